From an optimization exercise on the open Yosys and OpenROAD flow, aimed at small area and a short achievable clock period; shortcuts taken in it are not production practice. In this exercise RTL edits were held to simulation tests only and were not proved equivalent to the original. Runs are listed by start time; runs that overlapped did not see each other's results, and the first one shown may already differ from the original design. The series may have gaps, and a smaller design here may also do less where the tests do not look. Power is estimated from default activity; no workload was simulated.

===== design/flow/design.v =====
package rab_axi_pkg;
  localparam int ADDR_VIRT_WIDTH = 32;
  localparam int ADDR_PHYS_WIDTH = 40;
  localparam int USER_WIDTH      = 6;   
  localparam int SIZE_LSB_WIDTH  = 3;   
  localparam int LEN_WIDTH         = 8;
  localparam int SIZE_WIDTH        = 3;
  localparam int BURST_BYTES_WIDTH = 16;
  typedef logic [ADDR_VIRT_WIDTH-1:0] virt_addr_t;
  typedef logic [ADDR_PHYS_WIDTH-1:0] phys_addr_t;
  typedef struct packed {
    virt_addr_t            addr;
    logic [LEN_WIDTH-1:0]  len;    
    logic [SIZE_WIDTH-1:0] size;   
    logic                  rw;     
    logic [USER_WIDTH-1:0] ctrl;
  } axi_req_t;
  typedef struct packed {
    virt_addr_t addr_min;   
    virt_addr_t addr_max;   
    logic       rw;
    logic       skip;       
  } burst_range_t;
endpackage
package rab_slice_pkg;
  localparam int N_SLICES       = 4;
  localparam int REGS_PER_SLICE = 4;
  localparam int CFG_ADDR_WIDTH = 4;
  localparam int CFG_DATA_WIDTH = 64;
  localparam int FIELD_WIDTH     = $clog2(REGS_PER_SLICE);
  localparam int SLICE_IDX_WIDTH = CFG_ADDR_WIDTH - FIELD_WIDTH;
  localparam int HIT_CNT_WIDTH   = $clog2(N_SLICES + 1);
  localparam logic [FIELD_WIDTH-1:0] REG_ADDR_START = 2'd0;
  localparam logic [FIELD_WIDTH-1:0] REG_ADDR_END   = 2'd1;
  localparam logic [FIELD_WIDTH-1:0] REG_OFFSET     = 2'd2;
  localparam logic [FIELD_WIDTH-1:0] REG_FLAGS      = 2'd3;
  typedef struct packed {
    logic en;
    logic rd_ok;
    logic wr_ok;
  } slice_flags_t;
  typedef struct packed {
    logic [31:0] addr_start;
    logic [31:0] addr_end;     
    logic [39:0] offset;     
    slice_flags_t            flags;
  } slice_entry_t;
  typedef struct packed {
    logic [CFG_ADDR_WIDTH-1:0] addr;
    logic [CFG_DATA_WIDTH-1:0] data;
  } cfg_write_t;
  typedef struct packed {
    logic [39:0] out_addr;
    logic                    hit;
    logic                    prot;
    logic                    multi;
  } lookup_t;
endpackage
import rab_axi_pkg::*;
module rab_burst_range (
  input  rab_axi_pkg::axi_req_t     req,
  output rab_axi_pkg::burst_range_t range
);
  logic [BURST_BYTES_WIDTH-1:0] burst_bytes;
  logic [SIZE_LSB_WIDTH-1:0]    mask;
  rab_axi_pkg::virt_addr_t                   align_addr;
  always_comb
  begin
    burst_bytes = (BURST_BYTES_WIDTH'(req.len) + 1'b1) << req.size;
    case (req.size)
      3'd1:    mask = 3'b110;
      3'd2:    mask = 3'b100;
      3'd3:    mask = 3'b000;
      default: mask = 3'b111;   
    endcase
    align_addr = {req.addr[ADDR_VIRT_WIDTH-1:SIZE_LSB_WIDTH],
                  req.addr[SIZE_LSB_WIDTH-1:0] & mask};
  end
  always_comb
  begin
    range.addr_min = req.addr;
    range.addr_max = align_addr + rab_axi_pkg::virt_addr_t'(burst_bytes) - 1'b1;
    range.rw       = req.rw;
    range.skip     = (req.ctrl == '1);
  end
endmodule
import rab_axi_pkg::*;
import rab_slice_pkg::*;
module rab_slice_table (
  input  logic                      Clk_CI,
  input  logic                      Rst_RBI,
  input  logic                      cfg_wen,
  input  rab_slice_pkg::cfg_write_t cfg_wr,
  input  rab_axi_pkg::burst_range_t sel_range,
  output rab_slice_pkg::lookup_t    result
);
  rab_axi_pkg::virt_addr_t    start_q  [N_SLICES];
  rab_axi_pkg::virt_addr_t    end_q    [N_SLICES];   
  rab_axi_pkg::phys_addr_t    offset_q [N_SLICES];
  logic [N_SLICES-1:0]        en_q;
  logic [N_SLICES-1:0]        rd_ok_q;
  logic [N_SLICES-1:0]        wr_ok_q;
  logic [SLICE_IDX_WIDTH-1:0] slice_sel;
  logic [FIELD_WIDTH-1:0]     field_sel;
  logic [N_SLICES-1:0]        slice_hit;
  logic [HIT_CNT_WIDTH-1:0]   hit_cnt;
  logic [SLICE_IDX_WIDTH-1:0] hit_idx;
  rab_axi_pkg::virt_addr_t                 hit_delta;   
  assign slice_sel = cfg_wr.addr[CFG_ADDR_WIDTH-1:FIELD_WIDTH];
  assign field_sel = cfg_wr.addr[FIELD_WIDTH-1:0];
  always_ff @(posedge Clk_CI or negedge Rst_RBI)
  begin
    if (!Rst_RBI)
    begin
      for (int i = 0; i < N_SLICES; i++)
      begin
        start_q[i]  <= '0;
        end_q[i]    <= '0;
        offset_q[i] <= '0;
        en_q[i]     <= 1'b0;
        rd_ok_q[i]  <= 1'b0;
        wr_ok_q[i]  <= 1'b0;
      end
    end
    else if (cfg_wen)
    begin
      case (field_sel)
        REG_ADDR_START:
          start_q[slice_sel] <= cfg_wr.data[ADDR_VIRT_WIDTH-1:0];
        REG_ADDR_END:
          end_q[slice_sel] <= cfg_wr.data[ADDR_VIRT_WIDTH-1:0];
        REG_OFFSET:
          offset_q[slice_sel] <= cfg_wr.data[ADDR_PHYS_WIDTH-1:0];
        default:
        begin
          en_q[slice_sel]    <= cfg_wr.data[0];
          rd_ok_q[slice_sel] <= cfg_wr.data[1];
          wr_ok_q[slice_sel] <= cfg_wr.data[2];
        end
      endcase
    end
  end
  always_comb
  begin
    for (int i = 0; i < N_SLICES; i++)
    begin
      slice_hit[i] = en_q[i]
                     && (start_q[i] <= sel_range.addr_min)
                     && (sel_range.addr_max <= end_q[i]);
    end
  end
  always_comb
  begin
    hit_cnt = '0;
    hit_idx = '0;
    for (int i = N_SLICES - 1; i >= 0; i--)
    begin
      if (slice_hit[i])
      begin
        hit_cnt = hit_cnt + 1'b1;
        hit_idx = SLICE_IDX_WIDTH'(i);
      end
    end
  end
  always_comb
  begin
    hit_delta    = sel_range.addr_min - start_q[hit_idx];
    result.hit   = |slice_hit;
    result.multi = (hit_cnt > HIT_CNT_WIDTH'(1));
    if (sel_range.rw)
    begin
      result.prot = result.hit & ~wr_ok_q[hit_idx];
    end
    else
    begin
      result.prot = result.hit & ~rd_ok_q[hit_idx];
    end
    result.out_addr = offset_q[hit_idx] + rab_axi_pkg::phys_addr_t'(hit_delta);
  end
endmodule
import rab_axi_pkg::*;
module rab_port_ctrl (
  input  logic                      Clk_CI,
  input  logic                      Rst_RBI,
  input  logic                      port1_valid,
  input  logic                      port2_valid,
  input  logic                      port1_sent,
  input  logic                      port2_sent,
  input  rab_axi_pkg::burst_range_t port1_range,
  input  rab_axi_pkg::burst_range_t port2_range,
  input  rab_slice_pkg::lookup_t    result,
  output rab_axi_pkg::burst_range_t sel_range,
  output logic                      port1_accept,
  output logic                      port1_drop,
  output logic                      port2_accept,
  output logic                      port2_drop,
  output logic                      int_miss,
  output logic                      int_prot,
  output logic                      int_multi,
  output rab_axi_pkg::phys_addr_t   out_addr
);
  typedef enum logic [1:0] {
    ST_IDLE,
    ST_ACCEPT,   
    ST_DROP      
  } state_t;
  state_t     state_q;
  logic       prio_p1_q;     
  logic       served_p1_q;   
  logic       select_p1;
  logic       req_valid;
  logic       sent;
  logic       dec_accept;
  logic       dec_miss;
  logic       dec_prot;
  logic       dec_multi;
  rab_axi_pkg::phys_addr_t dec_addr;
  assign select_p1 = (prio_p1_q & port1_valid) | ~port2_valid;
  assign sel_range = select_p1 ? port1_range : port2_range;
  assign req_valid = port1_valid | port2_valid;
  assign sent      = served_p1_q ? port1_sent : port2_sent;
  always_comb
  begin
    dec_accept = 1'b0;
    dec_miss   = 1'b0;
    dec_prot   = 1'b0;
    dec_multi  = 1'b0;
    dec_addr   = result.out_addr;
    if (sel_range.skip)
    begin
      dec_accept = 1'b1;
      dec_addr   = rab_axi_pkg::phys_addr_t'(sel_range.addr_min);   
    end
    else if (result.multi)
      dec_multi = 1'b1;
    else if (!result.hit)
      dec_miss = 1'b1;
    else if (result.prot)
      dec_prot = 1'b1;
    else
      dec_accept = 1'b1;
  end
  always_ff @(posedge Clk_CI or negedge Rst_RBI)
  begin
    if (!Rst_RBI)
    begin
      state_q      <= ST_IDLE;
      prio_p1_q    <= 1'b0;   
      served_p1_q  <= 1'b0;
      port1_accept <= 1'b0;
      port2_accept <= 1'b0;
      port1_drop   <= 1'b0;
      port2_drop   <= 1'b0;
      int_miss     <= 1'b0;
      int_prot     <= 1'b0;
      int_multi    <= 1'b0;
      out_addr     <= '0;
    end
    else
    begin
      port1_drop <= 1'b0;
      port2_drop <= 1'b0;
      int_miss   <= 1'b0;
      int_prot   <= 1'b0;
      int_multi  <= 1'b0;
      case (state_q)
        ST_IDLE:
          if (req_valid)
          begin
            served_p1_q  <= select_p1;
            prio_p1_q    <= ~select_p1;   
            port1_accept <= dec_accept & select_p1;
            port2_accept <= dec_accept & ~select_p1;
            port1_drop   <= ~dec_accept & select_p1;
            port2_drop   <= ~dec_accept & ~select_p1;
            int_miss     <= dec_miss;
            int_prot     <= dec_prot;
            int_multi    <= dec_multi;
            if (dec_accept)
            begin
              out_addr <= dec_addr;
              state_q  <= ST_ACCEPT;
            end
            else
              state_q <= ST_DROP;
          end
        ST_ACCEPT:
          if (sent)
          begin
            port1_accept <= 1'b0;
            port2_accept <= 1'b0;
            state_q      <= ST_IDLE;
          end
        default:
          state_q <= ST_IDLE;   
      endcase
    end
  end
endmodule
import rab_axi_pkg::*;
import rab_slice_pkg::*;
module rab_core (
  input  logic                      Clk_CI,
  input  logic                      Rst_RBI,
  input  rab_axi_pkg::axi_req_t     port1_req,
  input  rab_axi_pkg::axi_req_t     port2_req,
  input  logic                      port1_valid,
  input  logic                      port2_valid,
  input  logic                      port1_sent,
  input  logic                      port2_sent,
  input  logic                      cfg_wen,
  input  rab_slice_pkg::cfg_write_t cfg_wr,
  output logic                      port1_accept,
  output logic                      port1_drop,
  output logic                      port2_accept,
  output logic                      port2_drop,
  output logic                      int_miss,
  output logic                      int_prot,
  output logic                      int_multi,
  output rab_axi_pkg::phys_addr_t   out_addr
);
  rab_axi_pkg::burst_range_t port1_range;
  rab_axi_pkg::burst_range_t port2_range;
  rab_axi_pkg::burst_range_t sel_range;   
  rab_slice_pkg::lookup_t    result;
  rab_burst_range u_port1_range (
    .req   (port1_req),
    .range (port1_range)
  );
  rab_burst_range u_port2_range (
    .req   (port2_req),
    .range (port2_range)
  );
  rab_slice_table u_slice_table (
    .Clk_CI    (Clk_CI),
    .Rst_RBI   (Rst_RBI),
    .cfg_wen   (cfg_wen),
    .cfg_wr    (cfg_wr),
    .sel_range (sel_range),
    .result    (result)
  );
  rab_port_ctrl u_port_ctrl (
    .Clk_CI       (Clk_CI),
    .Rst_RBI      (Rst_RBI),
    .port1_valid  (port1_valid),
    .port2_valid  (port2_valid),
    .port1_sent   (port1_sent),
    .port2_sent   (port2_sent),
    .port1_range  (port1_range),
    .port2_range  (port2_range),
    .result       (result),
    .sel_range    (sel_range),
    .port1_accept (port1_accept),
    .port1_drop   (port1_drop),
    .port2_accept (port2_accept),
    .port2_drop   (port2_drop),
    .int_miss     (int_miss),
    .int_prot     (int_prot),
    .int_multi    (int_multi),
    .out_addr     (out_addr)
  );
endmodule
module rab_top (
  input  logic        Clk_CI,
  input  logic        Rst_RBI,
  input  logic [31:0] port1_addr,
  input  logic [7:0]  port1_len,
  input  logic [2:0]  port1_size,
  input  logic        port1_rw,
  input  logic [5:0]  port1_ctrl,
  input  logic [31:0] port2_addr,
  input  logic [7:0]  port2_len,
  input  logic [2:0]  port2_size,
  input  logic        port2_rw,
  input  logic [5:0]  port2_ctrl,
  input  logic        port1_valid,
  input  logic        port2_valid,
  input  logic        port1_sent,
  input  logic        port2_sent,
  input  logic        cfg_wen,
  input  logic [3:0]  cfg_addr,
  input  logic [63:0] cfg_data,
  output logic        port1_accept,
  output logic        port1_drop,
  output logic        port2_accept,
  output logic        port2_drop,
  output logic        int_miss,
  output logic        int_prot,
  output logic        int_multi,
  output logic [39:0] out_addr
);
  rab_axi_pkg::axi_req_t     port1_req;
  rab_axi_pkg::axi_req_t     port2_req;
  rab_slice_pkg::cfg_write_t cfg_wr;
  assign port1_req.addr = port1_addr;
  assign port1_req.len  = port1_len;
  assign port1_req.size = port1_size;
  assign port1_req.rw   = port1_rw;
  assign port1_req.ctrl = port1_ctrl;
  assign port2_req.addr = port2_addr;
  assign port2_req.len  = port2_len;
  assign port2_req.size = port2_size;
  assign port2_req.rw   = port2_rw;
  assign port2_req.ctrl = port2_ctrl;
  assign cfg_wr.addr    = cfg_addr;
  assign cfg_wr.data    = cfg_data;
  rab_core u_core (
    .Clk_CI       (Clk_CI),
    .Rst_RBI      (Rst_RBI),
    .port1_req    (port1_req),
    .port2_req    (port2_req),
    .port1_valid  (port1_valid),
    .port2_valid  (port2_valid),
    .port1_sent   (port1_sent),
    .port2_sent   (port2_sent),
    .cfg_wen      (cfg_wen),
    .cfg_wr       (cfg_wr),
    .port1_accept (port1_accept),
    .port1_drop   (port1_drop),
    .port2_accept (port2_accept),
    .port2_drop   (port2_drop),
    .int_miss     (int_miss),
    .int_prot     (int_prot),
    .int_multi    (int_multi),
    .out_addr     (out_addr)
  );
endmodule

===== design/flow/constraint.sdc =====
create_clock -name core_clock -period 16.0 [get_ports {Clk_CI}]
set_input_delay 3.2000 -clock core_clock [delete_from_list [all_inputs] [get_ports {Clk_CI}]]
set_output_delay 3.2000 -clock core_clock [all_outputs]
set_load 0.01 [all_outputs]

===== design/flow/run.sh =====
#!/bin/bash
# synth_recipe.tcl (not shown) runs the flow's synth.tcl, then flattens the netlist and writes it again
# the make line also repeats each setting of config.mk as NAME=value (left out here)
make -C /OpenROAD-flow-scripts/flow DESIGN_CONFIG=/design/flow/config.mk WORK_HOME=/design/flow/orfs CLKGATE_MAP_FILE= SYNTH_SCRIPT=/design/flow/synth_recipe.tcl finish

===== design/flow/config.mk =====
export PLATFORM = sky130hd
export DESIGN_NAME = rab_top
export DESIGN_NICKNAME = rab_top
export VERILOG_FILES = /design/flow/design.v
export SDC_FILE = /design/flow/constraint.sdc
export NUM_CORES = 4
export LEC_CHECK = 0
export CAP_MARGIN = 20
export CORE_MARGIN = 2
export CORE_UTILIZATION = 40
export SLEW_MARGIN = 20

==> flow_metrics.tcl, run 1 <==
set metrics [dict create \
    dpl-instance-area_um2 40470 \
    synth.area.top_cells "dfrtp_1 34%, ha_1 15%, mux2_2 14%, a21oi_1 4.4%, nand2_1 4.1%" \
    mostFrequentLayoutCell "dfrtp_1" \
    power_density_nw_per_um2 189.8 \
    drive_gt1_share_pct 22.69 \
    hold_ws_ns 0.4889 \
    area_growth_pct 22.29 \
    maxCapViolations 0 \
    outcome "no timing/DRC/antenna violations" \
    hold_viol_final 0 \
    hold_class "flip-flop to flip-flop" \
    tns_ns 0 \
    fin_worst_skew_ns 0.06441 \
    cp_data_required_time_ns 16.53 \
    setup_slack_ns 0.8358 \
    endpoint_kind "flip-flop" \
    start_kind "input pin" \
    viasPerCell 5.372 \
    syn-cell-area_um2 34820 \
    grt_pass1_vias 28860 \
    cts_buffers 54 \
    ir_drop_uv 146.5 \
    synthesis.nets 4274 \
    synth_top_area_share_pct 34.42 \
    clock-sinks 479 \
    grt_pass1_wl_mm 165.5 \
    final_cell_mix "479 x dfrtp_1, 418 x mux2_2, 418 x ha_1, 379 x nand2_1, 369 x buf_4" \
    first_pass_iters 8 \
    dieWidth_um 299.1 \
    placementRows 108 \
    clk_pin_slew_ns 0.07 \
    wl_per_cell_um 19.81 \
    yosys_warnings 6 \
    num_vias 28670 \
    synthCells 3675 \
    die_y_um 299.1 \
    ant_nets 0 \
    slowest_delay_ns 0.51 \
    gp_congestion 0.9018 \
    worstMarginPinSlew_ns 1.072 \
    io_pins 222 \
    setup_viol 0 \
    cts.path.max_buffers 3 \
    synth-simple-area-share_pct 11.53 \
    dp_hpwl_mm 80.85 \
    drt_iter0_markers 2040 \
    pre_cts_slack_ns -0.6480 \
    ctsRootBufferMaster "clkbuf_16" \
    synth-xor-area-share_pct 3.068 \
    max-slew-margin-rel_pct 26.48 \
    arrival_ns 15.69 \
    ys_types 85 \
    synth_edf_count 0 \
    critPathMostFrequentCell "ha_1" \
    start_util_pct 40.27 \
    gr-total-overflow 0 \
    htreeDepth 2 \
    synth-seq-cells 479 \
    synth_top_area_cell "dfrtp_1" \
    finalCritPeriodShare_pct 94.78 \
    io_buffers 197 \
    period_needed_ns 15.16 \
    wl_mm 105.7 \
    crit_type "input pin to flip-flop" \
    leakage_uw 0.02039 \
    fin_area_um2 42590 \
    syn_avg_cell_area_um2 9.476 \
    antenna_found_initial 7 \
    fin_nets 4736 \
    fillers 8206 \
    yosys-mux-area-fraction_pct 15.03 \
    async_flop_share_pct 100.0 \
    synth_compound_area_share_pct 15.14 \
    tritoncts "built" \
    worstSkewPairLatency_ns 0.65 \
    core_um2 86480 \
    drc_errors 0 \
    clock.fmax_mhz 65.94 \
    synth_comb_area_leader "adder cells" \
    synth_adder_area_share_pct 15.32 \
    crit_fanout 5 \
    yosysSeqAreaShare_pct 34.42 \
    drv_slew 0 \
    dieArea_um2 89430 \
    synth_ff_type "dfrtp_1" \
    crit_slowest_cell "clkdlybuf4s50_1" \
    grt_max_degree 145 \
    grt_use_total_pct 23.65 \
]
## cell families after synthesis
family / Yosys count
simple gates: 863
mux: 467
compound gates: 821
flops: 479
xor+xnor: 122
fa+ha+maj: 424
buf+inv: 499
## worst paths after layout
kind                                                             startpoint  cells past startpoint                                              end  slack [ns]
worst max-delay path                                           port2_len[0]                     65      u_core.u_port_ctrl.out_addr[36]$_DFFE_PN0P_        0.84
worst min-delay path            u_core.u_port_ctrl.out_addr[16]$_DFFE_PN0P_                      1      u_core.u_port_ctrl.out_addr[16]$_DFFE_PN0P_        0.49
worst max register to register     u_core.u_port_ctrl.prio_p1_q$_DFFE_PN0P_                     42      u_core.u_port_ctrl.out_addr[36]$_DFFE_PN0P_        5.65
worst min register to register  u_core.u_port_ctrl.out_addr[16]$_DFFE_PN0P_                      1      u_core.u_port_ctrl.out_addr[16]$_DFFE_PN0P_        0.49
max in group asynchronous                                           Rst_RBI                      4  u_core.u_slice_table.start_q[2][16]$_DFFE_PN0P_       10.74
min in group asynchronous                                           Rst_RBI                      1      u_core.u_port_ctrl.out_addr[10]$_DFFE_PN0P_        2.56
## timing repair
item | 4_1_cts | 5_1_grt
hold buffers | 0 | 0
setup buffers | 0 | 1
gates resized for setup | 1 | 39
pin swaps | 0 | 8
endpoints found under the setup margin | 1 | 24
## synth_stat cells, drive strengths merged (5+ instances only)
cell type and n:
nand4 56, a22oi 5, a222oi 27, clkbuf 129
and2 13, a221oi 8, and3 19, ha 420
a21boi 5, o21a 19, nand2b 27, or3 13
xnor2 87, o21bai 23, xor2 35, o21ai 175
a211oi 28, inv 336, mux2i 21, o211ai 9
nor2 157, nand2 384, a311oi 6, nor2b 36
and4 13, o31ai 15, nor3b 5, mux2 446
nor4 15, nand3 65, a31oi 18, dfrtp 479
buf 34, a21o 62, nor3 40, a211o 6
a221o 40, a21oi 307, a22o 26, o22ai 9
## worst max-delay path: cells and delay by family
family / cells / cell delay, ns
buffers and inverters: 8 / 1.39
and+or+nand+nor: 18 / 3.48
adders and majority gates: 6 / 1.71
xor gates and xnor gates: 3 / 0.44
AOI/OAI and AO/OA: 30 / 5.47
## where the power goes
group          leakage, uW  switching (uW)  internal, uW  total (uW)
clock             0.000954             539           825        1360
combinational       0.0135            2580          2430        5010
sequential         0.00590             192          1520        1710
total               0.0204            3310          4780        8080
## state kept, by name, indices dropped and copies added, names as in the netlist
signal                           cells
u_core.u_port_ctrl.int_miss          1
u_core.u_port_ctrl.int_multi         1
u_core.u_port_ctrl.int_prot          1
u_core.u_port_ctrl.out_addr         40
u_core.u_port_ctrl.port1_accept      1
u_core.u_port_ctrl.port1_drop        1
u_core.u_port_ctrl.port2_accept      1
u_core.u_port_ctrl.port2_drop        1
u_core.u_port_ctrl.prio_p1_q         1
u_core.u_port_ctrl.served_p1_q       1
u_core.u_port_ctrl.state_q           2
u_core.u_slice_table.en_q            4
u_core.u_slice_table.end_q         128
u_core.u_slice_table.offset_q      160
u_core.u_slice_table.rd_ok_q         4
u_core.u_slice_table.start_q       128
u_core.u_slice_table.wr_ok_q         4
## area by class of cell
class,instances,area (um^2),share of cell area (%)
Timing Repair Buffer,569,4798,11.27
Clock buffer,73,1554,3.649
Antenna cell,3,7.507,0.01763
Inverter,336,1261,2.961
Multi-Input combinational cell,2697,21140,49.64
Clock inverter,24,394.1,0.9255
Tap cell,1155,1445,3.393
Sequential cell,479,11990,28.15
## stage by stage
step	total power (uW)	instances	utilization, %
floorplan	4717	3675	-
global placement	6618	5234	46.78
detailed placement	6691	5235	46.79
CTS	8098	5332	49.05
global route	8773	5336	49.24
finish	8084	5336	49.24
## routing by layer
layer / GRT usage, % / wire, um / vias to the layer above / share of wire, %
li1: - / - / 14060 / -
met1: 30.59 / 46740 / 13850 / 44
met2: 39.86 / 50110 / 564 / 47
met3: 2.732 / 3996 / 192 / 3.8
met4: 10.44 / 4846 / 6 / 4.6
met5: 0 / 31 / - / 0.029
==> run 2: changes to the inputs <==
==> design/flow/design.v (replaced) <==
package rab_axi_pkg;
  localparam int ADDR_VIRT_WIDTH = 32;
  localparam int ADDR_PHYS_WIDTH = 40;
  localparam int USER_WIDTH      = 6;   
  localparam int SIZE_LSB_WIDTH  = 3;   
  localparam int LEN_WIDTH         = 8;
  localparam int SIZE_WIDTH        = 3;
  localparam int BURST_BYTES_WIDTH = 16;
  typedef logic [ADDR_VIRT_WIDTH-1:0] virt_addr_t;
  typedef logic [ADDR_PHYS_WIDTH-1:0] phys_addr_t;
  typedef struct packed {
    virt_addr_t            addr;
    logic [LEN_WIDTH-1:0]  len;    
    logic [SIZE_WIDTH-1:0] size;   
    logic                  rw;     
    logic [USER_WIDTH-1:0] ctrl;
  } axi_req_t;
  typedef struct packed {
    virt_addr_t addr_min;   
    virt_addr_t addr_max;   
    logic       rw;
    logic       skip;       
  } burst_range_t;
endpackage
package rab_slice_pkg;
  localparam int N_SLICES       = 4;
  localparam int REGS_PER_SLICE = 4;
  localparam int CFG_ADDR_WIDTH = 4;
  localparam int CFG_DATA_WIDTH = 64;
  localparam int FIELD_WIDTH     = $clog2(REGS_PER_SLICE);
  localparam int SLICE_IDX_WIDTH = CFG_ADDR_WIDTH - FIELD_WIDTH;
  localparam int HIT_CNT_WIDTH   = $clog2(N_SLICES + 1);
  localparam logic [FIELD_WIDTH-1:0] REG_ADDR_START = 2'd0;
  localparam logic [FIELD_WIDTH-1:0] REG_ADDR_END   = 2'd1;
  localparam logic [FIELD_WIDTH-1:0] REG_OFFSET     = 2'd2;
  localparam logic [FIELD_WIDTH-1:0] REG_FLAGS      = 2'd3;
  typedef struct packed {
    logic en;
    logic rd_ok;
    logic wr_ok;
  } slice_flags_t;
  typedef struct packed {
    logic [31:0] addr_start;
    logic [31:0] addr_end;     
    logic [39:0] offset;     
    slice_flags_t            flags;
  } slice_entry_t;
  typedef struct packed {
    logic [CFG_ADDR_WIDTH-1:0] addr;
    logic [CFG_DATA_WIDTH-1:0] data;
  } cfg_write_t;
  typedef struct packed {
    logic [39:0] out_addr;
    logic                    hit;
    logic                    prot;
    logic                    multi;
  } lookup_t;
endpackage
import rab_axi_pkg::*;
module rab_burst_range (
  input  rab_axi_pkg::axi_req_t     req,
  output rab_axi_pkg::burst_range_t range
);
  logic [14:0] bytes_m1;
  logic [2:0]  low_keep;   
  always_comb
  begin
    bytes_m1 = (15'(req.len) << req.size) | ~(15'h7fff << req.size);
    case (req.size)
      3'd1:    low_keep = 3'b110;
      3'd2:    low_keep = 3'b100;
      3'd3:    low_keep = 3'b000;
      default: low_keep = 3'b111;
    endcase
  end
  always_comb
  begin
    range.addr_min = req.addr;
    range.addr_max = {req.addr[31:3], req.addr[2:0] & low_keep} + 32'(bytes_m1);
    range.rw       = req.rw;
    range.skip     = &req.ctrl;
  end
endmodule
import rab_axi_pkg::*;
import rab_slice_pkg::*;
module rab_slice_table (
  input  logic                      Clk_CI,
  input  logic                      Rst_RBI,
  input  logic                      cfg_wen,
  input  rab_slice_pkg::cfg_write_t cfg_wr,
  input  rab_axi_pkg::burst_range_t sel_range,
  output logic [N_SLICES-1:0]       slice_hit,
  output logic [N_SLICES-1:0]       slice_perm,   
  output rab_axi_pkg::phys_addr_t   xlat_addr     
);
  logic [31:0]         start_q  [N_SLICES];
  logic [31:0]         end_q    [N_SLICES];
  logic [39:0]         offset_q [N_SLICES];
  logic [N_SLICES-1:0] start_wr_q, end_wr_q, offset_wr_q;
  logic [N_SLICES-1:0] en_q, rd_ok_q, wr_ok_q;
  logic [1:0] slice_sel;
  logic [1:0] field_sel;
  assign slice_sel = cfg_wr.addr[3:2];
  assign field_sel = cfg_wr.addr[1:0];
  always_ff @(posedge Clk_CI)
  begin
    for (int i = 0; i < N_SLICES; i++)
    begin
      if (cfg_wen && slice_sel == 2'(i) && field_sel == REG_ADDR_START)
        start_q[i] <= cfg_wr.data[31:0];
      if (cfg_wen && slice_sel == 2'(i) && field_sel == REG_ADDR_END)
        end_q[i] <= cfg_wr.data[31:0];
      if (cfg_wen && slice_sel == 2'(i) && field_sel == REG_OFFSET)
        offset_q[i] <= cfg_wr.data[39:0];
    end
  end
  always_ff @(posedge Clk_CI or negedge Rst_RBI)
  begin
    if (!Rst_RBI)
    begin
      start_wr_q  <= '0;
      end_wr_q    <= '0;
      offset_wr_q <= '0;
      en_q        <= '0;
      rd_ok_q     <= '0;
      wr_ok_q     <= '0;
    end
    else
    begin
      for (int i = 0; i < N_SLICES; i++)
      begin
        if (cfg_wen && slice_sel == 2'(i))
        begin
          case (field_sel)
            REG_ADDR_START: start_wr_q[i]  <= 1'b1;
            REG_ADDR_END:   end_wr_q[i]    <= 1'b1;
            REG_OFFSET:     offset_wr_q[i] <= 1'b1;
            default:
            begin
              en_q[i]    <= cfg_wr.data[0];
              rd_ok_q[i] <= cfg_wr.data[1];
              wr_ok_q[i] <= cfg_wr.data[2];
            end
          endcase
        end
      end
    end
  end
  function automatic logic le32(input logic [31:0] a, input logic [31:0] b);
    logic [31:0] gt, lt;
    gt = a & ~b;
    lt = ~a & b;
    for (int w = 1; w < 32; w = w * 2)
      for (int j = 0; j < 32; j = j + 2 * w)
      begin
        gt[j] = gt[j + w] | (~lt[j + w] & gt[j]);
        lt[j] = lt[j + w] | (~gt[j + w] & lt[j]);
      end
    le32 = !gt[0];
  endfunction
  logic        max_is_zero;
  logic [39:0] off_sel;
  logic [31:0] start_sel;
  assign max_is_zero = ~|sel_range.addr_max;
  always_comb
  begin
    off_sel   = '0;
    start_sel = '0;
    for (int i = 0; i < N_SLICES; i++)
    begin
      slice_hit[i]  = en_q[i]
                      && (!start_wr_q[i] || le32(start_q[i], sel_range.addr_min))
                      && (end_wr_q[i] ? le32(sel_range.addr_max, end_q[i]) : max_is_zero);
      slice_perm[i] = sel_range.rw ? wr_ok_q[i] : rd_ok_q[i];
      if (slice_hit[i] && !sel_range.skip)
      begin
        if (offset_wr_q[i]) off_sel   = off_sel   | offset_q[i];
        if (start_wr_q[i])  start_sel = start_sel | start_q[i];
      end
    end
    xlat_addr = off_sel + 40'(sel_range.addr_min) - 40'(start_sel);
  end
endmodule
import rab_axi_pkg::*;
module rab_port_ctrl (
  input  logic                      Clk_CI,
  input  logic                      Rst_RBI,
  input  logic                      port1_valid,
  input  logic                      port2_valid,
  input  logic                      port1_sent,
  input  logic                      port2_sent,
  input  logic                      sel_skip,
  input  logic [3:0]                slice_hit,
  input  logic [3:0]                slice_perm,
  input  rab_axi_pkg::phys_addr_t   xlat_addr,
  output logic                      select_p1,
  output logic                      port1_accept,
  output logic                      port1_drop,
  output logic                      port2_accept,
  output logic                      port2_drop,
  output logic                      int_miss,
  output logic                      int_prot,
  output logic                      int_multi,
  output rab_axi_pkg::phys_addr_t   out_addr
);
  logic prio_p1_q;
  logic idle;
  logic decide;
  logic any_hit, multi_hit, perm_ok;
  logic dec_accept;
  assign idle      = ~(port1_accept | port2_accept | port1_drop | port2_drop);
  assign decide    = idle & (port1_valid | port2_valid);
  assign select_p1 = (prio_p1_q & port1_valid) | ~port2_valid;
  assign any_hit   = |slice_hit;
  assign multi_hit = (slice_hit[0] & (slice_hit[1] | slice_hit[2] | slice_hit[3]))
                   | (slice_hit[1] & (slice_hit[2] | slice_hit[3]))
                   | (slice_hit[2] & slice_hit[3]);
  assign perm_ok   = |(slice_hit & slice_perm);
  assign dec_accept = sel_skip | (any_hit & ~multi_hit & perm_ok);
  always_ff @(posedge Clk_CI or negedge Rst_RBI)
  begin
    if (!Rst_RBI)
    begin
      prio_p1_q    <= 1'b0;   
      port1_accept <= 1'b0;
      port2_accept <= 1'b0;
      port1_drop   <= 1'b0;
      port2_drop   <= 1'b0;
      int_miss     <= 1'b0;
      int_prot     <= 1'b0;
      int_multi    <= 1'b0;
    end
    else
    begin
      if (decide)
        prio_p1_q <= ~select_p1;
      port1_accept <= decide ? (dec_accept & select_p1)  : (port1_accept & ~port1_sent);
      port2_accept <= decide ? (dec_accept & ~select_p1) : (port2_accept & ~port2_sent);
      port1_drop   <= decide & ~dec_accept & select_p1;
      port2_drop   <= decide & ~dec_accept & ~select_p1;
      int_miss     <= decide & ~sel_skip & ~any_hit;
      int_prot     <= decide & ~sel_skip & any_hit & ~multi_hit & ~perm_ok;
      int_multi    <= decide & ~sel_skip & multi_hit;
    end
  end
  always_ff @(posedge Clk_CI or negedge Rst_RBI)
  begin
    if (!Rst_RBI)
      out_addr <= '0;
    else if (idle)
      out_addr <= xlat_addr;
  end
endmodule
import rab_axi_pkg::*;
import rab_slice_pkg::*;
module rab_core (
  input  logic                      Clk_CI,
  input  logic                      Rst_RBI,
  input  rab_axi_pkg::axi_req_t     port1_req,
  input  rab_axi_pkg::axi_req_t     port2_req,
  input  logic                      port1_valid,
  input  logic                      port2_valid,
  input  logic                      port1_sent,
  input  logic                      port2_sent,
  input  logic                      cfg_wen,
  input  rab_slice_pkg::cfg_write_t cfg_wr,
  output logic                      port1_accept,
  output logic                      port1_drop,
  output logic                      port2_accept,
  output logic                      port2_drop,
  output logic                      int_miss,
  output logic                      int_prot,
  output logic                      int_multi,
  output rab_axi_pkg::phys_addr_t   out_addr
);
  logic                      select_p1;
  rab_axi_pkg::axi_req_t     sel_req;     
  rab_axi_pkg::burst_range_t sel_range;
  logic [N_SLICES-1:0]       slice_hit;
  logic [N_SLICES-1:0]       slice_perm;
  rab_axi_pkg::phys_addr_t   xlat_addr;
  assign sel_req = select_p1 ? port1_req : port2_req;
  rab_burst_range u_range (
    .req   (sel_req),
    .range (sel_range)
  );
  rab_slice_table u_slice_table (
    .Clk_CI     (Clk_CI),
    .Rst_RBI    (Rst_RBI),
    .cfg_wen    (cfg_wen),
    .cfg_wr     (cfg_wr),
    .sel_range  (sel_range),
    .slice_hit  (slice_hit),
    .slice_perm (slice_perm),
    .xlat_addr  (xlat_addr)
  );
  rab_port_ctrl u_port_ctrl (
    .Clk_CI       (Clk_CI),
    .Rst_RBI      (Rst_RBI),
    .port1_valid  (port1_valid),
    .port2_valid  (port2_valid),
    .port1_sent   (port1_sent),
    .port2_sent   (port2_sent),
    .sel_skip     (sel_range.skip),
    .slice_hit    (slice_hit),
    .slice_perm   (slice_perm),
    .xlat_addr    (xlat_addr),
    .select_p1    (select_p1),
    .port1_accept (port1_accept),
    .port1_drop   (port1_drop),
    .port2_accept (port2_accept),
    .port2_drop   (port2_drop),
    .int_miss     (int_miss),
    .int_prot     (int_prot),
    .int_multi    (int_multi),
    .out_addr     (out_addr)
  );
endmodule
module rab_top (
  input  logic        Clk_CI,
  input  logic        Rst_RBI,
  input  logic [31:0] port1_addr,
  input  logic [7:0]  port1_len,
  input  logic [2:0]  port1_size,
  input  logic        port1_rw,
  input  logic [5:0]  port1_ctrl,
  input  logic [31:0] port2_addr,
  input  logic [7:0]  port2_len,
  input  logic [2:0]  port2_size,
  input  logic        port2_rw,
  input  logic [5:0]  port2_ctrl,
  input  logic        port1_valid,
  input  logic        port2_valid,
  input  logic        port1_sent,
  input  logic        port2_sent,
  input  logic        cfg_wen,
  input  logic [3:0]  cfg_addr,
  input  logic [63:0] cfg_data,
  output logic        port1_accept,
  output logic        port1_drop,
  output logic        port2_accept,
  output logic        port2_drop,
  output logic        int_miss,
  output logic        int_prot,
  output logic        int_multi,
  output logic [39:0] out_addr
);
  rab_axi_pkg::axi_req_t     port1_req;
  rab_axi_pkg::axi_req_t     port2_req;
  rab_slice_pkg::cfg_write_t cfg_wr;
  assign port1_req.addr = port1_addr;
  assign port1_req.len  = port1_len;
  assign port1_req.size = port1_size;
  assign port1_req.rw   = port1_rw;
  assign port1_req.ctrl = port1_ctrl;
  assign port2_req.addr = port2_addr;
  assign port2_req.len  = port2_len;
  assign port2_req.size = port2_size;
  assign port2_req.rw   = port2_rw;
  assign port2_req.ctrl = port2_ctrl;
  assign cfg_wr.addr    = cfg_addr;
  assign cfg_wr.data    = cfg_data;
  rab_core u_core (
    .Clk_CI       (Clk_CI),
    .Rst_RBI      (Rst_RBI),
    .port1_req    (port1_req),
    .port2_req    (port2_req),
    .port1_valid  (port1_valid),
    .port2_valid  (port2_valid),
    .port1_sent   (port1_sent),
    .port2_sent   (port2_sent),
    .cfg_wen      (cfg_wen),
    .cfg_wr       (cfg_wr),
    .port1_accept (port1_accept),
    .port1_drop   (port1_drop),
    .port2_accept (port2_accept),
    .port2_drop   (port2_drop),
    .int_miss     (int_miss),
    .int_prot     (int_prot),
    .int_multi    (int_multi),
    .out_addr     (out_addr)
  );
endmodule
==> run 2 against run 1 <==
Compared with the run above: clock power down 5%; final cell count down 29%; synthesized area shrank 20%; wire length decreased by 15%; setup slack worse by 0.046 ns; die area is 20% lower.
==> flow_metrics.tcl, run 2 <==
set metrics [dict create \
    synth_top_area_share_pct 45.10 \
    synth.area.top_cells "edfxtp_1 45%, dfrtp_1 6.5%, a21oi_1 3.0%, o21ai_0 2.9%, inv_1 2.5%" \
    mostFrequentLayoutCell "edfxtp_1" \
    async_flop_share_pct 14.75 \
    synth_top_cells_by_count "416 x edfxtp_1, 184 x inv_1, 178 x nand2_1" \
    synthCells 2501 \
    dieWidth_um 267.2 \
    syn_avg_cell_area_um2 11.08 \
    tritoncts "built" \
    endpoint_kind "flip-flop" \
    io_pins 222 \
    comb_power_share_pct 47.0 \
    whs_path_depth 2 \
    largest_reg_flops 160 \
    io_buffers 197 \
    r2r_cells 45 \
    synthesis.nets 2764 \
    p_seq_share_pct 28.9 \
    cts_resized 0 \
    start_kind "input pin" \
    fin_nets 3062 \
    wl_per_cell_um 23.92 \
    grt_pass1_vias 21170 \
    synth_most_common_cell "edfxtp_1" \
    synth_ff_type "edfxtp_1" \
    first_pass_iters 6 \
    gp_congestion 0.9103 \
    dp_hpwl_mm 66.94 \
    fin_worst_skew_ns 0.01532 \
    hold_class "flip-flop to flip-flop" \
    clock.fmax_mhz 65.75 \
    p_int_uw 3324 \
    crit_slowest_cell "clkdlybuf4s50_1" \
    hold_viol_final 0 \
    cts_buffers 52 \
    synth_edf_count 416 \
    drt_iter0_markers 2385 \
    ir_drop_uv 108.4 \
    power.share.clock_pct 24.1 \
    outcome "no timing/DRC/antenna violations" \
    final_util_pct 48.87 \
    grt_pass1_wl_mm 133.4 \
    htreeDepth 2 \
    clk_pin_slew_ns 0.06 \
    viasPerCell 5.875 \
    grt_max_degree 75 \
    die_y_um 267.2 \
    yosysSeqAreaShare_pct 51.60 \
    fin_area_um2 33520 \
    max-slew-margin-rel_pct 32.91 \
    final_cell_mix "416 x edfxtp_1, 196 x clkdlybuf4s50_1, 184 x inv_1, 178 x nand2_1, 165 x a21oi_1" \
    setup_viol 0 \
    yosys_warnings 6 \
    arrival_ns 15.74 \
    gr-total-overflow 0 \
    finalCritPeriodShare_pct 95.06 \
    cts_setup_buffers 0 \
    core_um2 68590 \
    placementRows 96 \
    dpl-instance-area_um2 31610 \
    worstSkewPairLatency_ns 0.61 \
    regMostFlops "u_core.u_slice_table.offset_q" \
    ant_nets 0 \
    clock-sinks 488 \
    ctsHoldBuffers 0 \
    cp_data_required_time_ns 16.53 \
    net-switching-power_uw 2010 \
    slowest_delay_ns 0.75 \
    wl_mm 90.25 \
    diodes 0 \
    maxCapViolations 0 \
    worstMarginPinSlew_ns 1.006 \
    num_vias 22170 \
    leakage_uw 0.01239 \
    drv_slew 0 \
    dieArea_um2 71370 \
    area_growth_pct 21.00 \
    rsz0062_at_grt "false" \
    power_density_nw_per_um2 159.2 \
    ctsRootBufferMaster "clkbuf_16" \
    synth_top_area_cell "edfxtp_1" \
    drc_errors 0 \
    synth-seq-cells 488 \
    ys_types 100 \
    cts.path.max_buffers 3 \
    grt_use_total_pct 24.89 \
    antenna_found_initial 2 \
    tns_ns 0 \
    period_needed_ns 15.21 \
    drive_gt1_share_pct 12.63 \
    syn-cell-area_um2 27700 \
    p_sw_share_pct 37.68 \
    crit_fanout 10 \
    top_regs "u_core.u_slice_table.offset_q: 160 flops, u_core.u_slice_table.end_q: 128 flops, u_core.u_slice_table.start_q: 128 flops" \
    crit_type "input pin to flip-flop" \
    start_util_pct 40.39 \
]
[run 2: changes by cell type after synthesis, moves of 66 or more]
cell / delta
a21oi_1: -142
dfrtp_1: -407
mux2_2: -397
maj3_1: +69
xnor2_1: -66
edfxtp_1: +416
nand2_1: -206
ha_1: -365
inv_1: -150
[run 2: logic make-up (layout without fill, tap and decap cells)]
logic type,Yosys count,in the layout,synth area share [%]
flip-flops,488,488,51.60
adder cells (fa/ha/maj),168,168,7.810
buffers and inverters,291,632,4.165
multiplexers,73,73,2.733
AO/OA/AOI/OAI,851,851,21.89
AND/OR/NAND/NOR,582,582,10.17
XOR/XNOR,48,48,1.626
[run 2: final cells by class]
class / count / area (um^2)
clock buffers: 66 / 1416
clock inverters: 31 / 400.4
fillers: 6155 / 35070
inverters: 186 / 698.2
multi-input cells: 1722 / 12360
flip-flops and latches: 488 / 14290
well taps: 931 / 1165
repair buffers: 349 / 3184
[run 2: through the flow]
step | setup slack (ns) | hold WS [ns] | total power (uW) | cells
floorplan | 2.154 | 0.4394 | 3061 | 2501
global placement | 0.5935 | 0.4517 | 3993 | 3672
detailed placement | 0.3984 | 0.4626 | 4039 | 3672
CTS | 0.9740 | 0.4789 | 5337 | 3769
global route | 0.09425 | 0.4882 | 5657 | 3773
finish | 0.7899 | 0.4763 | 5334 | 3773
[run 2: metal layers]
layer | GRT usage, % | share of wire, % | vias up | wire (um)
li1 | - | - | 10280 | -
met2 | 41.35 | 47 | 839 | 42320
met1 | 33.81 | 44 | 10900 | 39580
met3 | 3.264 | 6.3 | 146 | 5658
met4 | 7.759 | 3.0 | 0 | 2688
met5 | 0 | 0 | - | 0
[run 2: power groups by stage]
stage	sequential (uW)	clock (uW)	combinational, uW
6_report	1540	1290	2510
5_1_grt	1550	1360	2750
4_1_cts	1540	1310	2490
3_5_place_dp	1570	0	2470
3_3_place_gp	1560	0	2430
2_1_floorplan	1580	0	1480
[run 2: path summary, 6_finish.rpt]
check / startpoint / to / slack (ns)
setup / recovery: port2_valid / u_core.u_port_ctrl.out_addr[39]$_DFFE_PN0N_ / 0.79
hold / removal: u_core.u_port_ctrl.out_addr[29]$_DFFE_PN0N_ / u_core.u_port_ctrl.out_addr[29]$_DFFE_PN0N_ / 0.48
setup reg to reg: u_core.u_port_ctrl.prio_p1_q$_DFFE_PN0P_ / u_core.u_port_ctrl.out_addr[39]$_DFFE_PN0N_ / 3.79
hold reg to reg: u_core.u_port_ctrl.out_addr[29]$_DFFE_PN0N_ / u_core.u_port_ctrl.out_addr[29]$_DFFE_PN0N_ / 0.48
max in group asynchronous: Rst_RBI / u_core.u_port_ctrl.out_addr[20]$_DFFE_PN0N_ / 12.81
min in group asynchronous: Rst_RBI / u_core.u_port_ctrl.out_addr[38]$_DFFE_PN0N_ / 2.64
[run 2: worst max-delay path: cells and delay by family]
family          cells  cell delay (ns)
fa+ha+maj           5             1.74
mux                 1             0.56
simple gates        6             1.22
compound gates     26             6.94
buf+inv             7             1.65
xor+xnor            1             0.37
==> run 3: changes to the inputs <==
--- a/design/flow/config.mk
+++ b/design/flow/config.mk
@@ -8,4 +8,5 @@
 export CAP_MARGIN = 20
 export CORE_MARGIN = 2
-export CORE_UTILIZATION = 40
+export CORE_UTILIZATION = 60
+export SETUP_SLACK_MARGIN = 5
 export SLEW_MARGIN = 20
==> run 3 against run 2 <==
Compared with the run above: sequential power hardly changed; register-to-register slack improved by 1.8 ns; clock skew up 0.0035 ns; still clean; first-iteration DRC count rose by 40%; final cell count shrank 7.2%; combinational power up 22%; setup slack gained 2.6 ns; synthesized area is the same; core utilization grew 28 points; sequential share of layout area decreased by 1.8 points; die area down 33%; largest cell class unchanged.
==> flow_metrics.tcl, run 3 <==
set metrics [dict create \
    synthCells 2501 \
    diodes 0 \
    ctsHoldBuffers 0 \
    endpoint_kind "flip-flop" \
    worstSkewPairLatency_ns 0.62 \
    dieWidth_um 218.9 \
    mostFrequentLayoutCell "edfxtp_1" \
    grt_use_total_pct 37.31 \
    clock.fmax_mhz 79.10 \
    ys_types 100 \
    grt_pass1_vias 22270 \
    ir_drop_uv 170.5 \
    leakage_uw 0.01292 \
    io_pins 222 \
    worstMarginPinSlew_ns 1.166 \
    max-slew-margin-rel_pct 21.88 \
    drv_slew 0 \
    synth_top_cells_by_count "416 x edfxtp_1, 184 x inv_1, 178 x nand2_1" \
    cts.path.max_buffers 3 \
    net-switching-power_uw 2266 \
    ant_nets 0 \
    die_y_um 218.9 \
    synth_ff_type "edfxtp_1" \
    synth_edf_count 416 \
    clock-sinks 488 \
    maxCapViolations 0 \
    htreeDepth 2 \
    syn_avg_cell_area_um2 11.08 \
    period_needed_ns 12.64 \
    placementRows 78 \
    synth_top_area_cell "edfxtp_1" \
    io_buffers 197 \
    antenna_found_initial 1 \
    clk_pin_slew_ns 0.06 \
    p_seq_share_pct 26.7 \
    crit_slowest_cell "fa_1" \
    fin_worst_skew_ns 0.01879 \
    cp_data_required_time_ns 16.52 \
    rsz0062_at_grt "true" \
    r2r_cells 42 \
    hold_viol_final 0 \
    yosysSeqAreaShare_pct 51.60 \
    crit_type "input pin to flip-flop" \
    gp_congestion 0.9960 \
    setup_slack_ns 3.357 \
    gr-total-overflow 0 \
    num_vias 23530 \
    tritoncts "built" \
    regMostFlops "u_core.u_slice_table.offset_q" \
    drc_errors 0 \
    final_cell_mix "416 x edfxtp_1, 192 x clkdlybuf4s50_1, 184 x buf_4, 180 x inv_1, 174 x nand2_1" \
    ctsRootBufferMaster "clkbuf_16" \
    first_pass_iters 6 \
    area_growth_pct 26.29 \
    async_flop_share_pct 14.75 \
    wl_mm 91.24 \
    synth-seq-cells 488 \
    core_um2 45480 \
    yosys_warnings 6 \
    tns_ns 0 \
    p_sw_share_pct 39.00 \
    slowest_delay_ns 0.56 \
    dieArea_um2 47900 \
    arrival_ns 13.17 \
    whs_path_depth 2 \
    total_power_uw 5809 \
    start_util_pct 60.91 \
    wl_per_cell_um 26.05 \
    synthesis.nets 2764 \
    power.share.clock_pct 20.6 \
    synth_most_common_cell "edfxtp_1" \
    synth.area.top_cells "edfxtp_1 45%, dfrtp_1 6.5%, a21oi_1 3.0%, o21ai_0 2.9%, inv_1 2.5%" \
    finalCritPeriodShare_pct 79.02 \
    drt_iter0_markers 3346 \
    cts_buffers 52 \
    fin_nets 3124 \
    syn-cell-area_um2 27700 \
    setup_viol 0 \
    outcome "no timing/DRC/antenna violations" \
    pre_cts_slack_ns 0.7910 \
    p_int_uw 3543 \
    viasPerCell 6.718 \
    critPathMostFrequentCell "buf_4" \
    grt_max_degree 75 \
    grt_pass1_wl_mm 133.3 \
    top_regs "u_core.u_slice_table.offset_q: 160 flops, u_core.u_slice_table.end_q: 128 flops, u_core.u_slice_table.start_q: 128 flops" \
    start_kind "input pin" \
    largest_reg_flops 160 \
    comb_power_share_pct 52.7 \
    synth_top_area_share_pct 45.10 \
    power_density_nw_per_um2 166.1 \
    drive_gt1_share_pct 20.64 \
    dp_hpwl_mm 63.53 \
    crit_fanout 15 \
    hold_class "flip-flop to flip-flop" \
]
[run 3: layer usage]
metal | up-vias | track usage, % | part of all wire (%)
li1 | 10390 | - | -
met1 | 11560 | 52.21 | 40
met2 | 1391 | 59.05 | 47
met3 | 186 | 5.863 | 10
met4 | 0 | 14.26 | 3.6
met5 | - | 0 | 0
[run 3: final timing paths]
path	start	to	slack (ns)
worst min register to register	u_core.u_port_ctrl.out_addr[29]$_DFFE_PN0N_	u_core.u_port_ctrl.out_addr[29]$_DFFE_PN0N_	0.46
worst min-delay path	u_core.u_port_ctrl.out_addr[29]$_DFFE_PN0N_	u_core.u_port_ctrl.out_addr[29]$_DFFE_PN0N_	0.46
worst max register to register	u_core.u_port_ctrl.prio_p1_q$_DFFE_PN0P_	u_core.u_port_ctrl.out_addr[39]$_DFFE_PN0N_	5.61
max in group asynchronous	Rst_RBI	u_core.u_port_ctrl.out_addr[22]$_DFFE_PN0N_	12.60
worst max-delay path	port1_valid	u_core.u_port_ctrl.out_addr[39]$_DFFE_PN0N_	3.36
min in group asynchronous	Rst_RBI	u_core.u_port_ctrl.out_addr[35]$_DFFE_PN0N_	2.74
[run 3: cell families after synthesis]
| kind of cell | Yosys count | share of synthesized area [%] |
|---|---|---|
| AOI/OAI and AO/OA | 851 | 21.89 |
| and+or+nand+nor | 582 | 10.17 |
| DFF | 488 | 51.60 |
| buffers and inverters | 291 | 4.165 |
| adders and majority gates | 168 | 7.810 |
| muxes | 73 | 2.733 |
| xor gates and xnor gates | 48 | 1.626 |
[run 3: area by class of cell]
cell class / instances / area (um^2)
timing repair buffer: 411 / 3807
clock inverter: 27 / 239.0
tap: 600 / 750.7
inverter: 186 / 704.4
sequential: 488 / 14290
multi-input combinational: 1722 / 13760
clock buffer: 68 / 1424
fill: 2903 / 10500
[run 3: repair_timing]
item,in CTS,in global routing
pin swaps,71,73
resized for setup,169,110
endpoints found under the setup margin,40,34
setup buffers,57,41
cloned,0,1
[run 3: power groups by stage]
stage	logic, uW	registers, uW	clock network [uW]
after floorplan	1580	1580	0
after global placement	2400	1570	0
after detailed placement	2470	1570	0
after CTS	2750	1550	1200
after global routing	3270	1550	1250
final	3060	1550	1200
[run 3: critical path, delay by kind of cell]
kind                     cells  cell delay, ns
AO/OA/AOI/OAI               21            4.34
AND/OR/NAND/NOR              9            2.37
adder cells (fa/ha/maj)      3            1.16
buffers and inverters        6            1.02
multiplexers                 3            0.75
XOR/XNOR                     1            0.24
[run 3: per-stage QoR]
step / instances / instance area (um^2) / util (%) / hold WS, ns
2_1_floorplan: 2501 / 28010 / - / 0.4394
3_3_place_gp: 3305 / 31170 / 68.54 / 0.4513
3_5_place_dp: 3305 / 31170 / 68.54 / 0.4619
4_1_cts: 3457 / 34040 / 74.85 / 0.4761
5_1_grt: 3502 / 34980 / 76.92 / 0.4874
6_report: 3502 / 34980 / 76.92 / 0.4625
==> run 4: changes to the inputs <==
--- a/design/flow/config.mk
+++ b/design/flow/config.mk
@@ -8,5 +8,5 @@
 export CAP_MARGIN = 20
 export CORE_MARGIN = 2
-export CORE_UTILIZATION = 60
+export CORE_UTILIZATION = 40
 export SETUP_SLACK_MARGIN = 5
 export SLEW_MARGIN = 20
==> run 4 against run 3 <==
Compared with the run above: final cell count up 9.8%; synthesized cell count unchanged; still clean on timing, DRC and antenna; hold slack better by 0.0045 ns; non-clock buffer count up 7; cell area up 0.35%.
==> flow_metrics.tcl, run 4 <==
set metrics [dict create \
    cts.path.max_buffers 3 \
    drive_gt1_share_pct 19.84 \
    ir_drop_uv 114.2 \
    cp_top_family "compound AO/OA/AOI/OAI gates" \
    clock.fmax_mhz 78.82 \
    synth_ff_type "edfxtp_1" \
    fillers 6057 \
    ys_types 100 \
    clock-sinks 488 \
    yosysSeqAreaShare_pct 51.60 \
    first_pass_iters 7 \
    fin_nets 3132 \
    tritoncts "built" \
    seq_area_um2 14290 \
    die_y_um 267.2 \
    top_regs "u_core.u_slice_table.offset_q: 160 flops, u_core.u_slice_table.end_q: 128 flops, u_core.u_slice_table.start_q: 128 flops" \
    wl_mm 91.63 \
    ant_nets 0 \
    syn-cell-area_um2 27700 \
    start_kind "input pin" \
    maxCapViolations 0 \
    core_um2 68590 \
    rsz0062_at_grt "true" \
    synth-seq-cells 488 \
    grt_pass1_vias 22110 \
    slowest_delay_ns 0.48 \
    syn_avg_cell_area_um2 11.08 \
    worstMarginPinSlew_ns 1.100 \
    io_pins 222 \
    diodes 0 \
    synth_top_cells_by_count "416 x edfxtp_1, 184 x inv_1, 178 x nand2_1" \
    start_util_pct 40.39 \
    cts_buffers 53 \
    synthCells 2501 \
    grt_pass1_wl_mm 137.0 \
    synth_most_common_cell "edfxtp_1" \
    synthesis.nets 2764 \
    num_vias 22850 \
    crit_type "input pin to flip-flop" \
    mostFrequentLayoutCell "edfxtp_1" \
    hold_ws_ns 0.4670 \
    period_needed_ns 12.69 \
    worstSkewPairLatency_ns 0.61 \
    gp_congestion 0.9076 \
    synth_edf_count 416 \
    yosys_warnings 6 \
    multi_input_area_um2 13420 \
    max-slew-margin-rel_pct 26.34 \
    power_density_nw_per_um2 163.0 \
    finalCritPeriodShare_pct 79.30 \
    pre_cts_slack_ns 0.8157 \
    hold_viol_final 0 \
    dp_hpwl_mm 67.20 \
    crit_fanout 6 \
    synth_top_area_cell "edfxtp_1" \
    gr-total-overflow 0 \
    io_buffers 197 \
    outcome "no timing/DRC/antenna violations" \
    cp_data_required_time_ns 16.46 \
    hold_class "flip-flop to flip-flop" \
    regMostFlops "u_core.u_slice_table.offset_q" \
    setup_slack_ns 3.313 \
    critPathMostFrequentCell "a21o_1" \
    grt_use_total_pct 25.33 \
    drc_errors 0 \
    ctsRootBufferMaster "clkbuf_16" \
    synth.area.top_cells "edfxtp_1 45%, dfrtp_1 6.5%, a21oi_1 3.0%, o21ai_0 2.9%, inv_1 2.5%" \
    endpoint_kind "flip-flop" \
    tns_ns 0 \
    viasPerCell 5.943 \
    total_power_uw 5722 \
    fin_worst_skew_ns 0.03008 \
    crit_buf_inv 8 \
    final_util_pct 51.19 \
    final_cell_mix "416 x edfxtp_1, 198 x buf_4, 192 x clkdlybuf4s50_1, 181 x inv_1, 175 x nand2_1" \
    async_flop_share_pct 14.75 \
    crit_slowest_cell "fa_1" \
    antenna_found_initial 1 \
    drv_slew 0 \
    wl_per_cell_um 23.84 \
    placementRows 96 \
    largest_reg_flops 160 \
    synth_top_area_share_pct 45.10 \
    leakage_uw 0.01293 \
    area_growth_pct 26.74 \
    htreeDepth 2 \
    clk_pin_slew_ns 0.06 \
    arrival_ns 13.15 \
    dieArea_um2 71370 \
    setup_viol 0 \
    drt_iter0_markers 2304 \
    dieWidth_um 267.2 \
    grt_max_degree 75 \
]
==> run 4: area by class of cell <==
cell class / count / share of cell area [%]
multi-input combinational: 1722 / 38.23
inverter: 186 / 1.989
clock buffer: 72 / 4.266
sequential: 488 / 40.72
tap: 931 / 3.318
timing repair buffer: 418 / 10.84
clock inverter: 27 / 0.6380
==> run 4: repair_timing <==
item                       in CTS  in global routing
setup endpoints to repair      39                 34
setup buffers                  55                 12
pin swaps                      62                 35
resized for setup             129                 78
hold buffers                    0                  0
gates cloned                    1                  0
==> run 4: power by group <==
group	switching [uW]	leakage [uW]	internal, uW
sequential	59.6	0.00461	1490
combinational	1620	0.00748	1340
clock	515	0.000843	704
==> run 4: path summary, 6_finish.rpt <==
path                                                             start                                          end  slack, ns  cells after the start
setup / recovery                                           port2_valid  u_core.u_port_ctrl.out_addr[27]$_DFFE_PN0N_       3.31                     46
hold / removal             u_core.u_port_ctrl.out_addr[29]$_DFFE_PN0N_  u_core.u_port_ctrl.out_addr[29]$_DFFE_PN0N_       0.47                      2
setup reg to reg              u_core.u_port_ctrl.prio_p1_q$_DFFE_PN0P_  u_core.u_port_ctrl.out_addr[27]$_DFFE_PN0N_       5.61                     47
hold reg to reg            u_core.u_port_ctrl.out_addr[29]$_DFFE_PN0N_  u_core.u_port_ctrl.out_addr[29]$_DFFE_PN0N_       0.47                      2
max in group asynchronous                                      Rst_RBI  u_core.u_port_ctrl.out_addr[14]$_DFFE_PN0N_      12.80                      1
min in group asynchronous                                      Rst_RBI  u_core.u_port_ctrl.out_addr[23]$_DFFE_PN0N_       2.65                      1
==> run 4: logic make-up after synthesis <==
family	count (synthesis)	share of synthesized area, %
AO/OA/AOI/OAI	851	21.89
flip-flops	488	51.60
XOR/XNOR	48	1.626
buffers and inverters	291	4.165
adder cells (fa/ha/maj)	168	7.810
AND/OR/NAND/NOR	582	10.17
multiplexers	73	2.733
==> run 4: tightest hold or removal path: stages, from the launching register on <==
cell     delay (ns)
dfrtp_1        0.34
nand2_1        0.05
nand2_1        0.05
==> run 4: stage by stage <==
stage	cell area, um^2	instances
global placement	31880	3675
CTS	34590	3830
floorplan	28010	2501
finish	35110	3844
detailed placement	31880	3675
global route	35110	3844
==> run 4: routing by layer <==
layer  global-route usage (%)  up-vias  wire (um)
li1                         -    10420          -
met1                    34.88    11460      39590
met2                    41.83      834      43380
met3                    2.896      139       5717
met4                    8.017        0       2939
met5                        0        -          0
==> run 5: changes to the inputs <==
--- a/design/flow/design.v
+++ b/design/flow/design.v
@@ -62,4 +62,19 @@
   output rab_axi_pkg::burst_range_t range
 );
+  function automatic logic [31:0] add32(input logic [31:0] a, input logic [31:0] b);
+    logic [31:0] g, p, cg, cp;
+    g  = a & b;
+    p  = a ^ b;
+    cg = g;
+    cp = p;
+    for (int w = 1; w < 32; w = w * 2)
+      for (int j = 31; j >= 0; j--)
+        if ((j / w) % 2 == 1)
+        begin
+          cg[j] = cg[j] | (cp[j] & cg[(j / w) * w - 1]);
+          cp[j] = cp[j] & cp[(j / w) * w - 1];
+        end
+    add32 = p ^ {cg[30:0], 1'b0};
+  endfunction
   logic [14:0] bytes_m1;
   logic [2:0]  low_keep;   
@@ -77,5 +92,5 @@
   begin
     range.addr_min = req.addr;
-    range.addr_max = {req.addr[31:3], req.addr[2:0] & low_keep} + 32'(bytes_m1);
+    range.addr_max = add32({req.addr[31:3], req.addr[2:0] & low_keep}, 32'(bytes_m1));
     range.rw       = req.rw;
     range.skip     = &req.ctrl;
@@ -92,5 +107,6 @@
   output logic [N_SLICES-1:0]       slice_hit,
   output logic [N_SLICES-1:0]       slice_perm,   
-  output rab_axi_pkg::phys_addr_t   xlat_addr     
+  output logic [39:0]               off_sel,      
+  output logic [31:0]               diff_sel      
 );
   logic [31:0]         start_q  [N_SLICES];
@@ -159,25 +175,45 @@
     le32 = !gt[0];
   endfunction
+  function automatic logic [32:0] sub32(input logic [31:0] a, input logic [31:0] b);
+    logic [31:0] g, p, cg, cp;
+    g  = a & ~b;
+    p  = ~(a ^ b);
+    cg = g;
+    cp = p;
+    cg[0] = g[0] | p[0];   
+    for (int w = 1; w < 32; w = w * 2)
+      for (int j = 31; j >= 0; j--)
+        if ((j / w) % 2 == 1)
+        begin
+          cg[j] = cg[j] | (cp[j] & cg[(j / w) * w - 1]);
+          cp[j] = cp[j] & cp[(j / w) * w - 1];
+        end
+    sub32 = {cg[31], p ^ {cg[30:0], 1'b1}};
+  endfunction
   logic        max_is_zero;
-  logic [39:0] off_sel;
-  logic [31:0] start_sel;
+  logic [32:0] start_diff [N_SLICES];   
   assign max_is_zero = ~|sel_range.addr_max;
   always_comb
   begin
-    off_sel   = '0;
-    start_sel = '0;
+    off_sel  = '0;
+    diff_sel = '0;
     for (int i = 0; i < N_SLICES; i++)
     begin
-      slice_hit[i]  = en_q[i]
-                      && (!start_wr_q[i] || le32(start_q[i], sel_range.addr_min))
+      start_diff[i] = start_wr_q[i] ? sub32(sel_range.addr_min, start_q[i])
+                                    : {1'b1, sel_range.addr_min};
+      slice_hit[i]  = en_q[i] && start_diff[i][32]
                       && (end_wr_q[i] ? le32(sel_range.addr_max, end_q[i]) : max_is_zero);
       slice_perm[i] = sel_range.rw ? wr_ok_q[i] : rd_ok_q[i];
-      if (slice_hit[i] && !sel_range.skip)
+      if (slice_hit[i])
       begin
-        if (offset_wr_q[i]) off_sel   = off_sel   | offset_q[i];
-        if (start_wr_q[i])  start_sel = start_sel | start_q[i];
+        if (offset_wr_q[i]) off_sel = off_sel | offset_q[i];
+        diff_sel = diff_sel | start_diff[i][31:0];
       end
     end
-    xlat_addr = off_sel + 40'(sel_range.addr_min) - 40'(start_sel);
+    if (sel_range.skip)
+    begin
+      off_sel  = '0;
+      diff_sel = sel_range.addr_min;
+    end
   end
 endmodule
@@ -193,5 +229,6 @@
   input  logic [3:0]                slice_hit,
   input  logic [3:0]                slice_perm,
-  input  rab_axi_pkg::phys_addr_t   xlat_addr,
+  input  logic [39:0]               off_sel,
+  input  logic [31:0]               diff_sel,
   output logic                      select_p1,
   output logic                      port1_accept,
@@ -244,11 +281,30 @@
     end
   end
-  always_ff @(posedge Clk_CI or negedge Rst_RBI)
+  function automatic logic [39:0] add40(input logic [39:0] a, input logic [39:0] b);
+    logic [39:0] g, p, cg, cp;
+    g  = a & b;
+    p  = a ^ b;
+    cg = g;
+    cp = p;
+    for (int w = 1; w < 40; w = w * 2)
+      for (int j = 39; j >= 0; j--)
+        if ((j / w) % 2 == 1)
+        begin
+          cg[j] = cg[j] | (cp[j] & cg[(j / w) * w - 1]);
+          cp[j] = cp[j] & cp[(j / w) * w - 1];
+        end
+    add40 = p ^ {cg[38:0], 1'b0};
+  endfunction
+  logic [39:0] off_q;
+  logic [31:0] diff_q;
+  always_ff @(posedge Clk_CI)
   begin
-    if (!Rst_RBI)
-      out_addr <= '0;
-    else if (idle)
-      out_addr <= xlat_addr;
+    if (idle)
+    begin
+      off_q  <= off_sel;
+      diff_q <= diff_sel;
+    end
   end
+  assign out_addr = add40(off_q, 40'(diff_q));
 endmodule
 import rab_axi_pkg::*;
@@ -275,14 +331,20 @@
 );
   logic                      select_p1;
-  rab_axi_pkg::axi_req_t     sel_req;     
-  rab_axi_pkg::burst_range_t sel_range;
+  rab_axi_pkg::burst_range_t port1_range;
+  rab_axi_pkg::burst_range_t port2_range;
+  rab_axi_pkg::burst_range_t sel_range;   
   logic [N_SLICES-1:0]       slice_hit;
   logic [N_SLICES-1:0]       slice_perm;
-  rab_axi_pkg::phys_addr_t   xlat_addr;
-  assign sel_req = select_p1 ? port1_req : port2_req;
-  rab_burst_range u_range (
-    .req   (sel_req),
-    .range (sel_range)
+  logic [39:0]               off_sel;
+  logic [31:0]               diff_sel;
+  rab_burst_range u_port1_range (
+    .req   (port1_req),
+    .range (port1_range)
+  );
+  rab_burst_range u_port2_range (
+    .req   (port2_req),
+    .range (port2_range)
   );
+  assign sel_range = select_p1 ? port1_range : port2_range;
   rab_slice_table u_slice_table (
     .Clk_CI     (Clk_CI),
@@ -293,5 +355,6 @@
     .slice_hit  (slice_hit),
     .slice_perm (slice_perm),
-    .xlat_addr  (xlat_addr)
+    .off_sel    (off_sel),
+    .diff_sel   (diff_sel)
   );
   rab_port_ctrl u_port_ctrl (
@@ -305,5 +368,6 @@
     .slice_hit    (slice_hit),
     .slice_perm   (slice_perm),
-    .xlat_addr    (xlat_addr),
+    .off_sel      (off_sel),
+    .diff_sel     (diff_sel),
     .select_p1    (select_p1),
     .port1_accept (port1_accept),
==> design/flow/flow/run.sh (new file) <==
#!/bin/bash
set -euo pipefail
bash standard.sh SETUP_SLACK_MARGIN=8 finish > standard.log 2>&1
==> design/flow/standard.sh (new file) <==
#!/bin/bash
# synth_recipe.tcl (not shown) runs the flow's synth.tcl, then flattens the netlist and writes it again
# the make line also repeats each setting of config.mk as NAME=value (left out here)
make -C /OpenROAD-flow-scripts/flow DESIGN_CONFIG=/design/flow/config.mk WORK_HOME=/design/flow/orfs CLKGATE_MAP_FILE= SYNTH_SCRIPT=/design/flow/synth_recipe.tcl "${@:-finish}"
--- a/design/flow/config.mk
+++ b/design/flow/config.mk
@@ -6,4 +6,5 @@
 export NUM_CORES = 4
 export LEC_CHECK = 0
+export ABC_AREA = 1
 export CAP_MARGIN = 20
 export CORE_MARGIN = 2
removed: design/flow/run.sh
==> run 5 against run 4 <==
Compared with the run above: still clean; sequential cell count rose by 32; final cell count rose by 39%; setup slack improved by 4.9 ns; total power fell by 12%; first-iteration DRC count fell by 5.8%; count of clock-buffer cells in the layout fell by 1; global-route usage fell by 3.0 points; sequential power rose by 12%; core utilization fell by 3.6 points; combinational power fell by 35%; register-to-register slack improved by 5.3 ns; critical endpoint is now u_core.u_port_ctrl.diff_q[7]$_DFFE_PN_; largest cell class is now multi-input gates.
==> flow_metrics.tcl, run 5 <==
set metrics [dict create \
    placementRows 106 \
    crit_type "input pin to flip-flop" \
    synthCells 3986 \
    critPathMostFrequentCell "nand2_1" \
    p_seq_share_pct 34.4 \
    clk_pin_slew_ns 0.06 \
    syn_avg_cell_area_um2 8.406 \
    first_pass_iters 7 \
    synth_ff_type "edfxtp_1" \
    cp_data_required_time_ns 16.36 \
    area_growth_pct 18.32 \
    synth_top_cells_by_count "975 x nand2_1, 601 x inv_1, 488 x edfxtp_1" \
    fillers 7938 \
    grt_pass1_wl_mm 147.5 \
    ctsRootBufferMaster "clkbuf_16" \
    synth_top_area_share_pct 43.74 \
    num_vias 27520 \
    synth_top_area_cell "edfxtp_1" \
    mostFrequentLayoutCell "nand2_1" \
    synth.area.top_cells "edfxtp_1 44%, nand2_1 11%, ha_1 6.9%, inv_1 6.7%, nand3_1 4.3%" \
    gr-total-overflow 0 \
    cts_buffers 60 \
    drt_iter0_markers 2171 \
    ir_drop_uv 84.59 \
    p_sw_share_pct 35.74 \
    async_flop_share_pct 6.154 \
    crit_slowest_cell "clkdlybuf4s50_1" \
    drv_slew 0 \
    min_from "u_core.u_slice_table.en_q[1]$_DFFE_PN0P_" \
    pre_cts_slack_ns 6.217 \
    outcome "no timing/DRC/antenna violations" \
    net-switching-power_uw 1793 \
    ant_nets 0 \
    yosysSeqAreaShare_pct 46.13 \
    max-slew-margin-rel_pct 24.69 \
    yosys_warnings 7 \
    cts.path.max_buffers 3 \
    drive_gt1_share_pct 9.708 \
    setup_viol 0 \
    endpoint_kind "flip-flop" \
    wl_mm 99.33 \
    synth_edf_count 488 \
    use_met3_pct 3.230 \
    synthesis.nets 4380 \
    tns_ns 0 \
    rrSetupSlack_ns 10.91 \
    hold_viol_final 0 \
    grt_use_total_pct 22.37 \
    fin_worst_skew_ns 0.02858 \
    clock-sinks 520 \
    top_regs "u_core.u_slice_table.offset_q: 160 flops, u_core.u_slice_table.end_q: 128 flops, u_core.u_slice_table.start_q: 128 flops" \
    busiest_layer "met2" \
    diodes 0 \
    total_power_uw 5017 \
    drc_errors 0 \
    worstSkewPairLatency_ns 0.63 \
    r2r-start "u_core.u_port_ctrl.prio_p1_q$_DFFE_PN0P_" \
    slowest_delay_ns 0.50 \
    min_to "u_core.u_slice_table.en_q[1]$_DFFE_PN0P_" \
    clock.fmax_mhz 129.1 \
    ys_types 53 \
    power_density_nw_per_um2 126.6 \
    worstMarginPinSlew_ns 1.118 \
    comb_power_share_pct 38.2 \
    final_util_pct 47.59 \
    final_cell_mix "967 x nand2_1, 591 x inv_1, 488 x edfxtp_1, 307 x nor2_1, 286 x nand3_1" \
    wl_per_cell_um 18.55 \
    viasPerCell 5.140 \
    grt_max_degree 80 \
    finalCritPeriodShare_pct 48.41 \
    syn-cell-area_um2 33500 \
    global_route.usage.met2_pct 36.61 \
    dieWidth_um 293.4 \
    io_pins 222 \
    rsz0062_at_grt "false" \
    maxCapViolations 0 \
    grtUsageMet1_pct 31.18 \
    regMostFlops "u_core.u_slice_table.offset_q" \
    start_util_pct 40.23 \
    io_buffers 197 \
    die_y_um 293.4 \
    htreeDepth 2 \
    dp_hpwl_mm 67.53 \
    crit_fanout 17 \
    dieArea_um2 86090 \
    setup_slack_ns 8.254 \
    whs_path_depth 2 \
    core_um2 83290 \
    grt_pass1_vias 25600 \
    r2r_cells 32 \
    p_int_uw 3224 \
    arrival_ns 8.11 \
    hold_class "flip-flop to flip-flop" \
    r2r-end "u_core.u_port_ctrl.diff_q[7]$_DFFE_PN_" \
    largest_reg_flops 160 \
    antenna_found_initial 5 \
    leakage_uw 0.01761 \
    power.share.clock_pct 27.5 \
    tritoncts "built" \
    fin_nets 4619 \
    gp_congestion 0.8847 \
    period_needed_ns 7.746 \
    start_kind "input pin" \
    synth-seq-cells 520 \
    synth_most_common_cell "nand2_1" \
]
run 5: cell types whose count changed after synthesis, sizes merged, moves of 48 or more:
cell	previous run	this run
nand2	178	1024
o21ai	170	264
nand3	49	324
ha	55	186
maj3	80	0
nor2	127	329
a21o	53	5
edfxtp	416	488
a22oi	55	0
inv	186	614
run 5: stage by stage:
stage / instances / hold slack (ns) / cell area, um^2
after floorplan: 3986 / 0.4376 / 33510
after global placement: 5205 / 0.4688 / 36720
after detailed placement: 5206 / 0.4739 / 36740
after CTS: 5330 / 0.4887 / 39130
after global routing: 5355 / 0.5095 / 39640
final: 5355 / 0.4882 / 39640
run 5: kinds of logic after synthesis:
| group | after synthesis | synth area share, % |
|---|---|---|
| buf+inv | 728 | 8.809 |
| compound gates | 612 | 10.11 |
| fa+ha+maj | 219 | 8.918 |
| xor+xnor | 80 | 2.091 |
| simple gates | 1820 | 23.73 |
| flops | 520 | 46.13 |
| mux | 7 | 0.2091 |
run 5: area by class of cell:
class,instances,area [um^2],area share (%)
Clock buffer,71,1563,3.942
Clock inverter,41,405.4,1.023
Inverter,617,2325,5.864
Multi-Input combinational cell,2742,15580,39.30
Sequential cell,520,15460,38.99
Tap cell,1080,1351,3.409
Timing Repair Buffer,284,2963,7.474
run 5: power by group through the flow:
stage / clock network, uW / logic [uW] / registers, uW
floorplan: 0 / 1120 / 1720
global placement: 0 / 1810 / 1750
detailed placement: 0 / 1830 / 1750
CTS: 1400 / 1880 / 1730
global route: 1450 / 2130 / 1740
finish: 1380 / 1910 / 1720
run 5: how the worst max path moves through the flow:
stage	start	end	slack, ns	depth (start not counted)
finish	port2_len[7]	u_core.u_port_ctrl.diff_q[7]$_DFFE_PN_	8.25	34
global route	port2_len[5]	u_core.u_port_ctrl.diff_q[7]$_DFFE_PN_	7.96	34
CTS	port1_len[7]	u_core.u_port_ctrl.off_q[21]$_SDFFCE_PP0N_	8.03	31
detailed placement	port1_size[0]	u_core.u_port_ctrl.diff_q[31]$_DFFE_PN_	6.22	32
global placement	port1_size[0]	u_core.u_port_ctrl.diff_q[31]$_DFFE_PN_	6.23	32
floorplan	port1_valid	u_core.u_port_ctrl.diff_q[1]$_DFFE_PN_	8.08	31
run 5: timing repair:
item,4_1_cts,5_1_grt
hold buffers,0,0
endpoints found under the hold margin,0,0
setup buffers,5,18
gates resized for setup,56,84
endpoints found under the setup margin,94,95
gates cloned,7,5
pin swaps,1,16
run 5: worst max-delay path: cells and delay by family:
kind	cells	cell delay [ns]
buffers and inverters	8	1.54
and+or+nand+nor	16	1.55
adders and majority gates	2	0.50
AOI/OAI and AO/OA	7	1.17
xor gates and xnor gates	1	0.12
run 5: routing by layer:
metal | wire length, um | up-vias
li1 | - | 13750
met1 | 44580 | 12780
met2 | 45170 | 879
met3 | 7233 | 119
met4 | 2340 | 0
met5 | 0 | -
==> run 6: changes to the inputs <==
--- a/design/flow/design.v
+++ b/design/flow/design.v
@@ -17,8 +17,10 @@
   } axi_req_t;
   typedef struct packed {
-    virt_addr_t addr_min;   
-    virt_addr_t addr_max;   
-    logic       rw;
-    logic       skip;       
+    virt_addr_t  addr_min;     
+    logic [2:0]  align_lo;     
+    logic [14:0] bytes_m1;     
+    logic        max_wraps;    
+    logic        rw;
+    logic        skip;         
   } burst_range_t;
 endpackage
@@ -62,21 +64,19 @@
   output rab_axi_pkg::burst_range_t range
 );
-  function automatic logic [31:0] add32(input logic [31:0] a, input logic [31:0] b);
-    logic [31:0] g, p, cg, cp;
-    g  = a & b;
-    p  = a ^ b;
-    cg = g;
-    cp = p;
-    for (int w = 1; w < 32; w = w * 2)
-      for (int j = 31; j >= 0; j--)
-        if ((j / w) % 2 == 1)
-        begin
-          cg[j] = cg[j] | (cp[j] & cg[(j / w) * w - 1]);
-          cp[j] = cp[j] & cp[(j / w) * w - 1];
-        end
-    add32 = p ^ {cg[30:0], 1'b0};
-  endfunction
   logic [14:0] bytes_m1;
   logic [2:0]  low_keep;   
+  logic [31:0] aligned;
+  function automatic logic carry15(input logic [14:0] a, input logic [14:0] b);
+    logic [15:0] g, p;
+    g = {1'b0, a & b};
+    p = {1'b1, a | b};
+    for (int w = 1; w < 16; w = w * 2)
+      for (int j = 0; j < 16; j = j + 2 * w)
+      begin
+        g[j] = g[j + w] | (p[j + w] & g[j]);
+        p[j] = p[j + w] & p[j];
+      end
+    carry15 = g[0];
+  endfunction
   always_comb
   begin
@@ -88,11 +88,14 @@
       default: low_keep = 3'b111;
     endcase
+    aligned = {req.addr[31:3], req.addr[2:0] & low_keep};
   end
   always_comb
   begin
-    range.addr_min = req.addr;
-    range.addr_max = add32({req.addr[31:3], req.addr[2:0] & low_keep}, 32'(bytes_m1));
-    range.rw       = req.rw;
-    range.skip     = &req.ctrl;
+    range.addr_min  = req.addr;
+    range.align_lo  = aligned[2:0];
+    range.bytes_m1  = bytes_m1;
+    range.max_wraps = (&aligned[31:15]) & carry15(aligned[14:0], bytes_m1);
+    range.rw        = req.rw;
+    range.skip      = &req.ctrl;
   end
 endmodule
@@ -108,5 +111,5 @@
   output logic [N_SLICES-1:0]       slice_perm,   
   output logic [39:0]               off_sel,      
-  output logic [31:0]               diff_sel      
+  output logic [31:0]               start_sel     
 );
   logic [31:0]         start_q  [N_SLICES];
@@ -163,4 +166,25 @@
     end
   end
+  function automatic logic max_le(input logic [31:0] e, input logic [31:0] x,
+                                  input logic [31:0] y, input logic wraps);
+    logic [31:0] s, k, t, g, p;
+    logic        cout, u32, u33;
+    s = e ^ ~x ^ ~y;
+    k = (e & ~x) | (e & ~y) | (~x & ~y);
+    t = {k[30:0], 1'b1};
+    g = s & t;
+    p = s | t;
+    g[0] = g[0] | p[0];   
+    for (int w = 1; w < 32; w = w * 2)
+      for (int j = 0; j < 32; j = j + 2 * w)
+      begin
+        g[j] = g[j + w] | (p[j + w] & g[j]);
+        p[j] = p[j + w] & p[j];
+      end
+    cout = g[0];
+    u32 = k[31] ^ cout;
+    u33 = k[31] & cout;
+    max_le = wraps ? u32 : u33;
+  endfunction
   function automatic logic le32(input logic [31:0] a, input logic [31:0] b);
     logic [31:0] gt, lt;
@@ -175,45 +199,27 @@
     le32 = !gt[0];
   endfunction
-  function automatic logic [32:0] sub32(input logic [31:0] a, input logic [31:0] b);
-    logic [31:0] g, p, cg, cp;
-    g  = a & ~b;
-    p  = ~(a ^ b);
-    cg = g;
-    cp = p;
-    cg[0] = g[0] | p[0];   
-    for (int w = 1; w < 32; w = w * 2)
-      for (int j = 31; j >= 0; j--)
-        if ((j / w) % 2 == 1)
-        begin
-          cg[j] = cg[j] | (cp[j] & cg[(j / w) * w - 1]);
-          cp[j] = cp[j] & cp[(j / w) * w - 1];
-        end
-    sub32 = {cg[31], p ^ {cg[30:0], 1'b1}};
-  endfunction
-  logic        max_is_zero;
-  logic [32:0] start_diff [N_SLICES];   
-  assign max_is_zero = ~|sel_range.addr_max;
+  logic [31:0] max_x, max_y;   
+  logic        max_zero;       
+  assign max_x = {sel_range.addr_min[31:3], sel_range.align_lo};
+  assign max_y = 32'(sel_range.bytes_m1);
+  assign max_zero = ~(max_x[0] ^ max_y[0])
+                    & ((max_x[31:1] ^ max_y[31:1]) == (max_x[30:0] | max_y[30:0]));
   always_comb
   begin
-    off_sel  = '0;
-    diff_sel = '0;
+    off_sel   = '0;
+    start_sel = '0;
     for (int i = 0; i < N_SLICES; i++)
     begin
-      start_diff[i] = start_wr_q[i] ? sub32(sel_range.addr_min, start_q[i])
-                                    : {1'b1, sel_range.addr_min};
-      slice_hit[i]  = en_q[i] && start_diff[i][32]
-                      && (end_wr_q[i] ? le32(sel_range.addr_max, end_q[i]) : max_is_zero);
+      slice_hit[i]  = en_q[i]
+                      && (!start_wr_q[i] || le32(start_q[i], sel_range.addr_min))
+                      && (end_wr_q[i] ? max_le(end_q[i], max_x, max_y, sel_range.max_wraps)
+                                      : max_zero);
       slice_perm[i] = sel_range.rw ? wr_ok_q[i] : rd_ok_q[i];
-      if (slice_hit[i])
+      if (slice_hit[i] && !sel_range.skip)
       begin
-        if (offset_wr_q[i]) off_sel = off_sel | offset_q[i];
-        diff_sel = diff_sel | start_diff[i][31:0];
+        if (offset_wr_q[i]) off_sel   = off_sel   | offset_q[i];
+        if (start_wr_q[i])  start_sel = start_sel | start_q[i];
       end
     end
-    if (sel_range.skip)
-    begin
-      off_sel  = '0;
-      diff_sel = sel_range.addr_min;
-    end
   end
 endmodule
@@ -230,5 +236,6 @@
   input  logic [3:0]                slice_perm,
   input  logic [39:0]               off_sel,
-  input  logic [31:0]               diff_sel,
+  input  logic [31:0]               start_sel,
+  input  logic [31:0]               sel_addr,
   output logic                      select_p1,
   output logic                      port1_accept,
@@ -297,14 +304,21 @@
   endfunction
   logic [39:0] off_q;
-  logic [31:0] diff_q;
+  logic [31:0] addr_q;
+  logic [31:0] start_q;
+  logic [39:0] csa_a, csa_b, csa_s, csa_k;
   always_ff @(posedge Clk_CI)
   begin
     if (idle)
     begin
-      off_q  <= off_sel;
-      diff_q <= diff_sel;
+      off_q   <= off_sel;
+      addr_q  <= sel_addr;
+      start_q <= start_sel;
     end
   end
-  assign out_addr = add40(off_q, 40'(diff_q));
+  assign csa_a = {8'd0, addr_q};
+  assign csa_b = ~{8'd0, start_q};
+  assign csa_s = off_q ^ csa_a ^ csa_b;
+  assign csa_k = (off_q & csa_a) | (off_q & csa_b) | (csa_a & csa_b);
+  assign out_addr = add40(csa_s, {csa_k[38:0], 1'b1});
 endmodule
 import rab_axi_pkg::*;
@@ -337,5 +351,5 @@
   logic [N_SLICES-1:0]       slice_perm;
   logic [39:0]               off_sel;
-  logic [31:0]               diff_sel;
+  logic [31:0]               start_sel;
   rab_burst_range u_port1_range (
     .req   (port1_req),
@@ -356,5 +370,5 @@
     .slice_perm (slice_perm),
     .off_sel    (off_sel),
-    .diff_sel   (diff_sel)
+    .start_sel  (start_sel)
   );
   rab_port_ctrl u_port_ctrl (
@@ -369,5 +383,6 @@
     .slice_perm   (slice_perm),
     .off_sel      (off_sel),
-    .diff_sel     (diff_sel),
+    .start_sel    (start_sel),
+    .sel_addr     (sel_range.addr_min),
     .select_p1    (select_p1),
     .port1_accept (port1_accept),
==> run 6 against run 5 <==
Compared with the run above: sequential power is 9% higher; global-route usage barely moved; cell area decreased by 5.3%; register-to-register slack got worse by 0.04 ns; hold slack barely moved; count of clock-buffer cells in the layout rose by 2; first-iteration DRC count decreased by 2.9%; critical endpoint is now u_core.u_port_ctrl.start_q[24]$_DFFE_PN_; highest routed layer is now met5.
==> flow_metrics.tcl, run 6 <==
set metrics [dict create \
    use_met3_pct 3.170 \
    viasPerCell 5.111 \
    synth-simple-area-share_pct 19.21 \
    yosys-mux-area-fraction_pct 0.03184 \
    power_density_nw_per_um2 181.3 \
    multi_input_area_um2 12990 \
    grtUsageMet1_pct 31.33 \
    synthesis.nets 3711 \
    ir_drop_uv 234.7 \
    syn-cell-area_um2 31440 \
    tns_ns 0 \
    placementRows 102 \
    grt_use_total_pct 22.40 \
    ctsHoldBuffers 0 \
    crit_type "input pin to flip-flop" \
    ant_nets 0 \
    start_kind "input pin" \
    ys_types 62 \
    largest_reg_flops 160 \
    maxCapViolations 0 \
    clock.fmax_mhz 128.0 \
    dieWidth_um 284.4 \
    fillers 7270 \
    cts.path.max_buffers 3 \
    fin_nets 3990 \
    top_regs "u_core.u_slice_table.offset_q: 160 flops, u_core.u_slice_table.end_q: 128 flops, u_core.u_slice_table.start_q: 128 flops" \
    synth-seq-cells 552 \
    fin_area_um2 37540 \
    first_pass_iters 6 \
    synth_comb_area_leader "simple AND/OR/NAND/NOR gates" \
    endpoint_kind "flip-flop" \
    cts_buffers 60 \
    async_flop_share_pct 5.797 \
    dp.cells 4530 \
    wl_mm 91.39 \
    grt_max_degree 57 \
    dpl-instance-area_um2 34720 \
    yosys_warnings 6 \
    period_needed_ns 7.814 \
    seq_area_um2 16420 \
    crit_start "port1_valid" \
    tritoncts "built" \
    gp_congestion 0.9133 \
    max-slew-margin-rel_pct 36.10 \
    num_vias 23950 \
    hold_class "flip-flop to flip-flop" \
    die_y_um 284.4 \
    drc_errors 0 \
    arrival_ns 8.17 \
    synth-xor-area-share_pct 1.086 \
    final_cell_mix "900 x nand2_1, 532 x inv_1, 520 x edfxtp_1, 211 x nand3_1, 193 x nor2_1" \
    area_growth_pct 19.39 \
    grt_pass1_vias 22690 \
    synth_ff_type "edfxtp_1" \
    drive_gt1_share_pct 7.572 \
    drv_slew 0 \
    rsz0062_at_grt "false" \
    ctsRootBufferMaster "clkbuf_16" \
    cp_data_required_time_ns 16.35 \
    clock-sinks 552 \
    wl_per_cell_um 19.51 \
    min_from "u_core.u_slice_table.rd_ok_q[0]$_DFFE_PN0P_" \
    io_buffers 197 \
    htreeDepth 2 \
    core_um2 77590 \
    crit_fanout 19 \
    global_route.usage.met2_pct 36.79 \
    r2r-start "u_core.u_port_ctrl.prio_p1_q$_DFFE_PN0P_" \
    regMostFlops "u_core.u_slice_table.offset_q" \
    start_util_pct 40.52 \
    diodes 0 \
    synth_adder_area_share_pct 10.92 \
    synth_edf_count 520 \
    synthCells 3318 \
    clk_pin_slew_ns 0.06 \
    syn_avg_cell_area_um2 9.476 \
    io_pins 222 \
    antenna_found_initial 4 \
    busiest_layer "met2" \
    synth_top_area_share_pct 49.66 \
    finalNonFillerCells 4685 \
    fin_worst_skew_ns 0.02648 \
    hold_viol_final 0 \
    synth.area.top_cells "edfxtp_1 50%, nand2_1 11%, inv_1 6.4%, fa_1 6.0%, ha_1 4.9%" \
    leakage_uw 0.01597 \
    mostFrequentLayoutCell "nand2_1" \
    synth_top_cells_by_count "904 x nand2_1, 537 x inv_1, 520 x edfxtp_1" \
    dieArea_um2 80860 \
    finalCritPeriodShare_pct 48.83 \
    synth_most_common_cell "nand2_1" \
    synth_compound_area_share_pct 8.906 \
    synth_top_area_cell "edfxtp_1" \
    worstSkewPairLatency_ns 0.64 \
    worstMarginPinSlew_ns 0.9562 \
    yosysSeqAreaShare_pct 52.21 \
    outcome "no timing/DRC/antenna violations" \
    setup_viol 0 \
    grt_pass1_wl_mm 136.8 \
    dp_hpwl_mm 64.48 \
    gr-total-overflow 0 \
    drt_iter0_markers 2107 \
]
run 6: cell count changes in the layout (fill, tap and decap cells not counted), sizes merged, moves of 26 or more:
cell,previous run,this run
a21oi,212,90
a31oi,48,10
edfxtp,488,520
fa,33,94
ha,186,124
inv,617,546
nand2,1028,911
nand3,324,214
nand4,23,65
nor2,329,218
nor3,57,23
o2111ai,0,26
o21ai,264,206
run 6: kinds of logic after synthesis:
family                     Yosys count
AOI/OAI and AO/OA                  454
buffers and inverters              604
DFF                                552
adders and majority gates          218
and+or+nand+nor                   1450
xor gates and xnor gates            39
muxes                                1
run 6: layer usage:
metal / routed length, um / vias to the layer above / share of wire [%]
met3: 5923 / 113 / 6.5
met2: 42430 / 708 / 46
met1: 41230 / 11420 / 45
met5: 37 / - / 0.040
li1: - / 11700 / -
met4: 1765 / 6 / 1.9
run 6: final timing paths:
check	endpoint	slack, ns	depth (start not counted)
worst min register to register	u_core.u_slice_table.rd_ok_q[0]$_DFFE_PN0P_	0.49	2
worst min-delay path	u_core.u_slice_table.rd_ok_q[0]$_DFFE_PN0P_	0.49	2
max in group asynchronous	u_core.u_slice_table.offset_wr_q[0]$_DFFE_PN0P_	12.66	2
worst max register to register	u_core.u_port_ctrl.start_q[24]$_DFFE_PN_	10.87	23
min in group asynchronous	u_core.u_slice_table.start_wr_q[1]$_DFFE_PN0P_	2.99	2
worst max-delay path	u_core.u_port_ctrl.start_q[24]$_DFFE_PN_	8.19	25
run 6: final cells by class:
class | instances | area share (%)
sequential | 552 | 43.74
multi-input combinational | 2167 | 34.60
timing repair buffer | 268 | 7.176
inverter | 548 | 5.526
clock buffer | 73 | 4.213
tap | 1040 | 3.467
clock inverter | 37 | 1.277
run 6: power breakdown:
part           internal [uW]  switching [uW]
Clock                    878             579
Sequential              1810            70.8
Combinational           1520            1950
Total                   4210            2600
run 6: metrics by stage:
| step | total power (uW) | util (%) | hold WS (ns) | worst slack, ns |
|---|---|---|---|---|
| 6_report | 6804 | 48.38 | 0.4883 | 8.186 |
| 5_1_grt | 7278 | 48.38 | 0.5066 | 7.991 |
| 4_1_cts | 6828 | 48.06 | 0.4890 | 7.956 |
| 3_5_place_dp | 5210 | 44.75 | 0.4736 | 5.185 |
| 3_3_place_gp | 5190 | 44.75 | 0.4645 | 5.204 |
| 2_1_floorplan | 3764 | - | 0.4376 | 8.474 |
run 6: repair_timing:
item / 4_1_cts / 5_1_grt
gates resized for setup: 78 / 39
pin swaps: 11 / 10
endpoints found under the setup margin: 106 / 98
hold endpoints to repair: 0 / 0
setup buffers: 25 / 12
cloned: 5 / 0
run 6: worst max-delay path, cell delays in order:
cell and delay (ns):
clkdlybuf4s50_1 0.53, nand2_4 0.10, nand2_8 0.16, clkinvlp_4 0.13
buf_6 0.18, o21ai_1 0.33, inv_1 0.24, fa_1 0.55
inv_1 0.06, o21ai_0 0.23, nor3_1 0.09, a311oi_1 0.37
nand3_1 0.26, nand4_1 0.18, nand4_1 0.17, ha_1 0.32
nand2_1 0.07, nand3_1 0.10, nand3_1 0.12, inv_2 0.06
nand2_4 0.15, nor2_4 0.07, buf_12 0.16, a22oi_1 0.20
nand2_1 0.10
==> run 7: changes to the inputs <==
==> design/flow/flow/run.sh (replaced) <==
#!/bin/bash
set -euo pipefail
bash standard.sh SETUP_SLACK_MARGIN=8 "BUFFER_PORTS_ARGS=-buffer_cell sky130_fd_sc_hd__buf_1" finish > standard.log 2>&1
--- a/design/flow/config.mk
+++ b/design/flow/config.mk
@@ -10,4 +10,6 @@
 export CORE_MARGIN = 2
 export CORE_UTILIZATION = 40
+export CTS_CLUSTER_DIAMETER = 60
+export CTS_CLUSTER_SIZE = 25
 export SETUP_SLACK_MARGIN = 5
 export SLEW_MARGIN = 20
==> run 7 against run 6 <==
Compared with the run above: sequential cell count unchanged; non-clock buffer count is 13 lower; first-iteration DRC count about the same; register-to-register slack got worse by 0.27 ns; combinational power down 15%; synthesized area unchanged; die area is the same; cell area shrank 4.4%; final cell count decreased by 0.77%; hold slack better by 0.0031 ns; maximum frequency rose by 0.53%; largest cell class unchanged; largest power group unchanged.
==> flow_metrics.tcl, run 7 <==
set metrics [dict create \
    outcome "no timing/DRC/antenna violations" \
    setup_viol 0 \
    synth.area.top_cells "edfxtp_1 50%, nand2_1 11%, inv_1 6.4%, fa_1 6.0%, ha_1 4.9%" \
    synth-seq-cells 552 \
    fin_worst_skew_ns 0.04093 \
    die_y_um 284.4 \
    start_kind "input pin" \
    synth_top_cells_by_count "904 x nand2_1, 537 x inv_1, 520 x edfxtp_1" \
    whs_path_depth 2 \
    power.share.clock_pct 21.1 \
    regMostFlops "u_core.u_slice_table.offset_q" \
    endpoint_kind "flip-flop" \
    finalCritPeriodShare_pct 48.58 \
    drv_slew 0 \
    drive_gt1_share_pct 6.903 \
    final_cell_mix "900 x nand2_1, 533 x inv_1, 520 x edfxtp_1, 211 x nand3_1, 195 x nor2_1" \
    start_util_pct 40.52 \
    top_regs "u_core.u_slice_table.offset_q: 160 flops, u_core.u_slice_table.end_q: 128 flops, u_core.u_slice_table.start_q: 128 flops" \
    clock.fmax_mhz 128.7 \
    syn-cell-area_um2 31440 \
    clk_pin_slew_ns 0.09 \
    cp_data_required_time_ns 16.43 \
    max-slew-margin-rel_pct 24.90 \
    worstSkewPairLatency_ns 0.62 \
    period_needed_ns 7.772 \
    maxCapViolations 0 \
    dieArea_um2 80860 \
    p_int_uw 3514 \
    rsz0062_at_grt "false" \
    synth_compound_area_share_pct 8.906 \
    wl_mm 89.96 \
    p_seq_share_pct 30.6 \
    hold_viol_final 0 \
    min_from "u_core.u_slice_table.en_q[0]$_DFFE_PN0P_" \
    placementRows 102 \
    synth_comb_area_leader "simple AND/OR/NAND/NOR gates" \
    yosysSeqAreaShare_pct 52.21 \
    highest_layer "met5" \
    antenna_found_initial 6 \
    clock-sinks 552 \
    drt_iter0_markers 2109 \
    gr-total-overflow 0 \
    yosys_warnings 6 \
    dpl-instance-area_um2 33500 \
    async_flop_share_pct 5.797 \
    io_buffers 197 \
    dieWidth_um 284.4 \
    total_power_uw 6119 \
    viasPerCell 5.147 \
    synth_adder_area_share_pct 10.92 \
    synth_edf_count 520 \
    ctsRootBufferMaster "clkbuf_16" \
    worstMarginPinSlew_ns 1.127 \
    fin_nets 3963 \
    area_growth_pct 14.19 \
    yosys-mux-area-fraction_pct 0.03184 \
    r2r-end "u_core.u_port_ctrl.start_q[14]$_DFFE_PN_" \
    synth_top_area_cell "edfxtp_1" \
    r2r_cells 27 \
    crit_buf_inv 7 \
    crit_slowest_cell "fa_1" \
    grt_pass1_vias 22740 \
    ctsHoldBuffers 0 \
    power_density_nw_per_um2 170.4 \
    fin_area_um2 35900 \
    crit_type "input pin to flip-flop" \
    wl_met2_mm 41.21 \
    min_to "u_core.u_slice_table.en_q[0]$_DFFE_PN0P_" \
    hold_class "flip-flop to flip-flop" \
    synth_ff_type "edfxtp_1" \
    synthesis.nets 3711 \
    dp_hpwl_mm 64.05 \
    p_sw_share_pct 42.56 \
    grt_use_total_pct 22.09 \
    crit_fanout 37 \
    net-switching-power_uw 2605 \
    mostFrequentLayoutCell "nand2_1" \
    tritoncts "built" \
    slowest_delay_ns 0.54 \
    io_pins 222 \
    cp_top_family "simple AND/OR/NAND/NOR gates" \
    final_util_pct 46.27 \
    synthCells 3318 \
    arrival_ns 8.20 \
    drc_errors 0 \
    wl_met1_mm 40.21 \
    ir_drop_uv 152.3 \
    leakage_uw 0.01521 \
    tns_ns 0 \
    core_um2 77590 \
    first_pass_iters 6 \
    gp_congestion 0.9243 \
    largest_reg_flops 160 \
    grt_pass1_wl_mm 135.4 \
    htreeDepth 2 \
    wl_per_cell_um 19.35 \
    grt_max_degree 55 \
    synth-simple-area-share_pct 19.21 \
    synth_top_area_share_pct 49.66 \
    synth_most_common_cell "nand2_1" \
    cts.path.max_buffers 3 \
    comb_power_share_pct 48.3 \
    wl_met3_mm 5.793 \
    num_vias 23930 \
    r2r-start "u_core.u_port_ctrl.prio_p1_q$_DFFE_PN0P_" \
    ys_types 62 \
    syn_avg_cell_area_um2 9.476 \
    synth-xor-area-share_pct 1.086 \
    rrSetupSlack_ns 10.60 \
    cts_buffers 47 \
    critPathMostFrequentCell "nand2_1" \
    ant_nets 0 \
]
run 7: through the flow:
stage	setup WS (ns)	hold WS (ns)	instances
floorplan	8.474	0.4376	3318
global placement	5.631	0.4632	4528
detailed placement	5.514	0.4699	4529
CTS	8.000	0.4907	4636
global route	8.000	0.5062	4647
finish	8.228	0.4914	4649
run 7: logic make-up (layout without fill, tap and decap cells):
group / count (synthesis) / count (layout)
AND/OR/NAND/NOR: 1450 / 1454
buffers and inverters: 604 / 889
flip-flops: 552 / 552
AO/OA/AOI/OAI: 454 / 454
adder cells (fa/ha/maj): 218 / 218
XOR/XNOR: 39 / 39
multiplexers: 1 / 1
other: 0 / 2
run 7: final cells by class:
| class | instances | area [um^2] |
|---|---|---|
| Multi-Input combinational cell | 2166 | 12920 |
| Sequential cell | 552 | 16420 |
| Tap cell | 1040 | 1301 |
| Inverter | 548 | 2069 |
| Clock buffer | 52 | 1237 |
| Clock inverter | 34 | 510.5 |
| Timing Repair Buffer | 255 | 1444 |
| Fill cell | 7443 | 41690 |
| Antenna cell | 2 | 5.005 |
run 7: how the worst max path moves through the flow:
stage / start / end / slack (ns) / cells after the start
3_3_place_gp: port1_valid / u_core.u_port_ctrl.start_q[10]$_DFFE_PN_ / 5.63 / 25
3_5_place_dp: port1_valid / u_core.u_port_ctrl.start_q[10]$_DFFE_PN_ / 5.51 / 25
5_1_grt: port1_valid / u_core.u_port_ctrl.start_q[14]$_DFFE_PN_ / 8.00 / 28
4_1_cts: u_core.u_port_ctrl.off_q[0]$_DFFE_PN_ / out_addr[39] / 8.00 / 25
2_1_floorplan: port1_valid / u_core.u_port_ctrl.off_q[38]$_DFFE_PN_ / 8.47 / 28
6_report: port1_valid / u_core.u_port_ctrl.start_q[14]$_DFFE_PN_ / 8.23 / 28
run 7: per-layer routing:
metal	GRT usage [%]	vias to the layer above
li1	-	11630
met1	30.49	11420
met2	36.02	715
met3	3.291	147
met4	6.645	10
met5	0	-
run 7: power groups by stage:
stage	combinational (uW)	sequential (uW)	clock, uW
after CTS	2980	1870	1310
after detailed placement	2810	1900	0
after global placement	2780	1900	0
after floorplan	1870	1890	0
final	2960	1870	1290
after global routing	3350	1890	1360
run 7: worst register-to-register path, stage by stage, from the launching register on:
cell and delay (ns):
dfrtp_1 0.37, nand2_2 0.17, nand2_8 0.14, buf_16 0.21
clkinvlp_4 0.21, buf_12 0.20, nand2_1 0.11, o21ai_0 0.07
buf_4 0.18, fa_1 0.54, inv_1 0.05, o211ai_1 0.16
o21ai_0 0.14, o21ai_0 0.11, a31oi_1 0.15, o41ai_2 0.33
nand4_1 0.16, nand2_1 0.14, nand2_1 0.08, nand2_1 0.16
ha_1 0.18, nand3_1 0.08, nand3_1 0.15, nand3_2 0.17
nor3_4 0.14, buf_4 0.46, nand2_1 0.20, o2111ai_1 0.17
run 7: timing repair:
item / in CTS / in global routing
endpoints found under the hold margin: 0 / 0
gates resized for setup: 42 / 24
setup buffers: 16 / 8
endpoints found under the setup margin: 99 / 90
pin swaps: 11 / 6
gates cloned: 5 / 0
==> run 8: changes to the inputs <==
--- a/design/flow/design.v
+++ b/design/flow/design.v
@@ -113,6 +113,6 @@
   output logic [31:0]               start_sel     
 );
-  logic [31:0]         start_q  [N_SLICES];
-  logic [31:0]         end_q    [N_SLICES];
+  logic [31:0]         start_n_q [N_SLICES];
+  logic [31:0]         end_n_q   [N_SLICES];
   logic [39:0]         offset_q [N_SLICES];
   logic [N_SLICES-1:0] start_wr_q, end_wr_q, offset_wr_q;
@@ -127,7 +127,7 @@
     begin
       if (cfg_wen && slice_sel == 2'(i) && field_sel == REG_ADDR_START)
-        start_q[i] <= cfg_wr.data[31:0];
+        start_n_q[i] <= ~cfg_wr.data[31:0];
       if (cfg_wen && slice_sel == 2'(i) && field_sel == REG_ADDR_END)
-        end_q[i] <= cfg_wr.data[31:0];
+        end_n_q[i] <= ~cfg_wr.data[31:0];
       if (cfg_wen && slice_sel == 2'(i) && field_sel == REG_OFFSET)
         offset_q[i] <= cfg_wr.data[39:0];
@@ -166,10 +166,10 @@
     end
   end
-  function automatic logic max_le(input logic [31:0] e, input logic [31:0] x,
+  function automatic logic max_le(input logic [31:0] e_n, input logic [31:0] x,
                                   input logic [31:0] y, input logic wraps);
     logic [31:0] s, k, t, g, p;
     logic        cout, u32, u33;
-    s = e ^ ~x ^ ~y;
-    k = (e & ~x) | (e & ~y) | (~x & ~y);
+    s = ~(e_n ^ x ^ y);                             
+    k = ~((e_n & x) | (e_n & y) | (x & y));         
     t = {k[30:0], 1'b1};
     g = s & t;
@@ -187,15 +187,16 @@
     max_le = wraps ? u32 : u33;
   endfunction
-  function automatic logic le32(input logic [31:0] a, input logic [31:0] b);
-    logic [31:0] gt, lt;
-    gt = a & ~b;
-    lt = ~a & b;
+  function automatic logic start_le(input logic [31:0] s_n, input logic [31:0] a);
+    logic [31:0] g, p;
+    g = a & s_n;
+    p = a | s_n;
+    g[0] = g[0] | p[0];   
     for (int w = 1; w < 32; w = w * 2)
       for (int j = 0; j < 32; j = j + 2 * w)
       begin
-        gt[j] = gt[j + w] | (~lt[j + w] & gt[j]);
-        lt[j] = lt[j + w] | (~gt[j + w] & lt[j]);
+        g[j] = g[j + w] | (p[j + w] & g[j]);
+        p[j] = p[j + w] & p[j];
       end
-    le32 = !gt[0];
+    start_le = g[0];
   endfunction
   logic [31:0] max_x, max_y;   
@@ -212,6 +213,6 @@
     begin
       slice_hit[i]  = en_q[i]
-                      && (!start_wr_q[i] || le32(start_q[i], sel_range.addr_min))
-                      && (end_wr_q[i] ? max_le(end_q[i], max_x, max_y, sel_range.max_wraps)
+                      && (!start_wr_q[i] || start_le(start_n_q[i], sel_range.addr_min))
+                      && (end_wr_q[i] ? max_le(end_n_q[i], max_x, max_y, sel_range.max_wraps)
                                       : max_zero);
       slice_perm[i] = sel_range.rw ? wr_ok_q[i] : rd_ok_q[i];
@@ -219,5 +220,5 @@
       begin
         if (offset_wr_q[i]) off_sel   = off_sel   | offset_q[i];
-        if (start_wr_q[i])  start_sel = start_sel | start_q[i];
+        if (start_wr_q[i])  start_sel = start_sel | ~start_n_q[i];
       end
     end
@@ -295,15 +296,20 @@
     cp = p;
     for (int w = 1; w < 40; w = w * 2)
-      for (int j = 39; j >= 0; j--)
-        if ((j / w) % 2 == 1)
-        begin
-          cg[j] = cg[j] | (cp[j] & cg[(j / w) * w - 1]);
-          cp[j] = cp[j] & cp[(j / w) * w - 1];
-        end
+      for (int j = 2 * w - 1; j < 40; j = j + 2 * w)
+      begin
+        cg[j] = cg[j] | (cp[j] & cg[j - w]);
+        cp[j] = cp[j] & cp[j - w];
+      end
+    for (int w = 16; w >= 1; w = w / 2)
+      for (int j = 3 * w - 1; j < 40; j = j + 2 * w)
+      begin
+        cg[j] = cg[j] | (cp[j] & cg[j - w]);
+        cp[j] = cp[j] & cp[j - w];
+      end
     add40 = p ^ {cg[38:0], 1'b0};
   endfunction
   logic [39:0] off_q;
   logic [31:0] addr_q;
-  logic [31:0] start_q;
+  logic [31:0] start_n_q;   
   logic [39:0] csa_a, csa_b, csa_s, csa_k;
   always_ff @(posedge Clk_CI)
@@ -313,9 +319,9 @@
       off_q   <= off_sel;
       addr_q  <= sel_addr;
-      start_q <= start_sel;
+      start_n_q <= ~start_sel;
     end
   end
   assign csa_a = {8'd0, addr_q};
-  assign csa_b = ~{8'd0, start_q};
+  assign csa_b = {8'hff, start_n_q};
   assign csa_s = off_q ^ csa_a ^ csa_b;
   assign csa_k = (off_q & csa_a) | (off_q & csa_b) | (csa_a & csa_b);
--- a/design/flow/config.mk
+++ b/design/flow/config.mk
@@ -9,7 +9,8 @@
 export CAP_MARGIN = 20
 export CORE_MARGIN = 2
-export CORE_UTILIZATION = 40
+export CORE_UTILIZATION = 55
 export CTS_CLUSTER_DIAMETER = 60
 export CTS_CLUSTER_SIZE = 25
+export PLACE_DENSITY = 0.75
 export SETUP_SLACK_MARGIN = 5
 export SLEW_MARGIN = 20
==> run 8 against run 7 <==
Compared with the run above: clock skew is 0.0026 ns higher; sequential power rose by 4%; synthesized area is 3.4% lower; total power fell by 1.2%; critical path depth decreased by 3; count of clock-buffer cells in the layout down 13; sequential cell count unchanged; hold slack worse by 0.0015 ns; clock power shrank 19%; cell area shrank 6.6%; critical endpoint is now u_core.u_port_ctrl.start_n_q[28]$_DFFE_PN_; largest power group unchanged; highest routed layer unchanged.
==> flow_metrics.tcl, run 8 <==
set metrics [dict create \
    fin_area_um2 33520 \
    rsz0062_at_grt "true" \
    synth.area.top_cells "edfxtp_1 51%, nand2_1 7.6%, fa_1 6.9%, ha_1 5.8%, inv_1 4.5%" \
    grt_pass1_vias 22330 \
    r2r_cells 24 \
    yosysSeqAreaShare_pct 54.05 \
    seq_area_um2 16420 \
    power_density_nw_per_um2 180.3 \
    async_flop_share_pct 5.797 \
    final_util_pct 61.09 \
    comb_power_share_pct 50.2 \
    critPathMostFrequentCell "nand2_1" \
    leakage_uw 0.01355 \
    drt_iter0_markers 1870 \
    clk_pin_slew_ns 0.09 \
    ctsRootBufferMaster "clkbuf_16" \
    ir_drop_uv 312.6 \
    ant_nets 0 \
    first_pass_iters 7 \
    gr-total-overflow 0 \
    arrival_ns 8.10 \
    maxCapViolations 0 \
    yosys_warnings 6 \
    multi_input_area_um2 12400 \
    cp_data_required_time_ns 16.34 \
    grt_pass1_wl_mm 121.5 \
    regMostFlops "u_core.u_slice_table.offset_q" \
    drive_gt1_share_pct 6.652 \
    endpoint_kind "flip-flop" \
    max-slew-margin-rel_pct 39.46 \
    grtUsageMet1_pct 34.26 \
    worstMarginPinSlew_ns 0.9081 \
    crit_slowest_cell "fa_1" \
    use_met3_pct 3.580 \
    wl_mm 79.35 \
    pre_cts_slack_ns 6.774 \
    mostFrequentLayoutCell "nand2_1" \
    setup_slack_ns 8.240 \
    global_route.usage.met2_pct 49.91 \
    finalCritPeriodShare_pct 48.50 \
    die_y_um 239.0 \
    hold_viol_final 0 \
    start_util_pct 55.34 \
    fillers 4418 \
    io_pins 222 \
    worstSkewPairLatency_ns 0.60 \
    clock.fmax_mhz 128.9 \
    synth_top_area_cell "edfxtp_1" \
    crit_fanout 57 \
    dp_hpwl_mm 58.45 \
    drc_errors 0 \
    p_int_uw 3418 \
    busiest_layer "met2" \
    synth_top_area_share_pct 51.42 \
    core_um2 54880 \
    placementRows 86 \
    synth_most_common_cell "nand2_1" \
    htreeDepth 2 \
    p_seq_share_pct 32.3 \
    num_vias 22410 \
    viasPerCell 5.801 \
    syn-cell-area_um2 30370 \
    drv_slew 0 \
    fin_worst_skew_ns 0.04348 \
    tns_ns 0 \
    grt_use_total_pct 27.93 \
    outcome "no timing/DRC/antenna violations" \
    tritoncts "built" \
    antenna_found_initial 4 \
    power.share.clock_pct 17.4 \
    grt_max_degree 58 \
    synth_top_cells_by_count "611 x nand2_1, 520 x edfxtp_1, 367 x inv_1" \
    p_sw_share_pct 43.44 \
    top_regs "u_core.u_slice_table.offset_q: 160 flops, u_core.u_slice_table.end_n_q: 128 flops, u_core.u_slice_table.start_n_q: 128 flops" \
    largest_reg_flops 160 \
    cts_buffers 38 \
    final_cell_mix "611 x nand2_1, 520 x edfxtp_1, 365 x inv_1, 211 x nand3_1, 190 x buf_1" \
    start_kind "input pin" \
    synthesis.nets 3334 \
    clock-sinks 552 \
    dieWidth_um 239.0 \
    period_needed_ns 7.760 \
    crit_type "input pin to flip-flop" \
    wl_per_cell_um 20.54 \
    synthCells 2914 \
    hold_class "flip-flop to flip-flop" \
    io_buffers 197 \
    ys_types 59 \
    slowest_delay_ns 0.48 \
    synth_ff_type "edfxtp_1" \
    dieArea_um2 57110 \
    gp_congestion 0.9364 \
    synth_edf_count 520 \
    whs_path_depth 2 \
    setup_viol 0 \
    fin_nets 3549 \
    cts.path.max_buffers 3 \
    syn_avg_cell_area_um2 10.42 \
    synth-seq-cells 552 \
    area_growth_pct 10.39 \
    net-switching-power_uw 2625 \
    dpl-instance-area_um2 31890 \
]
[run 8: changes by cell type after synthesis, sizes merged, moves of 29 or more]
cell | before | now
a22oi | 24 | 62
inv | 547 | 387
nand2 | 909 | 619
nand4 | 65 | 30
nor3 | 23 | 52
o22ai | 23 | 73
[run 8: per-stage QoR]
step | total power [uW] | instances | hold WS (ns)
floorplan | 3961 | 2914 | 0.4375
global placement | 4812 | 3779 | 0.4711
detailed placement | 4943 | 3779 | 0.4735
CTS | 6027 | 3851 | 0.4895
finish | 6043 | 3863 | 0.4898
global route | 6468 | 3862 | 0.5196
[run 8: final timing paths]
check	start	end	slack, ns
worst min register to register	u_core.u_slice_table.rd_ok_q[1]$_DFFE_PN0P_	u_core.u_slice_table.rd_ok_q[1]$_DFFE_PN0P_	0.49
min in group asynchronous	Rst_RBI	u_core.u_port_ctrl.port2_accept$_DFF_PN0_	2.71
worst max-delay path	port1_valid	u_core.u_port_ctrl.start_n_q[28]$_DFFE_PN_	8.24
worst max register to register	u_core.u_port_ctrl.prio_p1_q$_DFFE_PN0P_	u_core.u_port_ctrl.start_n_q[28]$_DFFE_PN_	10.60
worst min-delay path	u_core.u_slice_table.rd_ok_q[1]$_DFFE_PN0P_	u_core.u_slice_table.rd_ok_q[1]$_DFFE_PN0P_	0.49
max in group asynchronous	Rst_RBI	u_core.u_slice_table.en_q[0]$_DFFE_PN0P_	12.69
[run 8: cells by family after synthesis]
family / Yosys count / synth area share, %
buffers and inverters: 443 / 5.941
adder cells (fa/ha/maj): 245 / 12.66
AO/OA/AOI/OAI: 498 / 10.23
flip-flops: 552 / 54.05
AND/OR/NAND/NOR: 1144 / 16.18
XOR/XNOR: 32 / 0.9229
[run 8: layout make-up]
cell class                      instances  area share [%]
Antenna cell                            2         0.01493
Clock buffer                           39           2.848
Clock inverter                         29           1.064
Inverter                              387           4.370
Multi-Input combinational cell       1923           36.98
Sequential cell                       552           48.97
Tap cell                              704           2.627
Timing Repair Buffer                  227           3.131
[run 8: power groups by stage]
stage	combinational (uW)	clock (uW)	sequential, uW
3_5_place_dp	2950	0	1990
6_report	3040	1050	1950
2_1_floorplan	1990	0	1970
3_3_place_gp	2830	0	1980
5_1_grt	3380	1110	1980
4_1_cts	3010	1060	1960
[run 8: repair_timing]
item	4_1_cts	5_1_grt
setup buffers	0	8
endpoints found under the setup margin	79	85
hold endpoints to repair	0	0
pin swaps	5	5
gates resized for setup	11	25
gates cloned	4	0
hold buffers	0	0
[run 8: critical path, delay by kind of cell]
kind            cells  cell delay (ns)
compound gates      5             0.98
fa+ha+maj           2             0.77
buf+inv             5             0.97
simple gates       13             2.14
[run 8: routing by layer]
| layer | vias up | share of wire [%] |
|---|---|---|
| met3 | 200 | 6.0 |
| met2 | 840 | 51 |
| met5 | - | 0.033 |
| met4 | 4 | 4.2 |
| met1 | 10780 | 39 |
| li1 | 10590 | - |
==> run 9: changes to the inputs <==
==> design/flow/flow/run.sh (replaced) <==
#!/bin/bash
set -euo pipefail
bash standard.sh SETUP_SLACK_MARGIN=8.5 "BUFFER_PORTS_ARGS=-buffer_cell sky130_fd_sc_hd__buf_1" finish > standard.log 2>&1
==> run 9 against run 8 <==
Compared with the run above: still clean; non-clock buffer count grew 48; via count rose by 1.6%; critical path depth decreased by 8; hold slack worse by 0.0032 ns; synthesized cell count unchanged; clock skew grew 0.0026 ns; final cell count is 1.4% higher; clock power about the same; setup slack better by 0.38 ns; sequential share of layout area decreased by 1.1 points; count of clock-buffer cells in the layout unchanged; critical endpoint is now out_addr[38]; largest cell class unchanged; largest power group unchanged.
==> flow_metrics.tcl, run 9 <==
set metrics [dict create \
    clk_pin_slew_ns 0.09 \
    dp_hpwl_mm 58.45 \
    mostFrequentLayoutCell "nand2_1" \
    leakage_uw 0.01385 \
    period_needed_ns 7.379 \
    p_sw_share_pct 43.16 \
    tns_ns 0 \
    synth_top_area_cell "edfxtp_1" \
    synth_ff_type "edfxtp_1" \
    synth_top_cells_by_count "611 x nand2_1, 520 x edfxtp_1, 367 x inv_1" \
    pre_cts_slack_ns 6.774 \
    cts_buffers 38 \
    final_cell_mix "604 x nand2_1, 520 x edfxtp_1, 352 x inv_1, 211 x nand3_1, 187 x buf_1" \
    num_vias 22780 \
    min_from "u_core.u_slice_table.rd_ok_q[1]$_DFFE_PN0P_" \
    hold_viol_final 0 \
    synth-simple-area-share_pct 16.18 \
    ctsRootBufferMaster "clkbuf_16" \
    setup_slack_ns 8.621 \
    ys_types 59 \
    rsz0062_at_grt "true" \
    hold_class "flip-flop to flip-flop" \
    start_kind "flip-flop" \
    fin_worst_skew_ns 0.04608 \
    fin_nets 3602 \
    ctsHoldBuffers 0 \
    clock.fmax_mhz 135.5 \
    worstSkewPairLatency_ns 0.60 \
    first_pass_iters 8 \
    endpoint_kind "output pin" \
    drt_iter0_markers 2034 \
    syn-cell-area_um2 30370 \
    syn_avg_cell_area_um2 10.42 \
    wl_per_cell_um 20.89 \
    clock-sinks 552 \
    ir_drop_uv 310.8 \
    synth_top_area_share_pct 51.42 \
    synth_adder_area_share_pct 12.66 \
    r2r-start "u_core.u_port_ctrl.prio_p1_q$_DFFE_PN0P_" \
    top_regs "u_core.u_slice_table.offset_q: 160 flops, u_core.u_slice_table.end_n_q: 128 flops, u_core.u_slice_table.start_n_q: 128 flops" \
    rrSetupSlack_ns 10.96 \
    net-switching-power_uw 2719 \
    grt_pass1_vias 22510 \
    max-slew-margin-rel_pct 40.27 \
    synth_compound_area_share_pct 10.23 \
    crit_type "flip-flop to output pin" \
    finalCritPeriodShare_pct 46.12 \
    viasPerCell 5.815 \
    synthesis.nets 3334 \
    regMostFlops "u_core.u_slice_table.offset_q" \
    synth-xor-area-share_pct 0.9229 \
    cp_data_required_time_ns 12.80 \
    io_buffers 197 \
    wl_mm 81.84 \
    htreeDepth 2 \
    fillers 4358 \
    start_util_pct 55.34 \
    tritoncts "built" \
    arrival_ns 4.18 \
    drive_gt1_share_pct 9.283 \
    drv_slew 0 \
    crit_start "u_core.u_port_ctrl.addr_q[5]$_DFFE_PN_" \
    p_int_uw 3581 \
    ant_nets 0 \
    maxCapViolations 0 \
    p_seq_share_pct 31.1 \
    placementRows 86 \
    comb_power_share_pct 52.2 \
    synth.area.top_cells "edfxtp_1 51%, nand2_1 7.6%, fa_1 6.9%, ha_1 5.8%, inv_1 4.5%" \
    multi_input_area_um2 12630 \
    antenna_found_initial 4 \
    cts.path.max_buffers 3 \
    drc_errors 0 \
    yosysSeqAreaShare_pct 54.05 \
    async_flop_share_pct 5.797 \
    largest_reg_flops 160 \
    worstMarginPinSlew_ns 0.8878 \
    synth_comb_area_leader "simple AND/OR/NAND/NOR gates" \
    power.share.clock_pct 16.7 \
    core_um2 54880 \
    dieArea_um2 57110 \
    grt_max_degree 58 \
    dieWidth_um 239.0 \
    grt_pass1_wl_mm 123.0 \
    crit_fanout 3 \
    synth_most_common_cell "nand2_1" \
    yosys_warnings 6 \
    grt_use_total_pct 28.36 \
    outcome "no timing/DRC/antenna violations" \
    seq_area_um2 16420 \
    gp_congestion 0.9364 \
    gr-total-overflow 0 \
    io_pins 222 \
    area_growth_pct 12.82 \
    yosys-mux-area-fraction_pct 0 \
    synth-seq-cells 552 \
    power_density_nw_per_um2 183.9 \
    setup_viol 0 \
    die_y_um 239.0 \
    synth_edf_count 520 \
    synthCells 2914 \
]
## run 9: cell counts after synthesis
Identical to the previous run, type by type.
## run 9: layout make-up
class	count	share of cell area (%)
diodes	3	0.02191
clock buffers	39	2.786
clock inverters	29	1.041
inverters	387	4.375
multi-input cells	1927	36.86
flip-flops and latches	552	47.91
well taps	704	2.571
repair buffers	275	4.415
repair inverters	1	0.01461
## run 9: path summary, 6_finish.rpt
check	cells after the start	end
min reg2reg	2	u_core.u_slice_table.rd_ok_q[1]$_DFFE_PN0P_
max in group asynchronous	1	u_core.u_slice_table.en_q[0]$_DFFE_PN0P_
min in group asynchronous	1	u_core.u_port_ctrl.port2_accept$_DFF_PN0_
min	2	u_core.u_slice_table.rd_ok_q[1]$_DFFE_PN0P_
max	17	out_addr[38]
max reg2reg	21	u_core.u_port_ctrl.off_q[20]$_DFFE_PN_
## run 9: power by group through the flow
stage               clock network, uW  logic, uW  registers, uW
CTS                              1060       3180           1960
global placement                    0       2830           1980
finish                           1050       3290           1960
global route                     1110       3630           1980
floorplan                           0       1990           1970
detailed placement                  0       2950           1990
## run 9: metrics by stage
| step | hold slack [ns] | std cells | utilization, % | power [uW] | cell area, um^2 |
|---|---|---|---|---|---|
| final | 0.4866 | 3917 | 62.43 | 6299 | 34260 |
| after global placement | 0.4711 | 3779 | 58.11 | 4812 | 31890 |
| after floorplan | 0.4375 | 2914 | - | 3961 | 30380 |
| after CTS | 0.4895 | 3867 | 61.24 | 6198 | 33610 |
| after detailed placement | 0.4735 | 3779 | 58.11 | 4943 | 31890 |
| after global routing | 0.5196 | 3915 | 62.43 | 6715 | 34260 |
## run 9: timing repair
action | 4_1_cts | 5_1_grt
pin swaps | 21 | 24
gates resized for setup | 51 | 58
gates cloned | 7 | 3
endpoints found under the setup margin | 95 | 89
setup buffers | 13 | 42
## run 9: layer usage
layer	vias to the layer above	wire length (um)	track usage, %
met1	11010	31720	34.99
met5	-	15	0
met2	893	41830	50.18
li1	10690	-	-
met3	179	5150	3.764
met4	2	3131	12.01
## run 9: worst max-delay path, cell delays in order, from the launching register on
cell	delay [ns]
edfxtp_1	0.40
fa_1	0.59
ha_4	0.22
a21o_1	0.18
a221oi_2	0.23
nand2_1	0.14
nand2_1	0.10
nand2_2	0.07
a21o_4	0.24
a21oi_4	0.18
o21ai_4	0.09
a21o_4	0.25
nand2_2	0.06
nand2_2	0.07
a31oi_4	0.16
fa_1	0.43
inv_1	0.06
buf_2	0.12
## run 9: kinds of logic (layout without fill, tap and decap cells)
| logic type | count (synthesis) | in the layout |
|---|---|---|
| flip-flops | 552 | 552 |
| AO/OA/AOI/OAI | 498 | 498 |
| buffers and inverters | 443 | 731 |
| other | 0 | 3 |
| XOR/XNOR | 32 | 32 |
| AND/OR/NAND/NOR | 1144 | 1152 |
| adder cells (fa/ha/maj) | 245 | 245 |
==> run 10: changes to the inputs <==
==> design/flow/run.sh (new file) <==
#!/bin/bash
# synth_recipe.tcl (not shown) runs the flow's synth.tcl, then flattens the netlist and writes it again
# the make line also repeats each setting of config.mk as NAME=value (left out here)
make -C /OpenROAD-flow-scripts/flow DESIGN_CONFIG=/design/flow/config.mk WORK_HOME=/design/flow/orfs CLKGATE_MAP_FILE= SYNTH_SCRIPT=/design/flow/synth_recipe.tcl finish
removed: design/flow/flow/run.sh
removed: design/flow/standard.sh
==> run 10 against run 9 <==
Compared with the run above: critical path depth grew 6; final cell count is 1.6% lower; clock skew fell by 0.0085 ns; synthesized area stayed put; cell area is 1.0% higher; sequential cell count unchanged; via count down 1.7%; synthesized cell count is the same; critical path type is now input pin to flip-flop.
==> flow_metrics.tcl, run 10 <==
set metrics [dict create \
    synth_top_cells_by_count "611 x nand2_1, 520 x edfxtp_1, 367 x inv_1" \
    synth_ff_type "edfxtp_1" \
    syn-cell-area_um2 30370 \
    crit_chain "clkdlybuf4s50_1, inv_1, nand3_1, nand3_1, o21ai_0, inv_1, fa_1, inv_1, nand2_1, o21ai_0, o221ai_1, nand2_1, o211ai_1, a31oi_1, o21ai_0, ha_1, nand2_1, nand3_1, nand2_2, inv_2, nand3_2, o22ai_1, nor3_1" \
    drt_iter0_markers 1800 \
    fillers 4311 \
    diodes 0 \
    hold_ws_ns 0.5055 \
    first_pass_iters 6 \
    syn_avg_cell_area_um2 10.42 \
    cts.path.max_buffers 3 \
    num_vias 22390 \
    dieWidth_um 239.0 \
    crit_slowest_cell "o21ai_0" \
    htreeDepth 2 \
    synth-xor-area-share_pct 0.9229 \
    synthCells 2914 \
    wl_per_cell_um 20.64 \
    gr-total-overflow 0 \
    worstMarginPinSlew_ns 1.057 \
    cts_buffers 42 \
    endpoint_kind "flip-flop" \
    ys_types 59 \
    grt_pass1_vias 22590 \
    clock-sinks 552 \
    viasPerCell 5.808 \
    cts_resized 0 \
    yosys-mux-area-fraction_pct 0 \
    core_um2 54880 \
    fin_worst_skew_ns 0.03755 \
    yosys_warnings 6 \
    yosysSeqAreaShare_pct 54.05 \
    setup_slack_ns 6.958 \
    crit_fanout 32 \
    dieArea_um2 57110 \
    ctsRootBufferMaster "clkbuf_16" \
    dp_hpwl_mm 58.81 \
    synth_adder_area_share_pct 12.66 \
    final_util_pct 63.07 \
    grt_pass1_wl_mm 122.2 \
    finalCritPeriodShare_pct 56.51 \
    gp_congestion 0.9277 \
    top_regs "u_core.u_slice_table.offset_q: 160 flops, u_core.u_slice_table.end_n_q: 128 flops, u_core.u_slice_table.start_n_q: 128 flops" \
    regMostFlops "u_core.u_slice_table.offset_q" \
    crit_type "input pin to flip-flop" \
    leakage_uw 0.01406 \
    hold_viol_final 0 \
    pre_cts_slack_ns 6.480 \
    synth_top_area_share_pct 51.42 \
    area_growth_pct 13.96 \
    synth_top_area_cell "edfxtp_1" \
    drive_gt1_share_pct 5.996 \
    io_pins 222 \
    final_cell_mix "611 x nand2_1, 520 x edfxtp_1, 367 x inv_1, 211 x nand3_1, 197 x clkdlybuf4s50_1" \
    drc_errors 0 \
    synth-simple-area-share_pct 16.18 \
    outcome "no timing/DRC/antenna violations" \
    synthesis.nets 3334 \
    cts_setup_buffers 0 \
    ant_nets 0 \
    placementRows 86 \
    wl_mm 79.59 \
    drv_slew 0 \
    synth-seq-cells 552 \
    tns_ns 0 \
    period_needed_ns 9.042 \
    clock.fmax_mhz 110.6 \
    mostFrequentLayoutCell "nand2_1" \
    largest_reg_flops 160 \
    ir_drop_uv 558.6 \
    die_y_um 239.0 \
    seq_area_um2 16420 \
    start_kind "input pin" \
    setup_viol 0 \
    clk_pin_slew_ns 0.09 \
    synth_comb_area_leader "simple AND/OR/NAND/NOR gates" \
    ctsHoldBuffers 0 \
    worstSkewPairLatency_ns 0.61 \
    slowest_delay_ns 0.90 \
    arrival_ns 9.39 \
    io_buffers 197 \
    synth_edf_count 520 \
    start_util_pct 55.34 \
    synth_most_common_cell "nand2_1" \
    grt_max_degree 58 \
    async_flop_share_pct 5.797 \
    synth.area.top_cells "edfxtp_1 51%, nand2_1 7.6%, fa_1 6.9%, ha_1 5.8%, inv_1 4.5%" \
    rsz0062_at_grt "false" \
    cp_data_required_time_ns 16.35 \
    fin_nets 3542 \
    hold_class "flip-flop to flip-flop" \
    power_density_nw_per_um2 190.5 \
    max-slew-margin-rel_pct 28.79 \
    maxCapViolations 0 \
    tritoncts "built" \
    antenna_found_initial 0 \
    dpl-instance-area_um2 33130 \
    multi_input_area_um2 12240 \
    fin_area_um2 34610 \
    synth_compound_area_share_pct 10.23 \
    grt_use_total_pct 28.11 \
]
[run 10: changes by cell type in the layout (fill, tap and decap cells not counted), moves of 10 or more]
cell             delta
buf_1             -187
buf_4              -43
clkdlybuf4s50_1   +197
inv_1              +15
o21ai_0            +14
o21ai_1            -10
o21ai_4            -13
[run 10: final timing paths]
check                                                                startpoint                                               to  slack [ns]  cells past startpoint
worst max-delay path                                              port2_size[1]        u_core.u_port_ctrl.start_n_q[0]$_DFFE_PN_        6.96                     23
worst min-delay path            u_core.u_slice_table.offset_wr_q[2]$_DFFE_PN0P_  u_core.u_slice_table.offset_wr_q[2]$_DFFE_PN0P_        0.51                      2
worst max register to register         u_core.u_port_ctrl.prio_p1_q$_DFFE_PN0P_            u_core.u_port_ctrl.off_q[9]$_DFFE_PN_        9.77                     24
worst min register to register  u_core.u_slice_table.offset_wr_q[2]$_DFFE_PN0P_  u_core.u_slice_table.offset_wr_q[2]$_DFFE_PN0P_        0.51                      2
max in group asynchronous                                               Rst_RBI   u_core.u_slice_table.start_wr_q[1]$_DFFE_PN0P_       12.65                      2
min in group asynchronous                                               Rst_RBI   u_core.u_slice_table.start_wr_q[3]$_DFFE_PN0P_        3.01                      2
[run 10: layout make-up]
| cell class | instances | area share [%] |
|---|---|---|
| Sequential cell | 552 | 47.43 |
| Multi-Input combinational cell | 1919 | 35.36 |
| Timing Repair Buffer | 220 | 6.233 |
| Inverter | 387 | 4.212 |
| Clock buffer | 45 | 3.131 |
| Tap cell | 704 | 2.545 |
| Clock inverter | 29 | 1.088 |
[run 10: cell families (layout without fill, tap and decap cells)]
logic type	after synthesis	count (layout)
simple gates	1144	1144
flops	552	552
compound gates	498	498
fa+ha+maj	245	245
buf+inv	443	681
xor+xnor	32	32
[run 10: routing by layer]
layer / global-route usage (%) / part of all wire (%) / vias to the layer above
met1: 34.45 / 39 / 10810
met5: 0 / 0 / -
met2: 50.14 / 51 / 844
li1: - / - / 10560
met3: 3.476 / 6.0 / 184
met4: 11.99 / 4.0 / 0
[run 10: report_power, final]
part	internal [uW]	leakage (uW)	total, uW	switching [uW]
logic	1600	0.00822	3510	1920
clock network	547	0.000707	1130	581
registers	1850	0.00514	1950	106
[run 10: critical path: cells and delay by family]
family,cells,cell delay [ns]
buffers and inverters,5,1.40
and+or+nand+nor,9,1.62
AOI/OAI and AO/OA,7,2.29
adders and majority gates,2,0.82
[run 10: through the flow]
| stage | power, uW | std cells |
|---|---|---|
| finish | 6593 | 3856 |
| floorplan | 3976 | 2914 |
| global route | 7009 | 3856 |
| global placement | 5386 | 3781 |
| CTS | 6641 | 3855 |
| detailed placement | 5502 | 3781 |

[port drivers added, routing unchanged]
No port has a modelled driver above. Below, the same layouts with a new extraction and two added sets of constraints.
Step 1, drivers: a clkbuf_16 drives Clk_CI and a buf_2 each remaining input, both assumed.
Step 2, shift: input delay + t, output delay - t, t = (earliest + latest rising clock arrival at the registers) / 2. This alone moves slack from input paths to output paths.
a / b / c = no drivers / after step 1 / after step 2; a / b = the first two.
| run | shift t [ns] | slack for setup (ns) | worst hold slack (ns) |
|---|---|---|---|
| run 1 | 0.689 | 0.836 / 0.881 / 0.192 | 0.489 / 0.489 / 0.489 |
| run 2 | 0.667 | 0.790 / 0.832 / 0.165 | 0.476 / 0.476 / 0.476 |
| run 3 | 0.669 | 3.357 / 3.357 / 2.688 | 0.463 / 0.463 / 0.463 |
| run 4 | 0.651 | 3.313 / 3.327 / 2.675 | 0.467 / 0.467 / 0.467 |
| run 5 | 0.687 | 8.254 / 8.295 / 7.608 | 0.488 / 0.488 / 0.488 |
| run 6 | 0.684 | 8.186 / 8.134 / 7.537 | 0.488 / 0.488 / 0.488 |
| run 7 | 0.662 | 8.228 / 8.219 / 7.598 | 0.491 / 0.491 / 0.491 |
| run 8 | 0.632 | 8.240 / 8.226 / 7.639 | 0.490 / 0.490 / 0.490 |
| run 9 | 0.637 | 8.621 / 8.565 / 8.034 | 0.487 / 0.487 / 0.487 |
| run 10 | 0.653 | 6.958 / 6.994 / 6.341 | 0.506 / 0.506 / 0.506 |
After both steps setup and hold are still met in every run listed. For run 3, which loses most, drivers alone change the setup slack by 0.000 ns; drivers and shift together by -0.669 ns.
